From an optimization exercise on the open Yosys and OpenROAD flow, aimed at small area, a short achievable clock period and few clock cycles per item; shortcuts taken in it are not production practice.
Function was checked by simulation only, so behaviour that the tests miss may differ from the original.
Order is by start time. A run may have started before the one above it ended, and the first run may already hold edits.
Some runs may be left out. An edit can pass the tests and still lose a function that they never use.

[run.sh]
#!/bin/bash
# synth_recipe.tcl (not shown) runs the flow's synth.tcl, then flattens the netlist and writes it again
# the make line also repeats each setting of config.mk as NAME=value (left out here)
make -C /OpenROAD-flow-scripts/flow DESIGN_CONFIG=/design/flow/config.mk WORK_HOME=/design/flow/orfs CLKGATE_MAP_FILE= SYNTH_SCRIPT=/design/flow/synth_recipe.tcl finish
[constraint.sdc]
create_clock -name core_clock -period 13.0 [get_ports {clk}]
set_input_delay 2.6000 -clock core_clock [delete_from_list [all_inputs] [get_ports {clk}]]
set_output_delay 2.6000 -clock core_clock [all_outputs]
set_load 0.01 [all_outputs]
[design.v]
package tci_pkg;
  localparam int MaxPointsDefault = 64;
  localparam int CfgWidth         = 7;
  localparam int CfgIndexWidth    = 1;
  localparam logic [0:0] OP_LOAD  = 1'b0;
  localparam logic [0:0] OP_QUERY = 1'b1;
  localparam logic [CfgIndexWidth-1:0] REG_POINTS_IN_USE = 1'b0;
  localparam logic [CfgIndexWidth-1:0] REG_INTERP_MODE   = 1'b1;
  localparam logic [1:0] POS_LOW    = 2'd0;
  localparam logic [1:0] POS_HIGH   = 2'd1;
  localparam logic [1:0] POS_INSIDE = 2'd2;
  typedef struct packed {
    logic [0:0]  opcode;
    logic [5:0]  point_index;
    logic [15:0] point_x;
    logic [15:0] point_y;
    logic [15:0] query_x;
  } in_item_t;
  typedef struct packed {
    logic signed [17:0] interp_value;
    logic [1:0]         position_code;
  } out_item_t;
endpackage
module tci_ram (
  input  logic             clk,
  input  logic             we,
  input  logic [5:0]       waddr,
  input  logic [15:0]      wx,
  input  logic [15:0]      wy,
  output logic [64*16-1:0] xs,
  output logic [64*16-1:0] ys
);
  for (genvar i = 0; i < 64; i++) begin : g_ent
    logic [15:0] xr, yr;
    always_ff @(posedge clk) begin
      if (we && waddr == 6'(i)) begin
        xr <= wx;
        yr <= wy;
      end
    end
    assign xs[i*16 +: 16] = xr;
    assign ys[i*16 +: 16] = yr;
  end
endmodule
module tci_front (
  input  logic [15:0]      q,
  input  logic [64*16-1:0] xs,
  input  logic [62:0]      seg_mask,    
  input  logic [63:0]      last_oh,     
  output logic             below,       
  output logic             above,       
  output logic [62:0]      cond         
);
  logic [63:0] lt, gt;
  for (genvar i = 0; i < 64; i++) begin : g_cmp
    assign lt[i] = q < xs[i*16 +: 16];
    assign gt[i] = q > xs[i*16 +: 16];
  end
  for (genvar i = 0; i < 63; i++) begin : g_cond
    assign cond[i] = !lt[i] && !gt[i+1] && seg_mask[i];
  end
  assign below = !gt[0];
  assign above = |(gt & last_oh);
endmodule
module tci_divrows #(
  parameter int R = 4
) (
  input  logic [15:0] r_in,
  input  logic [15:0] den,
  output logic [15:0] r_out,
  output logic [R-1:0] bits
);
  logic [15:0] r [R+1];
  assign r[0] = r_in;
  for (genvar k = 0; k < R; k++) begin : g_row
    logic [16:0] r2;
    logic [17:0] df;
    assign r2 = {r[k], 1'b0};
    assign df = {1'b0, r2} - {2'b00, den};
    assign bits[R-1-k] = !df[17];
    assign r[k+1] = df[17] ? r2[15:0] : df[15:0];
  end
  assign r_out = r[R];
endmodule
module tci_div4 #(
  parameter int R = 2
) (
  input  logic [15:0]    r_in,
  input  logic [15:0]    den,
  input  logic [17:0]    den3,
  output logic [15:0]    r_out,
  output logic [2*R-1:0] bits
);
  logic [15:0] r [R+1];
  assign r[0] = r_in;
  for (genvar k = 0; k < R; k++) begin : g_step
    logic [17:0] r4;
    logic [18:0] c1, c2, c3;
    assign r4 = {r[k], 2'b00};
    assign c1 = {1'b0, r4} - {3'b000, den};
    assign c2 = {1'b0, r4} - {2'b00, den, 1'b0};
    assign c3 = {1'b0, r4} - {1'b0, den3};
    always_comb begin
      if (!c3[18])      begin bits[2*(R-1-k) +: 2] = 2'd3; r[k+1] = c3[15:0]; end
      else if (!c2[18]) begin bits[2*(R-1-k) +: 2] = 2'd2; r[k+1] = c2[15:0]; end
      else if (!c1[18]) begin bits[2*(R-1-k) +: 2] = 2'd1; r[k+1] = c1[15:0]; end
      else              begin bits[2*(R-1-k) +: 2] = 2'd0; r[k+1] = r4[15:0]; end
    end
  end
  assign r_out = r[R];
endmodule
module tci_coef (
  input  logic               mode,      
  input  logic [1:0]         dsel,      
  input  logic [15:0]        p0, p1, p2, p3,
  output logic signed [19:0] ca,
  output logic signed [19:0] cb,
  output logic signed [17:0] cc,
  output logic [15:0]        cdv        
);
  logic signed [19:0] s0, s1, s2, s3;
  assign s0 = $signed({4'd0, p0});
  assign s1 = $signed({4'd0, p1});
  assign s2 = $signed({4'd0, p2});
  assign s3 = $signed({4'd0, p3});
  always_comb begin
    if (dsel != 2'd0) begin
      ca = '0; cb = '0; cc = '0;
    end else if (mode) begin
      ca = 20'sd3 * s1 - s0 - 20'sd3 * s2 + s3;
      cb = 20'sd2 * s0 - 20'sd5 * s1 + 20'sd4 * s2 - s3;
      cc = 18'(s2 - s0);
    end else begin
      ca = '0; cb = '0;
      cc = 18'(20'sd2 * (s2 - s1));
    end
    cdv = (dsel == 2'd2) ? p2 : p1;
  end
endmodule
module table_curve_interpolator_unit #(
  parameter int MaxPoints = tci_pkg::MaxPointsDefault
) (
  input  logic                              clk,
  input  logic                              rst,
  input  logic                              in_valid,
  output logic                              in_stall,
  input  tci_pkg::in_item_t                 in_data,
  output logic                              out_valid,
  input  logic                              out_stall,
  output tci_pkg::out_item_t                out_data,
  input  logic                              cfg_we,
  input  logic [tci_pkg::CfgIndexWidth-1:0] cfg_index,
  input  logic [tci_pkg::CfgWidth-1:0]      cfg_data
);
  localparam int R4    = 2;               
  localparam int DST   = 8 / R4;          
  localparam int CRED  = 15;              
  localparam int FD    = CRED - 1;        
  logic [6:0] points_in_use;
  logic       interp_mode;
  always_ff @(posedge clk) begin
    if (rst) begin
      points_in_use <= 7'd2;
      interp_mode   <= 1'b1;
    end else if (cfg_we) begin
      case (cfg_index)
        tci_pkg::REG_POINTS_IN_USE: points_in_use <= cfg_data;
        tci_pkg::REG_INTERP_MODE:   interp_mode   <= cfg_data[0];
        default: ;
      endcase
    end
  end
  logic [6:0]  n_eff;
  logic [5:0]  n_m1;
  logic [62:0] seg_mask;
  logic [63:0] last_oh;
  always_comb begin
    if (points_in_use < 7'd2)       n_eff = 7'd2;
    else if (points_in_use > 7'd64) n_eff = 7'd64;
    else                            n_eff = points_in_use;
  end
  assign n_m1 = 6'(n_eff - 7'd1);
  for (genvar i = 0; i < 64; i++) begin : g_dec
    assign last_oh[i] = (n_m1 == 6'(i));
    if (i < 63) begin : g_m
      assign seg_mask[i] = (7'(i) < 7'(n_eff - 7'd1));
    end
  end
  logic        a_v, a_ld;
  logic [15:0] a_q;
  logic [5:0]  a_idx;
  logic [15:0] a_px, a_py;
  logic        ld_block, ld_block_n, acc, take;
  logic        a_ld_n;
  logic [4:0]  cnt, cnt_n;
  logic        stall_r;
  assign in_stall = stall_r;
  assign acc      = in_valid && !stall_r;
  assign take     = out_valid && !out_stall;
  assign a_ld_n   = acc ? !in_data.opcode : (a_ld && ld_block);
  assign cnt_n    = cnt + 5'(acc && in_data.opcode) - 5'(take);
  always_ff @(posedge clk) begin
    if (rst) begin
      a_v     <= 1'b0;
      a_ld    <= 1'b0;
      cnt     <= '0;
      stall_r <= 1'b0;
    end else begin
      a_v     <= acc && in_data.opcode;
      a_ld    <= a_ld_n;
      cnt     <= cnt_n;
      stall_r <= (a_ld_n && ld_block_n) || (cnt_n >= 5'(CRED));
    end
    a_q <= in_data.query_x;
    if (!stall_r) begin
      a_idx <= in_data.point_index;
      a_px  <= in_data.point_x;
      a_py  <= in_data.point_y;
    end
  end
  logic [64*16-1:0] xs, ys;
  tci_ram u_ram (
    .clk, .we(a_ld && !ld_block), .waddr(a_idx), .wx(a_px), .wy(a_py),
    .xs, .ys
  );
  logic        s_below, s_above;
  logic [62:0] s_cond;
  tci_front u_front (
    .q(a_q), .xs, .seg_mask, .last_oh,
    .below(s_below), .above(s_above), .cond(s_cond)
  );
  logic        b_v, b_below, b_above;
  logic [15:0] b_q;
  logic [62:0] b_cond;
  always_ff @(posedge clk) begin
    if (rst) b_v <= 1'b0;
    else     b_v <= a_v;
    b_q     <= a_q;
    b_below <= s_below;
    b_above <= s_above;
    b_cond  <= s_cond;
  end
  logic [62:0] first;
  logic        found;
  logic [31:0] rowE, rowO;
  logic        par;
  logic [15:0] xE, xO;
  logic [5:0]  seg_bin;
  assign first = b_cond & (~b_cond + 63'd1);
  assign found = |b_cond;
  always_comb begin
    for (int r = 0; r < 32; r++) begin
      rowE[r] = first[2*r] | ((r > 0) ? first[2*r-1] : 1'b0);
      rowO[r] = first[2*r] | ((r < 31) ? first[2*r+1] : 1'b0);
    end
    par = 1'b0;
    for (int r = 0; r < 31; r++) par = par | first[2*r+1];
    xE = '0;
    xO = '0;
    for (int r = 0; r < 32; r++) begin
      xE = xE | ({16{rowE[r]}} & xs[(2*r)*16 +: 16]);
      xO = xO | ({16{rowO[r]}} & xs[(2*r+1)*16 +: 16]);
    end
    seg_bin = '0;
    for (int i = 0; i < 63; i++) seg_bin = seg_bin | ({6{first[i]}} & 6'(i));
  end
  logic        c_v, c_in;
  logic [15:0] c_q, c_x1, c_x2;
  logic [5:0]  c_s;
  logic [1:0]  c_code;
  always_ff @(posedge clk) begin
    if (rst) c_v <= 1'b0;
    else     c_v <= b_v;
    c_q  <= b_q;
    c_x1 <= par ? xO : xE;
    c_x2 <= par ? xE : xO;
    c_in <= 1'b0;
    if (b_below) begin
      c_s <= 6'd0;  c_code <= tci_pkg::POS_LOW;
    end else if (b_above || !found) begin
      c_s <= n_m1;  c_code <= tci_pkg::POS_HIGH;
    end else begin
      c_s <= seg_bin; c_code <= tci_pkg::POS_INSIDE; c_in <= 1'b1;
    end
  end
  logic        dd_v;
  logic [15:0] dd_d, dd_den;
  logic [17:0] dd_den3;
  logic [5:0]  dd_s;
  logic [1:0]  dd_code, dd_dsel;
  logic [15:0] den_c;
  assign den_c = c_x2 - c_x1;
  always_ff @(posedge clk) begin
    if (rst) dd_v <= 1'b0;
    else     dd_v <= c_v;
    dd_d    <= c_q - c_x1;
    dd_den  <= den_c;
    dd_den3 <= {2'b00, den_c} + {1'b0, den_c, 1'b0};
    dd_s    <= c_s;
    dd_code <= c_code;
    dd_dsel <= !c_in ? 2'd1 : (c_q == c_x1) ? 2'd1 : (c_q == c_x2) ? 2'd2 : 2'd0;
  end
  logic        e_v   [DST+1];
  logic [15:0] e_r   [DST+1];
  logic [15:0] e_den [DST+1];
  logic [17:0] e_den3[DST+1];
  logic [15:0] e_t   [DST+1];
  logic [5:0]  e_s   [DST+1];
  logic [1:0]  e_code[DST+1];
  logic [1:0]  e_dsel[DST+1];
  assign e_v[0]    = dd_v;
  assign e_r[0]    = dd_d;
  assign e_den[0]  = dd_den;
  assign e_den3[0] = dd_den3;
  assign e_t[0]    = '0;
  assign e_s[0]    = dd_s;
  assign e_code[0] = dd_code;
  assign e_dsel[0] = dd_dsel;
  for (genvar k = 0; k < DST; k++) begin : g_div
    logic [15:0]       r_nx;
    logic [2*R4-1:0]   bits;
    tci_div4 #(.R(R4)) u_steps (
      .r_in(e_r[k]), .den(e_den[k]), .den3(e_den3[k]), .r_out(r_nx), .bits
    );
    always_ff @(posedge clk) begin
      if (rst) e_v[k+1] <= 1'b0;
      else     e_v[k+1] <= e_v[k];
      e_r[k+1]    <= r_nx;
      e_den[k+1]  <= e_den[k];
      e_den3[k+1] <= e_den3[k];
      e_t[k+1]    <= 16'({e_t[k], bits});
      e_s[k+1]    <= e_s[k];
      e_code[k+1] <= e_code[k];
      e_dsel[k+1] <= e_dsel[k];
    end
  end
  logic [5:0]  ybase;
  logic [15:0] yb [4];
  logic [15:0] yraw [4];
  logic [5:0]  ys_s;
  assign ys_s  = e_s[DST];
  assign ybase = ys_s - 6'd1;
  always_comb begin
    for (int b = 0; b < 4; b++) begin
      logic [1:0] k;
      logic [5:0] e;
      k = 2'(b) - ybase[1:0];
      e = ybase + 6'(k);
      yb[b] = ys[{e[5:2], 2'(b)}*16 +: 16];
    end
    for (int k = 0; k < 4; k++) begin
      yraw[k] = yb[2'(ybase[1:0] + 2'(k))];
    end
  end
  logic        y1_v;
  logic [15:0] y1_p0, y1_p1, y1_p2, y1_p3, y1_t;
  logic [1:0]  y1_code, y1_dsel;
  always_ff @(posedge clk) begin
    if (rst) y1_v <= 1'b0;
    else     y1_v <= e_v[DST];
    y1_p1   <= yraw[1];
    y1_p2   <= yraw[2];
    y1_p0   <= (ys_s == 6'd0) ? yraw[1] : yraw[0];
    y1_p3   <= (7'(ys_s) + 7'd2 < n_eff) ? yraw[3] : yraw[2];
    y1_t    <= e_t[DST];
    y1_code <= e_code[DST];
    y1_dsel <= e_dsel[DST];
  end
  logic signed [19:0] k_ca, k_cb;
  logic signed [17:0] k_cc;
  logic [15:0]        k_cdv;
  tci_coef u_coef (
    .mode(interp_mode), .dsel(y1_dsel), .p0(y1_p0), .p1(y1_p1), .p2(y1_p2), .p3(y1_p3),
    .ca(k_ca), .cb(k_cb), .cc(k_cc), .cdv(k_cdv)
  );
  logic               y_v;
  logic signed [19:0] y_ca, y_cb;
  logic signed [17:0] y_cc;
  logic [15:0]        y_cdv, y_t;
  logic [1:0]         y_code;
  always_ff @(posedge clk) begin
    if (rst) y_v <= 1'b0;
    else     y_v <= y1_v;
    y_ca   <= k_ca;
    y_cb   <= k_cb;
    y_cc   <= k_cc;
    y_cdv  <= k_cdv;
    y_t    <= y1_t;
    y_code <= y1_code;
  end
  logic               m1_v;
  logic signed [35:0] m1_h;
  logic signed [17:0] m1_cc;
  logic [15:0]        m1_cdv, m1_t;
  logic [1:0]         m1_code;
  logic signed [36:0] h1_full;
  assign h1_full = y_ca * $signed({1'b0, y_t}) + $signed({y_cb, 16'd0});
  always_ff @(posedge clk) begin
    if (rst) m1_v <= 1'b0;
    else     m1_v <= y_v;
    m1_h    <= h1_full[35:0];
    m1_cc   <= y_cc;
    m1_cdv  <= y_cdv;
    m1_t    <= y_t;
    m1_code <= y_code;
  end
  logic               m2_v;
  logic signed [35:0] m2_h;
  logic [15:0]        m2_cdv, m2_t;
  logic [1:0]         m2_code;
  logic signed [52:0] h2_full;
  assign h2_full = m1_h * $signed({1'b0, m1_t}) + 53'sd32768 + $signed({m1_cc, 32'd0});
  always_ff @(posedge clk) begin
    if (rst) m2_v <= 1'b0;
    else     m2_v <= m1_v;
    m2_h    <= h2_full[51:16];
    m2_cdv  <= m1_cdv;
    m2_t    <= m1_t;
    m2_code <= m1_code;
  end
  logic signed [52:0] h3_full;
  assign h3_full = m2_h * $signed({1'b0, m2_t}) + 53'sd32768
                 + $signed({4'd0, m2_cdv, 1'b1, 32'd0});
  logic               m3_v;
  logic signed [19:0] m3_val;
  logic [1:0]         m3_code;
  always_ff @(posedge clk) begin
    if (rst) m3_v <= 1'b0;
    else     m3_v <= m2_v;
    m3_val  <= h3_full[52:33];
    m3_code <= m2_code;
  end
  logic [17:0] v_sat;
  logic [19:0] r_data;
  logic        r_v;
  always_comb begin
    if (m3_val < -20'sd131072)     v_sat = 18'h20000;
    else if (m3_val > 20'sd131071) v_sat = 18'h1ffff;
    else                           v_sat = m3_val[17:0];
  end
  assign r_v    = m3_v;
  assign r_data = {v_sat, m3_code};
  logic [19:0] fifo [FD];
  logic [3:0]  wp, rp;
  logic [4:0]  fcnt;
  logic        head_free, push, pop;
  assign head_free = !out_valid || !out_stall;
  assign pop  = head_free && (fcnt != '0);
  assign push = r_v && !(head_free && (fcnt == '0));
  always_ff @(posedge clk) begin
    if (rst) begin
      out_valid <= 1'b0;
      wp   <= '0;
      rp   <= '0;
      fcnt <= '0;
    end else begin
      if (head_free) out_valid <= (fcnt != '0) || r_v;
      if (push) wp <= (wp == 4'(FD - 1)) ? '0 : wp + 4'd1;
      if (pop)  rp <= (rp == 4'(FD - 1)) ? '0 : rp + 4'd1;
      fcnt <= fcnt + 5'(push) - 5'(pop);
    end
    if (head_free) out_data <= (fcnt != '0) ? fifo[rp] : r_data;
    if (push) fifo[wp] <= r_data;
  end
  always_comb begin
    ld_block   = b_v || c_v || dd_v;
    ld_block_n = a_v || b_v || c_v || dd_v;
    for (int k = 1; k < DST; k++)     ld_block   = ld_block || e_v[k];
    for (int k = 1; k < DST - 1; k++) ld_block_n = ld_block_n || e_v[k];
  end
endmodule
[config.mk]
export PLATFORM = sky130hd
export DESIGN_NAME = table_curve_interpolator_unit
export DESIGN_NICKNAME = table_curve_interpolator_unit
export VERILOG_FILES = /design/flow/design.v
export SDC_FILE = /design/flow/constraint.sdc
export NUM_CORES = 4
export LEC_CHECK = 0
export ABC_CLOCK_PERIOD_IN_PS = 6500
export CAP_MARGIN = 20
export CORE_MARGIN = 2
export CORE_UTILIZATION = 50
export SETUP_SLACK_MARGIN = 5
export SLEW_MARGIN = 20
==> results of run 1 <==
[synth_stat cells, drive strengths merged (352+ instances only)]
library cell / count
fa: 1559
inv: 3017
edfxtp: 2386
clkbuf: 507
a21oi: 763
nand2: 1477
and2: 742
dfxtp: 841
ha: 2014
o21ai: 570
nor2: 761
mux4: 352
[final timing paths]
check | endpoint | cells past startpoint
setup / recovery | m3_val[14] | 23
hold / removal | m1_cc[5] | 0
setup reg to reg | m3_val[14] | 23
hold reg to reg | m1_cc[5] | 0
[through the flow]
step	cell area, um^2	worst slack (ns)	hold WS [ns]	cells	util
after CTS	238000	5.29	0.312	25200	0.552
after global routing	238000	5.03	0.321	25300	0.552
after global placement	226000	5.33	0.310	24600	0.524
after floorplan	216000	6.20	0.310	19000	-
final	238000	5.48	0.315	25300	0.552
after detailed placement	226000	5.32	0.312	24600	0.524
[flip-flops by register name, indices dropped and copies added (netlist names), 20 cells and up, named ones only]
name	count
b_cond	63
m2_h	36
y_ca	20
fifo	280
u_ram.g_ent.xr	1024
m3_val	20
m1_h	36
e_den	45
u_ram.g_ent.yr	1024
out_data	20
e_t	40
e_s	24
y_cb	20
e_r	48
e_den3	54
[cell type report]
class                           count  share of cell area
Multi-Input combinational cell  12200               0.484
Sequential cell                  3227               0.373
Inverter                         3018              0.0477
Clock buffer                      450              0.0404
Tap cell                         5710              0.0301
Timing Repair Buffer              427              0.0145
Clock inverter                    213             0.00965
Antenna cell                       59            0.000621
[kinds of logic (layout without fill, tap and decap cells)]
| group | count (synthesis) | after routing | share of synthesized area |
|---|---|---|---|
| xor+xnor | 498 | 498 | 0.0202 |
| mux | 579 | 579 | 0.0477 |
| fa+ha+maj | 3573 | 3573 | 0.261 |
| compound gates | 3235 | 3235 | 0.102 |
| buf+inv | 3588 | 4108 | 0.0626 |
| flops | 3227 | 3227 | 0.409 |
| other cells | 0 | 59 | 0 |
| simple gates | 4291 | 4291 | 0.0975 |
[repair_timing]
| item | in CTS | in global routing |
|---|---|---|
| setup endpoints to repair | 0 | 6 |
| resized for setup | 0 | 2 |
| hold buffers | 0 | 0 |
[per-layer routing]
layer  vias to the layer above  wire length (um)  track usage
met5                         -                 8            0
met1                     74200            273000        0.406
met2                      5237            296000        0.470
met3                       958             45600       0.0403
li1                      66700                 -            -
met4                         2             23300       0.0953
[worst register-to-register path: cells and delay by family (launching register included)]
kind / cells / cell delay [ns]
xor+xnor: 1 / 0.13
simple gates: 2 / 0.37
compound gates: 9 / 2.22
fa+ha+maj: 7 / 3.29
buf+inv: 4 / 0.64
flops: 1 / 0.82
==> results.yml, run 1 <==
floorplanning:
  die_area_um2: 438000
  start_util: 0.502
  coreArea_um2: 431000
  die_y_um: 662
  io-pin-count: 90
  fp.dieW_um: 662
  placementRows: 241
logic_synthesis:
  yosysTopAreaCell: "edfxtp_1"
  syn_nets: 22600
  synth-edff-count: 2386
  async_flop_share: 0
  ys_seq_area_frac: 0.409
  postSynthAreaPerCell_um2: 11.4
  synth_ff_type: "edfxtp_1"
  synthCells: 19000
  ys_types: 99
  synth_top_area_frac: 0.331
  synth_area_um2: 216000
  synth_area_leaders: "edfxtp_1, fa_1, ha_1, dfxtp_1, inv_1"
  yosysWarningCount: 25
  ys_ff_latch: 3227
setup_path:
  critPathTopFamily: "adder cells"
  crit_type: "reg2reg"
  critPathLaunch: "m2_t[2]"
  crit_path_cell_trace: "buf_4 > nand2_1 > fa_1 > inv_1 > fa_1 > inv_1 > fa_1 > fa_1 > fa_1 > inv_1 > fa_1 > ha_1 > a21o_1 > a21o_1 > a211oi_1 > o21ai_0 > a22oi_1 > nand4_1 > a21oi_1 > o21ai_0 > a221o_1 > a21oi_1 > xnor2_1"
  endpoint_kind: "flip-flop"
  r2r_setup_slack_ns: 5.48
  r2r-start: "m2_t[2]"
  path_common_cell: "fa_1"
  cp_slowest_cell: "dfxtp_1"
  path_max_fanout: 20
  cp-start-kind: "flip-flop"
  critPathMaxStageDelay_ns: 0.82
  crit_buf_inv: 4
  crit_arrival_ns: 8.40
  cp.required_ns: 13.88
final_layout:
  fillCellCount: 36900
  syn2layout_area_growth_pct: 9.93
  mostFrequentLayoutCells: "inv_1, edfxtp_1, ha_1, fa_1, nand2_1"
  final_common_cell: "inv_1"
  drive_gt1_frac: 0.0791
  multi_input_area_um2: 115000
  ff_latch_area_um2: 88600
  nNetsFinal: 22800
worst_hold_path:
  min_from: "y_cc[5]"
  hold_class: "reg2reg"
grt:
  grt_max_degree: 81
  grt_pass1_wl_mm: 952
  grt_overflow: 0
  grt_usage: 0.291
  antenna_found_initial: 34
  grt_pass1_vias: 148000
run:
  max_cap_viol_count: 0
timing:
  skew_ns: 0.0736
  slew_headroom: 0.127
  worst_pin_slew_ns: 1.31
  finalCriticalPeriod_ns: 7.52
  fmax_mhz: 133
  finalMaxSlewViolations: 0
  rsz0062_at_grt: "no"
  setup_viol: 0
  tns_ns: 0
  layout_worst_path_cycle_share: 0.578
  finalHoldViolCount: 0
placed_design:
  post-dp-hpwl_mm: 466
  io_buffers: 89
  routabilityCongestion: 0.969
detailed_routing:
  route.detailed.drc: 0
  viasPerCell: 5.82
  totalWireLength_mm: 637
  drt_iter0_drc: 14600
  drtAntennaViolNets: 0
  dr.pass1.iters: 10
  wl_per_cell_um: 25.2
  vias: 147000
clocking:
  clockBufferDepth: 4
  clock-root-buffer: "clkbuf_16"
  cts_setup_buffers: 0
  clkTransAtPathRegs_ns: 0.06
  cts_tree: "done"
  clkSinkCount: 3227
  numCtsBuffers: 357
  htreeDepth: 5
  clk_latency_ns: 1.00
status:
  status: "complete, no violations"
Testbench counts, summed over its fixed seeds: cycles 3,968, items 3,072.
Power of run 1 is not shown: default switching activity piles up to over one toggle a cycle in this logic, so the estimate is an artifact.
==> run 2, diff against run 1 <==
--- a/design.v
+++ b/design.v
@@ -53,8 +53,7 @@
 );
   logic [63:0] lt, gt;
   for (genvar i = 0; i < 64; i++) begin : g_cmp
-    assign lt[i] = q < xs[i*16 +: 16];
-    assign gt[i] = q > xs[i*16 +: 16];
+    tci_cmp16 u_cmp (.a(q), .b(xs[i*16 +: 16]), .lt(lt[i]), .gt(gt[i]));
   end
   for (genvar i = 0; i < 63; i++) begin : g_cond
     assign cond[i] = !lt[i] && !gt[i+1] && seg_mask[i];
@@ -62,6 +61,33 @@
   assign below = !gt[0];
   assign above = |(gt & last_oh);
 endmodule
+module tci_cmp16 (
+  input  logic [15:0] a,
+  input  logic [15:0] b,
+  output logic        lt,
+  output logic        gt
+);
+  logic [15:0] g1, l1;
+  logic [7:0]  g2, l2;
+  logic [3:0]  g3, l3;
+  logic [1:0]  g4, l4;
+  assign g1 = a & ~b;
+  assign l1 = ~a & b;
+  for (genvar i = 0; i < 8; i++) begin : g_l2
+    assign g2[i] = g1[2*i+1] | (~l1[2*i+1] & g1[2*i]);
+    assign l2[i] = l1[2*i+1] | (~g1[2*i+1] & l1[2*i]);
+  end
+  for (genvar i = 0; i < 4; i++) begin : g_l3
+    assign g3[i] = g2[2*i+1] | (~l2[2*i+1] & g2[2*i]);
+    assign l3[i] = l2[2*i+1] | (~g2[2*i+1] & l2[2*i]);
+  end
+  for (genvar i = 0; i < 2; i++) begin : g_l4
+    assign g4[i] = g3[2*i+1] | (~l3[2*i+1] & g3[2*i]);
+    assign l4[i] = l3[2*i+1] | (~g3[2*i+1] & l3[2*i]);
+  end
+  assign gt = g4[1] | (~l4[1] & g4[0]);
+  assign lt = l4[1] | (~g4[1] & l4[0]);
+endmodule
 module tci_divrows #(
   parameter int R = 4
 ) (
@@ -118,25 +144,95 @@
   output logic signed [17:0] cc,
   output logic [15:0]        cdv        
 );
-  logic signed [19:0] s0, s1, s2, s3;
-  assign s0 = $signed({4'd0, p0});
-  assign s1 = $signed({4'd0, p1});
-  assign s2 = $signed({4'd0, p2});
-  assign s3 = $signed({4'd0, p3});
+  logic signed [19:0] e, f, w, ca_c, cb_c;
+  assign e    = $signed({4'd0, p0}) - $signed({4'd0, p1});
+  assign f    = $signed({4'd0, p2}) - $signed({4'd0, p1});
+  assign w    = $signed({4'd0, p3}) - $signed({4'd0, p0});
+  assign ca_c = w - f - (f <<< 1);
+  assign cb_c = e + f - ca_c;
   always_comb begin
     if (dsel != 2'd0) begin
       ca = '0; cb = '0; cc = '0;
     end else if (mode) begin
-      ca = 20'sd3 * s1 - s0 - 20'sd3 * s2 + s3;
-      cb = 20'sd2 * s0 - 20'sd5 * s1 + 20'sd4 * s2 - s3;
-      cc = 18'(s2 - s0);
+      ca = ca_c;
+      cb = cb_c;
+      cc = 18'(f - e);
     end else begin
       ca = '0; cb = '0;
-      cc = 18'(20'sd2 * (s2 - s1));
+      cc = 18'(f <<< 1);
     end
     cdv = (dsel == 2'd2) ? p2 : p1;
   end
 endmodule
+module tci_bmul #(parameter int W = 36, parameter int N = 53) (
+  input  logic signed [W-1:0] h,
+  input  logic [15:0]         t,
+  input  logic [N-1:0]        addend,
+  output logic [N-1:0]        sum
+);
+  localparam int NR = 9;
+  logic [17:0] tt;
+  assign tt = {2'b00, t};
+  logic [N-1:0] rows [NR];
+  logic [N-1:0] negs;
+  logic [N-1:0] kc;
+  always_comb begin
+    negs = '0;
+    kc = '0;
+    for (int j = 0; j < NR; j++) begin
+      logic b2, b1, b0, neg, one, two;
+      logic [W:0] pp;
+      logic [W:0] hx;
+      b2 = tt[2*j+1]; b1 = tt[2*j]; b0 = (j == 0) ? 1'b0 : tt[2*j-1];
+      neg = b2 & ~(b1 & b0);
+      one = b1 ^ b0;
+      two = (b2 & ~b1 & ~b0) | (~b2 & b1 & b0);
+      hx = {h[W-1], h};
+      for (int i = 0; i <= W; i++) begin
+        pp[i] = ((one & hx[i]) | (two & ((i == 0) ? 1'b0 : hx[i-1]))) ^ neg;
+      end
+      pp[W] = ~pp[W];
+      rows[j] = N'(pp) << (2*j);
+      negs[2*j] = neg;
+      kc = kc - (N'(1) << (W + 2*j));
+    end
+  end
+  logic [11*N-1:0] rr;
+  always_comb begin
+    for (int j = 0; j < NR; j++) rr[j*N +: N] = rows[j] | ((j > 0) ? (negs & (N'(1) << (2*j-2))) : '0);
+    rr[9*N +: N]  = addend;
+    rr[10*N +: N] = kc;
+  end
+  tci_csa11 #(.N(N)) u_tree (.rf(rr), .sum(sum));
+endmodule
+module tci_csa11 #(parameter int N = 53) (
+  input  logic [11*N-1:0] rf,
+  output logic [N-1:0] sum
+);
+  logic [N-1:0] r [11];
+  for (genvar k = 0; k < 11; k++) begin : g_in
+    assign r[k] = rf[k*N +: N];
+  end
+  logic [N-1:0] s [9];
+  logic [N-1:0] c [9];
+  logic [N-1:0] x [9][3];
+  always_comb begin
+    x[0][0] = r[0]; x[0][1] = r[1]; x[0][2] = r[2];
+    x[1][0] = r[3]; x[1][1] = r[4]; x[1][2] = r[5];
+    x[2][0] = r[6]; x[2][1] = r[7]; x[2][2] = r[8];
+    x[3][0] = s[0]; x[3][1] = c[0]; x[3][2] = s[1];
+    x[4][0] = c[1]; x[4][1] = s[2]; x[4][2] = c[2];
+    x[5][0] = s[3]; x[5][1] = c[3]; x[5][2] = s[4];
+    x[6][0] = c[4]; x[6][1] = r[9]; x[6][2] = r[10];
+    x[7][0] = s[5]; x[7][1] = c[5]; x[7][2] = s[6];
+    x[8][0] = s[7]; x[8][1] = c[7]; x[8][2] = c[6];
+  end
+  for (genvar k = 0; k < 9; k++) begin : g_csa
+    assign s[k] = x[k][0] ^ x[k][1] ^ x[k][2];
+    assign c[k] = N'({(x[k][0] & x[k][1]) | (x[k][0] & x[k][2]) | (x[k][1] & x[k][2]), 1'b0});
+  end
+  assign sum = s[8] + c[8];
+endmodule
 module table_curve_interpolator_unit #(
   parameter int MaxPoints = tci_pkg::MaxPointsDefault
 ) (
@@ -154,7 +250,8 @@
 );
   localparam int R4    = 2;               
   localparam int DST   = 8 / R4;          
-  localparam int CRED  = 15;              
+  localparam int YRD   = DST - 2;         
+  localparam int CRED  = 12;              
   localparam int FD    = CRED - 1;        
   logic [6:0] points_in_use;
   logic       interp_mode;
@@ -186,47 +283,32 @@
       assign seg_mask[i] = (7'(i) < 7'(n_eff - 7'd1));
     end
   end
-  logic        a_v, a_ld;
-  logic [15:0] a_q;
-  logic [5:0]  a_idx;
-  logic [15:0] a_px, a_py;
-  logic        ld_block, ld_block_n, acc, take;
-  logic        a_ld_n;
+  logic        ld_block, acc, take, isq;
   logic [4:0]  cnt, cnt_n;
-  logic        stall_r;
-  assign in_stall = stall_r;
-  assign acc      = in_valid && !stall_r;
+  logic        full_r;
+  assign isq      = (in_data.opcode == tci_pkg::OP_QUERY);
+  assign in_stall = isq ? full_r : ld_block;
+  assign acc      = in_valid && !in_stall;
   assign take     = out_valid && !out_stall;
-  assign a_ld_n   = acc ? !in_data.opcode : (a_ld && ld_block);
-  assign cnt_n    = cnt + 5'(acc && in_data.opcode) - 5'(take);
+  assign cnt_n    = cnt + 5'(acc && isq) - 5'(take);
   always_ff @(posedge clk) begin
     if (rst) begin
-      a_v     <= 1'b0;
-      a_ld    <= 1'b0;
-      cnt     <= '0;
-      stall_r <= 1'b0;
+      cnt    <= '0;
+      full_r <= 1'b0;
     end else begin
-      a_v     <= acc && in_data.opcode;
-      a_ld    <= a_ld_n;
-      cnt     <= cnt_n;
-      stall_r <= (a_ld_n && ld_block_n) || (cnt_n >= 5'(CRED));
-    end
-    a_q <= in_data.query_x;
-    if (!stall_r) begin
-      a_idx <= in_data.point_index;
-      a_px  <= in_data.point_x;
-      a_py  <= in_data.point_y;
+      cnt    <= cnt_n;
+      full_r <= (cnt_n >= 5'(CRED));
     end
   end
   logic [64*16-1:0] xs, ys;
   tci_ram u_ram (
-    .clk, .we(a_ld && !ld_block), .waddr(a_idx), .wx(a_px), .wy(a_py),
-    .xs, .ys
+    .clk, .we(acc && !isq), .waddr(in_data.point_index),
+    .wx(in_data.point_x), .wy(in_data.point_y), .xs, .ys
   );
   logic        s_below, s_above;
   logic [62:0] s_cond;
   tci_front u_front (
-    .q(a_q), .xs, .seg_mask, .last_oh,
+    .q(in_data.query_x), .xs, .seg_mask, .last_oh,
     .below(s_below), .above(s_above), .cond(s_cond)
   );
   logic        b_v, b_below, b_above;
@@ -234,8 +316,8 @@
   logic [62:0] b_cond;
   always_ff @(posedge clk) begin
     if (rst) b_v <= 1'b0;
-    else     b_v <= a_v;
-    b_q     <= a_q;
+    else     b_v <= acc && isq;
+    b_q     <= in_data.query_x;
     b_below <= s_below;
     b_above <= s_above;
     b_cond  <= s_cond;
@@ -338,7 +420,7 @@
   logic [15:0] yb [4];
   logic [15:0] yraw [4];
   logic [5:0]  ys_s;
-  assign ys_s  = e_s[DST];
+  assign ys_s  = e_s[YRD];
   assign ybase = ys_s - 6'd1;
   always_comb begin
     for (int b = 0; b < 4; b++) begin
@@ -352,49 +434,44 @@
       yraw[k] = yb[2'(ybase[1:0] + 2'(k))];
     end
   end
-  logic        y1_v;
-  logic [15:0] y1_p0, y1_p1, y1_p2, y1_p3, y1_t;
-  logic [1:0]  y1_code, y1_dsel;
-  always_ff @(posedge clk) begin
-    if (rst) y1_v <= 1'b0;
-    else     y1_v <= e_v[DST];
-    y1_p1   <= yraw[1];
-    y1_p2   <= yraw[2];
-    y1_p0   <= (ys_s == 6'd0) ? yraw[1] : yraw[0];
-    y1_p3   <= (7'(ys_s) + 7'd2 < n_eff) ? yraw[3] : yraw[2];
-    y1_t    <= e_t[DST];
-    y1_code <= e_code[DST];
-    y1_dsel <= e_dsel[DST];
+  logic [15:0] y1_p0, y1_p1, y1_p2, y1_p3;
+  always_ff @(posedge clk) begin
+    y1_p1 <= yraw[1];
+    y1_p2 <= yraw[2];
+    y1_p0 <= (ys_s == 6'd0) ? yraw[1] : yraw[0];
+    y1_p3 <= (7'(ys_s) + 7'd2 < n_eff) ? yraw[3] : yraw[2];
   end
   logic signed [19:0] k_ca, k_cb;
   logic signed [17:0] k_cc;
   logic [15:0]        k_cdv;
   tci_coef u_coef (
-    .mode(interp_mode), .dsel(y1_dsel), .p0(y1_p0), .p1(y1_p1), .p2(y1_p2), .p3(y1_p3),
+    .mode(interp_mode), .dsel(e_dsel[YRD+1]), .p0(y1_p0), .p1(y1_p1), .p2(y1_p2), .p3(y1_p3),
     .ca(k_ca), .cb(k_cb), .cc(k_cc), .cdv(k_cdv)
   );
-  logic               y_v;
   logic signed [19:0] y_ca, y_cb;
   logic signed [17:0] y_cc;
-  logic [15:0]        y_cdv, y_t;
-  logic [1:0]         y_code;
+  logic [15:0]        y_cdv;
   always_ff @(posedge clk) begin
-    if (rst) y_v <= 1'b0;
-    else     y_v <= y1_v;
-    y_ca   <= k_ca;
-    y_cb   <= k_cb;
-    y_cc   <= k_cc;
-    y_cdv  <= k_cdv;
-    y_t    <= y1_t;
-    y_code <= y1_code;
+    y_ca  <= k_ca;
+    y_cb  <= k_cb;
+    y_cc  <= k_cc;
+    y_cdv <= k_cdv;
   end
+  logic               y_v;
+  logic [15:0]        y_t;
+  logic [1:0]         y_code;
+  assign y_v    = e_v[DST];
+  assign y_t    = e_t[DST];
+  assign y_code = e_code[DST];
   logic               m1_v;
   logic signed [35:0] m1_h;
   logic signed [17:0] m1_cc;
   logic [15:0]        m1_cdv, m1_t;
   logic [1:0]         m1_code;
-  logic signed [36:0] h1_full;
-  assign h1_full = y_ca * $signed({1'b0, y_t}) + $signed({y_cb, 16'd0});
+  logic [36:0] h1_full;
+  tci_bmul #(.W(20), .N(37)) u_m1 (
+    .h(y_ca), .t(y_t), .addend({y_cb[19], y_cb, 16'd0}), .sum(h1_full)
+  );
   always_ff @(posedge clk) begin
     if (rst) m1_v <= 1'b0;
     else     m1_v <= y_v;
@@ -405,29 +482,32 @@
     m1_code <= y_code;
   end
   logic               m2_v;
-  logic signed [35:0] m2_h;
+  logic signed [34:0] m2_h;
   logic [15:0]        m2_cdv, m2_t;
   logic [1:0]         m2_code;
-  logic signed [52:0] h2_full;
-  assign h2_full = m1_h * $signed({1'b0, m1_t}) + 53'sd32768 + $signed({m1_cc, 32'd0});
+  logic [52:0] h2_full;
+  tci_bmul #(.W(36), .N(53)) u_m2 (
+    .h(m1_h), .t(m1_t), .addend({{3{m1_cc[17]}}, m1_cc, 16'd0, 16'd32768}), .sum(h2_full)
+  );
   always_ff @(posedge clk) begin
     if (rst) m2_v <= 1'b0;
     else     m2_v <= m1_v;
-    m2_h    <= h2_full[51:16];
+    m2_h    <= h2_full[50:16];
     m2_cdv  <= m1_cdv;
     m2_t    <= m1_t;
     m2_code <= m1_code;
   end
-  logic signed [52:0] h3_full;
-  assign h3_full = m2_h * $signed({1'b0, m2_t}) + 53'sd32768
-                 + $signed({4'd0, m2_cdv, 1'b1, 32'd0});
+  logic [52:0] h3_full;
+  tci_bmul #(.W(35), .N(53)) u_m3 (
+    .h(m2_h), .t(m2_t), .addend({4'd0, m2_cdv, 1'b1, 16'd0, 16'd32768}), .sum(h3_full)
+  );
   logic               m3_v;
   logic signed [19:0] m3_val;
   logic [1:0]         m3_code;
   always_ff @(posedge clk) begin
     if (rst) m3_v <= 1'b0;
     else     m3_v <= m2_v;
-    m3_val  <= h3_full[52:33];
+    m3_val  <= $signed(h3_full[52:33]);
     m3_code <= m2_code;
   end
   logic [17:0] v_sat;
@@ -463,9 +543,7 @@
     if (push) fifo[wp] <= r_data;
   end
   always_comb begin
-    ld_block   = b_v || c_v || dd_v;
-    ld_block_n = a_v || b_v || c_v || dd_v;
-    for (int k = 1; k < DST; k++)     ld_block   = ld_block || e_v[k];
-    for (int k = 1; k < DST - 1; k++) ld_block_n = ld_block_n || e_v[k];
+    ld_block = b_v || c_v || dd_v;
+    for (int k = 1; k <= YRD; k++) ld_block = ld_block || e_v[k];
   end
 endmodule
==> run 2 against run 1 <==
- largest cell class unchanged
- cell area is 10% lower
- clock skew shrank 0.016 ns
- first-iteration DRC count increased by 21%
- worst hold slack got worse by 0.0038 ns
==> results.yml, run 2 <==
status:
  status: "complete, no violations"
floorplanning:
  placementRows: 228
  start_util: 0.503
  fp.dieW_um: 627
  io-pin-count: 90
  die_area_um2: 394000
  coreArea_um2: 386000
  die_y_um: 627
placed_design:
  dp.cells: 22600
  routabilityCongestion: 0.965
  post-dp-hpwl_mm: 452
  io_buffers: 89
  placed_area_um2: 202000
clocking:
  numCtsBuffers: 340
  htreeDepth: 5
  clockBufferDepth: 4
  clk_latency_ns: 0.98
  hold_buffers: 0
  clock-root-buffer: "clkbuf_16"
  clkSinkCount: 3055
  clkTransAtPathRegs_ns: 0.06
  cts_tree: "done"
logic_synthesis:
  async_flop_share: 0
  yosysMostFrequentCell: "edfxtp_1"
  synthCells: 18000
  synth_ff_type: "edfxtp_1"
  postSynthAreaPerCell_um2: 10.8
  yosysWarningCount: 41
  ys_ff_latch: 3055
  synth-edff-count: 2288
  syn_nets: 19700
  synthTopCellsByCount: "edfxtp_1, inv_1, a21oi_1"
  ys_seq_area_frac: 0.433
  synth_top_area_frac: 0.354
  synth_area_leaders: "edfxtp_1, dfxtp_1, fa_1, ha_1, mux4_2"
  synth_area_um2: 194000
  yosysTopAreaCell: "edfxtp_1"
  ys_types: 102
final_layout:
  nNetsFinal: 19500
  fin_area_um2: 213000
  instances_no_fill: 23300
  utilization: 0.552
  reg_top3: "u_ram.g_ent.xr: 1024 flops, u_ram.g_ent.yr: 1024 flops, fifo: 220 flops"
  drive_gt1_frac: 0.0929
  final_common_cell: "edfxtp_1"
  mostFrequentLayoutCells: "edfxtp_1, inv_1, a21oi_1, nand2_1, o21ai_0"
  fillCellCount: 33400
  syn2layout_area_growth_pct: 9.62
detailed_routing:
  drtAntennaViolNets: 0
  wl_per_cell_um: 27.4
  dr.pass1.iters: 10
  totalWireLength_mm: 639
  vias: 147000
  route.detailed.drc: 0
  viasPerCell: 6.30
  drt_iter0_drc: 17600
grt:
  grt_pass1_vias: 141000
  grt_overflow: 0
  antenna_found_initial: 27
  grt_pass1_wl_mm: 933
  grt_max_degree: 81
  grt_usage: 0.317
timing:
  finalCriticalPeriod_ns: 7.68
  finalHoldViolCount: 0
  tns_ns: 0
  rsz0062_at_grt: "no"
  setup_viol: 0
  finalMaxSlewViolations: 0
  fmax_mhz: 130
  skew_ns: 0.0581
  layout_worst_path_cycle_share: 0.591
  slew_headroom: 0.129
  worst_pin_slew_ns: 1.30
setup_path:
  path_max_fanout: 12
  endpoint_kind: "flip-flop"
  reg2reg_depth: 23
  cp-start-kind: "flip-flop"
  crit_type: "reg2reg"
  cp.required_ns: 13.83
  crit_arrival_ns: 8.51
worst_hold_path:
  holdPathStages: 0
  hold_class: "reg2reg"
run:
  max_cap_viol_count: 0
[run 2: through the flow]
step | hold WS [ns] | setup WS, ns
finish | 0.311 | 5.32
floorplan | 0.310 | 6.07
detailed placement | 0.312 | 4.83
global route | 0.313 | 4.99
CTS | 0.307 | 5.02
global placement | 0.310 | 4.90
[run 2: worst paths after layout]
check / end / startpoint / slack (ns)
worst max-delay path: e_r[1][7] / dd_den3[0] / 5.32
worst min register to register: m1_cc[7] / y_cc[7] / 0.31
worst max register to register: e_r[1][7] / dd_den3[0] / 5.32
worst min-delay path: m1_cc[7] / y_cc[7] / 0.31
[run 2: area by class of cell]
class	count	area, um^2	area share
clock inverter	195	2000	0.00937
inverter	1635	6150	0.0289
timing repair buffer	504	3810	0.0179
tap	5175	6470	0.0304
multi-input combinational	12300	101000	0.476
antenna	17	42.5	0.000200
clock buffer	434	9180	0.0431
sequential	3055	84100	0.395
[run 2: per-layer routing]
metal	up-vias	wire, um	GRT usage
li1	65600	-	-
met3	1183	53900	0.0499
met1	73000	260000	0.427
met5	-	34	0
met4	6	29900	0.133
met2	6800	295000	0.510
[run 2: cell families after synthesis]
logic type	share of synthesized area
compound gates	0.168
mux	0.0519
simple gates	0.0854
flops	0.433
xor+xnor	0.0515
buf+inv	0.0523
fa+ha+maj	0.159
[run 2: timing repair]
action	in CTS	in global routing
gates cloned	0	0
setup endpoints to repair	2	24
pin swaps	0	1
setup buffers	0	2
resized for setup	3	9
[run 2: worst max-delay path, cell delays in order, from the launching register on]
cell and delay [ns]:
dfxtp_1 0.66, inv_1 0.29, ha_1 0.35, a211oi_1 0.32
o21bai_1 0.27, o2111ai_1 0.40, nand3_1 0.20, a41oi_1 0.46
o21a_1 0.16, buf_4 0.19, o21ai_0 0.18, and2_1 0.28
ha_1 0.34, nor2b_1 0.15, o31a_1 0.32, o41ai_1 0.62
nand4_1 0.32, nand3_1 0.19, a21oi_1 0.09, nor2_1 0.08
and3_2 0.41, and2_1 0.43, inv_1 0.43, o21ai_0 0.37
Testbench counts for the RTL of run 2, summed over its fixed seeds: cycles 3,776, items 3,072.
Power of run 2 is left out for the same reason.
==> run 3, diff against run 2 <==
--- a/design.v
+++ b/design.v
@@ -164,15 +164,29 @@
     cdv = (dsel == 2'd2) ? p2 : p1;
   end
 endmodule
+module tci_benc (
+  input  logic [15:0] t,
+  output logic [26:0] enc         
+);
+  logic [17:0] tt;
+  assign tt = {2'b00, t};
+  always_comb begin
+    for (int j = 0; j < 9; j++) begin
+      logic b2, b1, b0;
+      b2 = tt[2*j+1]; b1 = tt[2*j]; b0 = (j == 0) ? 1'b0 : tt[2*j-1];
+      enc[3*j]   = b1 ^ b0;
+      enc[3*j+1] = (b2 & ~b1 & ~b0) | (~b2 & b1 & b0);
+      enc[3*j+2] = b2 & ~(b1 & b0);
+    end
+  end
+endmodule
 module tci_bmul #(parameter int W = 36, parameter int N = 53) (
   input  logic signed [W-1:0] h,
-  input  logic [15:0]         t,
+  input  logic [26:0]         enc,    
   input  logic [N-1:0]        addend,
   output logic [N-1:0]        sum
 );
   localparam int NR = 9;
-  logic [17:0] tt;
-  assign tt = {2'b00, t};
   logic [N-1:0] rows [NR];
   logic [N-1:0] negs;
   logic [N-1:0] kc;
@@ -180,13 +194,12 @@
     negs = '0;
     kc = '0;
     for (int j = 0; j < NR; j++) begin
-      logic b2, b1, b0, neg, one, two;
+      logic neg, one, two;
       logic [W:0] pp;
       logic [W:0] hx;
-      b2 = tt[2*j+1]; b1 = tt[2*j]; b0 = (j == 0) ? 1'b0 : tt[2*j-1];
-      neg = b2 & ~(b1 & b0);
-      one = b1 ^ b0;
-      two = (b2 & ~b1 & ~b0) | (~b2 & b1 & b0);
+      one = enc[3*j];
+      two = enc[3*j+1];
+      neg = enc[3*j+2];
       hx = {h[W-1], h};
       for (int i = 0; i <= W; i++) begin
         pp[i] = ((one & hx[i]) | (two & ((i == 0) ? 1'b0 : hx[i-1]))) ^ neg;
@@ -466,11 +479,14 @@
   logic               m1_v;
   logic signed [35:0] m1_h;
   logic signed [17:0] m1_cc;
-  logic [15:0]        m1_cdv, m1_t;
+  logic [15:0]        m1_cdv;
+  logic [26:0]        m1_enc;
   logic [1:0]         m1_code;
-  logic [36:0] h1_full;
-  tci_bmul #(.W(20), .N(37)) u_m1 (
-    .h(y_ca), .t(y_t), .addend({y_cb[19], y_cb, 16'd0}), .sum(h1_full)
+  logic [35:0] h1_full;
+  logic [26:0] y_enc;
+  tci_benc u_enc (.t(y_t), .enc(y_enc));
+  tci_bmul #(.W(20), .N(36)) u_m1 (
+    .h(y_ca), .enc(y_enc), .addend({y_cb, 16'd0}), .sum(h1_full)
   );
   always_ff @(posedge clk) begin
     if (rst) m1_v <= 1'b0;
@@ -478,44 +494,45 @@
     m1_h    <= h1_full[35:0];
     m1_cc   <= y_cc;
     m1_cdv  <= y_cdv;
-    m1_t    <= y_t;
+    m1_enc  <= y_enc;
     m1_code <= y_code;
   end
   logic               m2_v;
   logic signed [34:0] m2_h;
-  logic [15:0]        m2_cdv, m2_t;
+  logic [15:0]        m2_cdv;
+  logic [26:0]        m2_enc;
   logic [1:0]         m2_code;
-  logic [52:0] h2_full;
-  tci_bmul #(.W(36), .N(53)) u_m2 (
-    .h(m1_h), .t(m1_t), .addend({{3{m1_cc[17]}}, m1_cc, 16'd0, 16'd32768}), .sum(h2_full)
+  logic [50:0] h2_full;
+  tci_bmul #(.W(36), .N(51)) u_m2 (
+    .h(m1_h), .enc(m1_enc), .addend({m1_cc[17], m1_cc, 16'd0, 16'd32768}), .sum(h2_full)
   );
   always_ff @(posedge clk) begin
     if (rst) m2_v <= 1'b0;
     else     m2_v <= m1_v;
     m2_h    <= h2_full[50:16];
     m2_cdv  <= m1_cdv;
-    m2_t    <= m1_t;
+    m2_enc  <= m1_enc;
     m2_code <= m1_code;
   end
-  logic [52:0] h3_full;
-  tci_bmul #(.W(35), .N(53)) u_m3 (
-    .h(m2_h), .t(m2_t), .addend({4'd0, m2_cdv, 1'b1, 16'd0, 16'd32768}), .sum(h3_full)
+  logic [51:0] h3_full;
+  tci_bmul #(.W(35), .N(52)) u_m3 (
+    .h(m2_h), .enc(m2_enc), .addend({3'd0, m2_cdv, 1'b1, 16'd0, 16'd32768}), .sum(h3_full)
   );
   logic               m3_v;
-  logic signed [19:0] m3_val;
+  logic signed [18:0] m3_val;
   logic [1:0]         m3_code;
   always_ff @(posedge clk) begin
     if (rst) m3_v <= 1'b0;
     else     m3_v <= m2_v;
-    m3_val  <= $signed(h3_full[52:33]);
+    m3_val  <= $signed(h3_full[51:33]);
     m3_code <= m2_code;
   end
   logic [17:0] v_sat;
   logic [19:0] r_data;
   logic        r_v;
   always_comb begin
-    if (m3_val < -20'sd131072)     v_sat = 18'h20000;
-    else if (m3_val > 20'sd131071) v_sat = 18'h1ffff;
+    if (m3_val < -19'sd131072)     v_sat = 18'h20000;
+    else if (m3_val > 19'sd131071) v_sat = 18'h1ffff;
     else                           v_sat = m3_val[17:0];
   end
   assign r_v    = m3_v;
==> run 3 against run 2 <==
- wire length shrank 3.2%
- highest routed layer unchanged
- cell area hardly changed
- area after synthesis barely moved
- non-clock buffer count down 31
- clock skew is 0.013 ns higher
- setup slack improved by 0.047 ns
- cell count down 0.79%
- sequential share of layout area grew 0.16 points
- first-iteration DRC count down 5.2%
- via count is 1.3% lower
- register-to-register slack improved by 0.05 ns
- worst hold slack better by 0.010 ns
==> results.yml, run 3 <==
setup_path:
  cp.required_ns: 13.80
  crit_buf_inv: 3
  crit_path_cell_trace: "nand2b_1 > clkinvlp_4 > xnor2_1 > fa_1 > inv_1 > fa_1 > fa_1 > fa_1 > fa_1 > inv_1 > ha_1 > a21oi_1 > o21ai_0 > o21ba_2 > a21boi_0 > a221oi_1 > o21ai_0 > o41ai_1 > o2111ai_1 > a31oi_1 > o21ai_0 > xor2_1"
  cp_slowest_cell: "fa_1"
  cp-endpoint: "m1_h[34]"
  critPathLaunch: "e_t[4][15]"
  critPathTopFamily: "adder cells"
  critPathMaxStageDelay_ns: 0.59
  path_max_fanout: 23
  reg2reg_depth: 22
  crit_arrival_ns: 8.43
  cp-start-kind: "flip-flop"
  r2r_setup_slack_ns: 5.36
  r2r-start: "e_t[4][15]"
  cp.depth: 22
  crit_type: "reg2reg"
  path_common_cell: "fa_1"
  r2r-end: "m1_h[34]"
  endpoint_kind: "flip-flop"
placed_design:
  routabilityCongestion: 0.975
  io_buffers: 89
  place_ws_ns: 5.24
  dp.cells: 22500
  post-dp-hpwl_mm: 433
floorplanning:
  die_y_um: 627
  start_util: 0.503
  placementRows: 228
  die_area_um2: 394000
  io-pin-count: 90
  fp.dieW_um: 627
  coreArea_um2: 386000
logic_synthesis:
  ys_ff_latch: 3072
  synthCells: 17900
  muxShareOfSynthArea: 0.0512
  synth-edff-count: 2288
  synth_area_um2: 194000
  yosys.area_share.adder: 0.157
  synth-simple-area-share: 0.0859
  synth_xor_area_frac: 0.0541
  synth_comb_area_leader: "compound AO/OA/AOI/OAI gates"
  ys_seq_area_frac: 0.434
  postSynthAreaPerCell_um2: 10.9
  ys_types: 99
  yosysWarningCount: 47
  synth_top_area_frac: 0.354
  syn_nets: 19500
  synth_area_leaders: "edfxtp_1, dfxtp_1, fa_1, ha_1, xnor2_1"
  synthTopCellsByCount: "edfxtp_1, inv_1, o21ai_0"
  synth-compound-area-share: 0.166
  yosysTopAreaCell: "edfxtp_1"
  async_flop_share: 0
  yosysMostFrequentCell: "edfxtp_1"
  synth_ff_type: "edfxtp_1"
grt:
  grt_usage: 0.308
  grt_pass1_wl_mm: 908
  grt_pass1_vias: 139000
  antenna_found_initial: 20
  grt_max_degree: 101
  grt_overflow: 0
clocking:
  clk_latency_ns: 0.96
  htreeDepth: 5
  clockBufferDepth: 4
  clkSinkCount: 3072
  clkTransAtPathRegs_ns: 0.06
  clock-root-buffer: "clkbuf_16"
  numCtsBuffers: 341
  cts_tree: "done"
timing:
  finalHoldViolCount: 0
  rsz0062_at_grt: "yes"
  fmax_mhz: 131
  worst_pin_slew_ns: 1.19
  layout_worst_path_cycle_share: 0.587
  setup_viol: 0
  slew_headroom: 0.202
  finalMaxSlewViolations: 0
  tns_ns: 0
  skew_ns: 0.0709
  finalCriticalPeriod_ns: 7.64
  hold_ws_ns: 0.321
  setup_slack_ns: 5.36
detailed_routing:
  drtAntennaViolNets: 0
  dr.pass1.iters: 7
  drt_iter0_drc: 16700
  totalWireLength_mm: 618
  wl_per_cell_um: 26.8
  route.detailed.drc: 0
  vias: 145000
  viasPerCell: 6.26
run:
  max_cap_viol_count: 0
final_layout:
  drive_gt1_frac: 0.0916
  final_common_cell: "edfxtp_1"
  mostFrequentLayoutCells: "edfxtp_1, inv_1, a21oi_1, o21ai_0, ha_1"
  syn2layout_area_growth_pct: 9.64
  instances_no_fill: 23100
  reg_top3: "u_ram.g_ent.xr: 1024 flops, u_ram.g_ent.yr: 1024 flops, fifo: 220 flops"
  nNetsFinal: 19300
status:
  status: "complete, no violations"
worst_hold_path:
  hold_class: "reg2reg"
==> run 3: layout make-up <==
| type | count | area, um^2 |
|---|---|---|
| antenna | 11 | 27.5 |
| clock buffer | 417 | 9140 |
| clock inverter | 209 | 2400 |
| fill | 33100 | 173000 |
| inverter | 1595 | 6000 |
| multi-input combinational | 12100 | 101000 |
| sequential | 3072 | 84400 |
| tap | 5175 | 6470 |
| timing repair buffer | 473 | 3600 |
==> run 3: cell families (layout without fill, tap and decap cells) <==
| group | count (synthesis) | after routing |
|---|---|---|
| AOI/OAI and AO/OA | 4826 | 4826 |
| xor gates and xnor gates | 1198 | 1198 |
| adders and majority gates | 2138 | 2138 |
| buffers and inverters | 2659 | 2694 |
| DFF | 3072 | 3072 |
| muxes | 597 | 597 |
| other | 0 | 11 |
| and+or+nand+nor | 3377 | 3377 |
==> run 3: per-stage QoR <==
| stage | instance area [um^2] | utilization |
|---|---|---|
| finish | 213000 | 0.552 |
| global route | 213000 | 0.552 |
| CTS | 213000 | 0.552 |
| detailed placement | 202000 | 0.522 |
| global placement | 201000 | 0.522 |
| floorplan | 194000 | - |
==> run 3: repair_timing <==
item | in CTS | in global routing
setup buffers | 0 | 0
hold buffers | 0 | 0
endpoints found under the setup margin | 0 | 18
gates resized for setup | 0 | 6
==> run 3: per-layer routing <==
metal | track usage | part of all wire | routed length (um) | vias up
met3 | 0.0490 | 0.083 | 51600 | 1187
met2 | 0.493 | 0.46 | 284000 | 6626
met1 | 0.418 | 0.41 | 256000 | 71700
met4 | 0.123 | 0.044 | 27000 | 16
met5 | 0 | 0.00015 | 95 | -
li1 | - | - | - | 65100
==> run 3: worst min path at each step <==
stage | start | end | slack (ns) | depth (start not counted)
2_1_floorplan | b_q[0] | c_q[0] | 0.31 | 0
3_3_place_gp | dd_code[1] | e_code[1][1] | 0.31 | 0
3_5_place_dp | b_q[14] | c_q[14] | 0.31 | 0
4_1_cts | m2_code[0] | m3_code[0] | 0.31 | 0
5_1_grt | e_dsel[2][0] | e_dsel[3][0] | 0.32 | 0
6_report | m2_code[0] | m3_code[0] | 0.32 | 0
Testbench counts for the RTL of run 3, summed over its fixed seeds: cycles 3,776, items 3,072.
Power of run 3 is left out for the same reason.
==> run 4, diff against run 3 <==
--- a/config.mk
+++ b/config.mk
@@ -9,5 +9,6 @@
 export CAP_MARGIN = 20
 export CORE_MARGIN = 2
 export CORE_UTILIZATION = 50
+export CTS_BUF_LIST = sky130_fd_sc_hd__clkbuf_8
 export SETUP_SLACK_MARGIN = 5
 export SLEW_MARGIN = 20
==> run 4 against run 3 <==
- still clean on timing, DRC and antenna
- cell area down 0.36%
- register-to-register slack better by 0.13 ns
- die area unchanged
- cell count up 1.5%
==> results.yml, run 4 <==
detailed_routing:
  totalWireLength_mm: 621
  viasPerCell: 6.20
  wl_met2_mm: 284
  wl_per_cell_um: 26.5
  top_layer: "met5"
  dr.pass1.iters: 10
  drtAntennaViolNets: 0
  route.detailed.drc: 0
  met3_length_mm: 51.6
  vias: 145000
  drt_iter0_drc: 16800
  wl_met1_mm: 258
final_layout:
  multi_input_area_um2: 101000
  reg_top3: "u_ram.g_ent.xr: 1024 flops, u_ram.g_ent.yr: 1024 flops, fifo: 220 flops"
  syn2layout_area_growth_pct: 9.25
  nNetsFinal: 19500
  mostFrequentLayoutCells: "edfxtp_1, inv_1, a21oi_1, o21ai_0, ha_1"
  drive_gt1_frac: 0.102
  instances_no_fill: 23400
  fillCellCount: 33500
  final_common_cell: "edfxtp_1"
  ff_latch_area_um2: 84400
setup_path:
  cp_slowest_cell: "or3_1"
  path_max_fanout: 14
  critPathLaunch: "dd_den3[0]"
  cp-start-kind: "flip-flop"
  critPathMaxStageDelay_ns: 0.67
  crit_arrival_ns: 8.57
  crit_type: "reg2reg"
  r2r-start: "dd_den3[0]"
  endpoint_kind: "flip-flop"
  cp.required_ns: 14.06
  crit_path_cell_trace: "inv_1 > ha_1 > a211oi_1 > o211ai_1 > a31oi_1 > a311oi_1 > a31o_2 > a31oi_1 > buf_4 > o21ai_0 > and2_1 > ha_1 > a21oi_1 > o21ai_0 > a21oi_1 > a21boi_0 > a41o_1 > o311a_1 > a2111oi_1 > inv_1 > or3_1 > mux2_2 > o221a_2"
clocking:
  clkSinkCount: 3072
  clkTransAtPathRegs_ns: 0.06
  clock-root-buffer: "clkbuf_8"
  hold_buffers: 0
  clk_latency_ns: 1.21
  clockBufferDepth: 4
  numCtsBuffers: 542
  htreeDepth: 6
  cts_tree: "done"
logic_synthesis:
  ys_types: 99
  yosysMostFrequentCell: "edfxtp_1"
  ys_ff_latch: 3072
  syn_nets: 19500
  synthTopCellsByCount: "edfxtp_1, inv_1, o21ai_0"
  postSynthAreaPerCell_um2: 10.9
  synth_area_leaders: "edfxtp_1, dfxtp_1, fa_1, ha_1, xnor2_1"
  synth_ff_type: "edfxtp_1"
  synthCells: 17900
  ys_seq_area_frac: 0.434
  synth_area_um2: 194000
  yosysWarningCount: 47
  async_flop_share: 0
  synth-edff-count: 2288
  synth_top_area_frac: 0.354
  yosysTopAreaCell: "edfxtp_1"
timing:
  skew_ns: 0.0958
  tns_ns: 0
  rsz0062_at_grt: "no"
  layout_worst_path_cycle_share: 0.578
  setup_viol: 0
  worst_pin_slew_ns: 1.15
  finalCriticalPeriod_ns: 7.51
  finalMaxSlewViolations: 0
  slew_headroom: 0.212
  finalHoldViolCount: 0
  fmax_mhz: 133
floorplanning:
  die_y_um: 627
  placementRows: 228
  start_util: 0.503
  coreArea_um2: 386000
  fp.dieW_um: 627
  io-pin-count: 90
  die_area_um2: 394000
status:
  status: "complete, no violations"
worst_hold_path:
  min_from: "e_dsel[1][1]"
  hold_class: "reg2reg"
placed_design:
  post-dp-hpwl_mm: 433
  routabilityCongestion: 0.975
  io_buffers: 89
  dp.cells: 22500
grt:
  grt_usage: 0.309
  grt_pass1_vias: 141000
  grt_max_degree: 101
  antenna_found_initial: 22
  grt_overflow: 0
  grt_pass1_wl_mm: 912
run:
  max_cap_viol_count: 0
## run 4: per-stage QoR
| stage | cell area [um^2] | hold WS [ns] | worst slack, ns | utilization |
|---|---|---|---|---|
| global route | 212000 | 0.259 | 5.08 | 0.550 |
| floorplan | 194000 | 0.310 | 6.29 | - |
| finish | 212000 | 0.265 | 5.49 | 0.550 |
| global placement | 201000 | 0.311 | 5.24 | 0.522 |
| detailed placement | 202000 | 0.312 | 5.24 | 0.522 |
| CTS | 212000 | 0.248 | 5.14 | 0.550 |
## run 4: cell families (layout without fill, tap and decap cells)
group	count (synthesis)	in the layout	share of synthesized area
AOI/OAI and AO/OA	4826	4826	0.166
muxes	597	597	0.0512
DFF	3072	3072	0.434
other	0	13	0
xor gates and xnor gates	1198	1198	0.0541
adders and majority gates	2138	2138	0.157
buffers and inverters	2659	3049	0.0517
and+or+nand+nor	3377	3377	0.0859
## run 4: critical path, delay by kind of cell (launching register included)
| kind | cells | cell delay, ns |
|---|---|---|
| DFF | 1 | 0.62 |
| muxes | 1 | 0.40 |
| AOI/OAI and AO/OA | 15 | 4.10 |
| adders and majority gates | 2 | 0.67 |
| buffers and inverters | 3 | 0.68 |
| and+or+nand+nor | 2 | 0.92 |
## run 4: layer usage
layer / up-vias / track usage
li1: 65600 / -
met3: 1294 / 0.0518
met4: 19 / 0.128
met2: 6619 / 0.492
met5: - / 0
met1: 72000 / 0.418
## run 4: repair_timing
action                                  in CTS  in global routing
gates resized for setup                      0                  7
endpoints found under the setup margin       0                 17
setup buffers                                0                  0
## run 4: area by class of cell
class	count	area share
flip-flops and latches	3072	0.398
clock buffers	583	0.0378
well taps	5175	0.0305
clock inverters	398	0.0129
diodes	13	0.000153
repair buffers	473	0.0170
multi-input cells	12100	0.476
inverters	1595	0.0283
## run 4: final timing paths
path	end	slack (ns)	cells after the start
setup / recovery	e_r[1][2]	5.49	23
hold / removal	e_dsel[2][1]	0.26	0
setup reg to reg	e_r[1][2]	5.49	23
hold reg to reg	e_dsel[2][1]	0.26	0
Power of run 4 is left out for the same reason.
==> run 5, diff against run 4 <==
--- a/design.v
+++ b/design.v
@@ -264,7 +264,7 @@
   localparam int R4    = 2;               
   localparam int DST   = 8 / R4;          
   localparam int YRD   = DST - 2;         
-  localparam int CRED  = 12;              
+  localparam int CRED  = 11;              
   localparam int FD    = CRED - 1;        
   logic [6:0] points_in_use;
   logic       interp_mode;
@@ -324,25 +324,13 @@
     .q(in_data.query_x), .xs, .seg_mask, .last_oh,
     .below(s_below), .above(s_above), .cond(s_cond)
   );
-  logic        b_v, b_below, b_above;
-  logic [15:0] b_q;
-  logic [62:0] b_cond;
-  always_ff @(posedge clk) begin
-    if (rst) b_v <= 1'b0;
-    else     b_v <= acc && isq;
-    b_q     <= in_data.query_x;
-    b_below <= s_below;
-    b_above <= s_above;
-    b_cond  <= s_cond;
-  end
   logic [62:0] first;
   logic        found;
   logic [31:0] rowE, rowO;
   logic        par;
-  logic [15:0] xE, xO;
   logic [5:0]  seg_bin;
-  assign first = b_cond & (~b_cond + 63'd1);
-  assign found = |b_cond;
+  assign first = s_cond & (~s_cond + 63'd1);
+  assign found = |s_cond;
   always_comb begin
     for (int r = 0; r < 32; r++) begin
       rowE[r] = first[2*r] | ((r > 0) ? first[2*r-1] : 1'b0);
@@ -350,50 +338,57 @@
     end
     par = 1'b0;
     for (int r = 0; r < 31; r++) par = par | first[2*r+1];
-    xE = '0;
-    xO = '0;
-    for (int r = 0; r < 32; r++) begin
-      xE = xE | ({16{rowE[r]}} & xs[(2*r)*16 +: 16]);
-      xO = xO | ({16{rowO[r]}} & xs[(2*r+1)*16 +: 16]);
-    end
     seg_bin = '0;
     for (int i = 0; i < 63; i++) seg_bin = seg_bin | ({6{first[i]}} & 6'(i));
   end
-  logic        c_v, c_in;
-  logic [15:0] c_q, c_x1, c_x2;
-  logic [5:0]  c_s;
-  logic [1:0]  c_code;
+  logic        b_v, b_below, b_above, b_found, b_par;
+  logic [15:0] b_q;
+  logic [31:0] b_rowE, b_rowO;
+  logic [5:0]  b_seg;
   always_ff @(posedge clk) begin
-    if (rst) c_v <= 1'b0;
-    else     c_v <= b_v;
-    c_q  <= b_q;
-    c_x1 <= par ? xO : xE;
-    c_x2 <= par ? xE : xO;
-    c_in <= 1'b0;
-    if (b_below) begin
-      c_s <= 6'd0;  c_code <= tci_pkg::POS_LOW;
-    end else if (b_above || !found) begin
-      c_s <= n_m1;  c_code <= tci_pkg::POS_HIGH;
-    end else begin
-      c_s <= seg_bin; c_code <= tci_pkg::POS_INSIDE; c_in <= 1'b1;
+    if (rst) b_v <= 1'b0;
+    else     b_v <= acc && isq;
+    b_q     <= in_data.query_x;
+    b_below <= s_below;
+    b_above <= s_above;
+    b_found <= found;
+    b_par   <= par;
+    b_rowE  <= rowE;
+    b_rowO  <= rowO;
+    b_seg   <= seg_bin;
+  end
+  logic [15:0] xE, xO, x1, x2;
+  always_comb begin
+    xE = '0;
+    xO = '0;
+    for (int r = 0; r < 32; r++) begin
+      xE = xE | ({16{b_rowE[r]}} & xs[(2*r)*16 +: 16]);
+      xO = xO | ({16{b_rowO[r]}} & xs[(2*r+1)*16 +: 16]);
     end
   end
+  assign x1 = b_par ? xO : xE;
+  assign x2 = b_par ? xE : xO;
   logic        dd_v;
   logic [15:0] dd_d, dd_den;
   logic [17:0] dd_den3;
   logic [5:0]  dd_s;
   logic [1:0]  dd_code, dd_dsel;
-  logic [15:0] den_c;
-  assign den_c = c_x2 - c_x1;
+  logic        b_in;
+  assign b_in = !b_below && !b_above && b_found;
   always_ff @(posedge clk) begin
     if (rst) dd_v <= 1'b0;
-    else     dd_v <= c_v;
-    dd_d    <= c_q - c_x1;
-    dd_den  <= den_c;
-    dd_den3 <= {2'b00, den_c} + {1'b0, den_c, 1'b0};
-    dd_s    <= c_s;
-    dd_code <= c_code;
-    dd_dsel <= !c_in ? 2'd1 : (c_q == c_x1) ? 2'd1 : (c_q == c_x2) ? 2'd2 : 2'd0;
+    else     dd_v <= b_v;
+    dd_d    <= b_q - x1;
+    dd_den  <= x2 - x1;
+    dd_den3 <= {1'b0, x2, 1'b0} + {2'b00, x2} - {1'b0, x1, 1'b0} - {2'b00, x1};
+    if (b_below) begin
+      dd_s <= 6'd0;  dd_code <= tci_pkg::POS_LOW;
+    end else if (b_above || !b_found) begin
+      dd_s <= n_m1;  dd_code <= tci_pkg::POS_HIGH;
+    end else begin
+      dd_s <= b_seg; dd_code <= tci_pkg::POS_INSIDE;
+    end
+    dd_dsel <= !b_in ? 2'd1 : (b_q == x1) ? 2'd1 : (b_q == x2) ? 2'd2 : 2'd0;
   end
   logic        e_v   [DST+1];
   logic [15:0] e_r   [DST+1];
@@ -560,7 +555,7 @@
     if (push) fifo[wp] <= r_data;
   end
   always_comb begin
-    ld_block = b_v || c_v || dd_v;
+    ld_block = b_v || dd_v;
     for (int k = 1; k <= YRD; k++) ld_block = ld_block || e_v[k];
   end
 endmodule
--- a/config.mk
+++ b/config.mk
@@ -9,6 +9,5 @@
 export CAP_MARGIN = 20
 export CORE_MARGIN = 2
 export CORE_UTILIZATION = 50
-export CTS_BUF_LIST = sky130_fd_sc_hd__clkbuf_8
 export SETUP_SLACK_MARGIN = 5
 export SLEW_MARGIN = 20
==> run 5 against run 4 <==
- clock skew is 0.026 ns lower
- worst hold slack better by 0.048 ns
- clock-buffer cell count is 141 lower
- setup slack worse by 0.49 ns
- synthesized cell count is 1.2% higher
- cell count is 0.39% lower
- cell area is 0.26% higher
- first-iteration DRC count is 32% higher
- critical path depth is 8 lower
- non-clock buffer count is 61 higher
- global-route usage is 7.2 points higher
- critical path type is now in2reg
==> results.yml, run 5 <==
status:
  status: "complete, no violations"
setup_path:
  r2r_setup_slack_ns: 5.36
  crit_arrival_ns: 8.94
  reg2reg_depth: 23
  crit_path_cell_trace: "buf_4 > inv_2 > buf_4 > o21ai_0 > a211o_1 > a21boi_0 > o21ai_0 > a21boi_0 > o22ai_1 > nor4bb_1 > and4bb_4 > nand4_1 > or4b_1 > nand4b_1 > or4_1"
  endpoint_kind: "flip-flop"
  cp-start-kind: "primary input"
  path_max_fanout: 48
  cp_slowest_cell: "a21boi_0"
  cp.required_ns: 13.94
  r2r-end: "m3_val[11]"
  critPathMaxStageDelay_ns: 0.86
  crit_type: "in2reg"
  r2r-start: "m2_enc[17]"
grt:
  grt_usage: 0.380
  use_met1: 0.514
  met3_usage: 0.0868
  grt_pass1_vias: 144000
  grt_pass1_wl_mm: 1070
  grt_overflow: 0
  antenna_found_initial: 55
  grt_max_degree: 108
  use_met2: 0.554
  grt_most_used_layer: "met2"
timing:
  tns_ns: 0
  layout_worst_path_cycle_share: 0.615
  setup_viol: 0
  worst_pin_slew_ns: 1.37
  setup_slack_ns: 5.00
  finalHoldViolCount: 0
  skew_ns: 0.0698
  finalCriticalPeriod_ns: 8.00
  rsz0062_at_grt: "no"
  finalMaxSlewViolations: 0
  fmax_mhz: 125
  hold_ws_ns: 0.313
  slew_headroom: 0.0833
placed_design:
  place_ws_ns: 4.12
  post-dp-hpwl_mm: 541
  routabilityCongestion: 1.10
  placed_area_um2: 201000
  io_buffers: 89
floorplanning:
  placementRows: 229
  coreArea_um2: 388000
  fp.dieW_um: 628
  die_area_um2: 394000
  die_y_um: 628
  io-pin-count: 90
  start_util: 0.501
logic_synthesis:
  ys_types: 121
  synth_ff_type: "edfxtp_1"
  yosysWarningCount: 47
  ys_ff_latch: 3003
  postSynthAreaPerCell_um2: 10.8
  synth_area_leaders: "edfxtp_1, dfxtp_1, fa_1, ha_1, a22oi_1"
  synth_top_area_frac: 0.350
  yosysMostFrequentCell: "edfxtp_1"
  synthCells: 18100
  synth-edff-count: 2268
  yosysTopAreaCell: "edfxtp_1"
  synth_area_um2: 194000
  syn_nets: 19800
  ys_seq_area_frac: 0.426
  async_flop_share: 0
  synthTopCellsByCount: "edfxtp_1, inv_1, a22oi_1"
clocking:
  clkTransAtPathRegs_ns: 0.06
  cts_tree: "done"
  clk_latency_ns: 1.00
  clockBufferDepth: 4
  numCtsBuffers: 333
  clkSinkCount: 3003
  clock-root-buffer: "clkbuf_16"
  htreeDepth: 5
  hold_buffers: 0
final_layout:
  final_common_cell: "edfxtp_1"
  drive_gt1_frac: 0.0986
  syn2layout_area_growth_pct: 9.47
  nNetsFinal: 19500
  fillCellCount: 33600
  mostFrequentLayoutCells: "edfxtp_1, inv_1, a22oi_1, a21oi_1, ha_1"
  reg_top3: "u_ram.g_ent.xr: 1024 flops, u_ram.g_ent.yr: 1024 flops, fifo: 200 flops"
  fin_area_um2: 213000
worst_hold_path:
  holdPathStages: 0
  min_from: "y_cc[3]"
  hold_class: "reg2reg"
  min_to: "m1_cc[3]"
detailed_routing:
  totalWireLength_mm: 765
  wl_per_cell_um: 32.8
  viasPerCell: 6.59
  vias: 154000
  dr.pass1.iters: 9
  drt_iter0_drc: 22100
  route.detailed.drc: 0
  drtAntennaViolNets: 0
run:
  max_cap_viol_count: 0
-- run 5: how the worst max path moves through the flow --
stage	startpoint	to	slack (ns)	depth (start not counted)
after floorplan	e_t[4][1]	m1_h[35]	6.25	26
after global placement	in_data[13]	b_seg[0]	3.99	16
after detailed placement	in_data[13]	b_seg[0]	4.12	16
after CTS	e_t[4][7]	m1_h[35]	5.03	24
after global routing	m1_enc[15]	m2_h[34]	5.01	24
final	in_data[2]	b_seg[4]	5.00	15
-- run 5: cells by family after synthesis --
family | after synthesis | synth area share
buffers and inverters | 2802 | 0.0570
AO/OA/AOI/OAI | 5306 | 0.184
adder cells (fa/ha/maj) | 1828 | 0.143
multiplexers | 567 | 0.0498
XOR/XNOR | 1179 | 0.0532
AND/OR/NAND/NOR | 3401 | 0.0872
flip-flops | 3003 | 0.426
-- run 5: layer usage --
metal	vias up	part of all wire
met2	9662	0.42
met1	76200	0.40
met4	20	0.074
li1	66100	-
met5	-	0.00016
met3	1989	0.11
-- run 5: layout make-up --
type	count	area (um^2)	share of cell area
clock inverter	174	2000	0.00939
multi-input combinational	12300	102000	0.478
sequential	3003	82900	0.389
antenna	49	123	0.000576
inverter	1673	6290	0.0295
tap	5197	6500	0.0305
clock buffer	442	9320	0.0438
timing repair buffer	534	4120	0.0194
-- run 5: repair_timing --
action                                  in CTS  in global routing
pin swaps                                    0                  1
gates cloned                                 0                  1
endpoints found under the setup margin      26                 54
gates resized for setup                     14                 29
setup buffers                                0                  1
hold endpoints to repair                     0                  0
-- run 5: worst max-delay path: cells and delay by family --
kind / cells / cell delay [ns]
compound gates: 6 / 2.52
simple gates: 6 / 2.26
buf+inv: 3 / 1.52
-- run 5: metrics by stage --
| step | util | cells |
|---|---|---|
| 2_1_floorplan | - | 18100 |
| 3_5_place_dp | 0.518 | 22700 |
| 4_1_cts | 0.548 | 23300 |
| 6_report | 0.548 | 23400 |
| 5_1_grt | 0.548 | 23300 |
| 3_3_place_gp | 0.518 | 22700 |
Testbench counts for the RTL of run 5, summed over its fixed seeds: cycles 3,712, items 3,072.
Power of run 5 is left out for the same reason.
==> run 6, diff against run 5 <==
--- a/config.mk
+++ b/config.mk
@@ -9,5 +9,6 @@
 export CAP_MARGIN = 20
 export CORE_MARGIN = 2
 export CORE_UTILIZATION = 50
+export CTS_BUF_LIST = sky130_fd_sc_hd__clkbuf_8
 export SETUP_SLACK_MARGIN = 5
 export SLEW_MARGIN = 20
==> run 6 against run 5 <==
- still clean on timing, DRC and antenna
- highest routed layer unchanged
- non-clock buffer count grew 3
- flip-flop and latch count is the same
- critical endpoint is now b_seg[1]
- critical path type unchanged
- worst hold slack lost 0.0039 ns
- critical path depth grew 1
- largest cell class unchanged
- synthesized cell count is the same
==> results.yml, run 6 <==
run:
  max_cap_viol_count: 0
final_layout:
  final_common_cell: "edfxtp_1"
  syn2layout_area_growth_pct: 9.08
  reg_top3: "u_ram.g_ent.xr: 1024 flops, u_ram.g_ent.yr: 1024 flops, fifo: 200 flops"
  nNetsFinal: 19700
  fillCellCount: 34000
  drive_gt1_frac: 0.108
  mostFrequentLayoutCells: "edfxtp_1, inv_1, a22oi_1, a21oi_1, ha_1"
logic_synthesis:
  yosysMostFrequentCell: "edfxtp_1"
  synth_area_leaders: "edfxtp_1, dfxtp_1, fa_1, ha_1, a22oi_1"
  synth_top_area_frac: 0.350
  synth-edff-count: 2268
  ys_ff_latch: 3003
  synth_area_um2: 194000
  ys_types: 121
  yosysWarningCount: 47
  async_flop_share: 0
  syn_nets: 19800
  synthCells: 18100
  synth_ff_type: "edfxtp_1"
  synthTopCellsByCount: "edfxtp_1, inv_1, a22oi_1"
  yosysTopAreaCell: "edfxtp_1"
  ys_seq_area_frac: 0.426
  postSynthAreaPerCell_um2: 10.8
clocking:
  htreeDepth: 6
  clkTransAtPathRegs_ns: 0.07
  clk_latency_ns: 1.27
  clkSinkCount: 3003
  cts_tree: "done"
  hold_buffers: 0
  clockBufferDepth: 4
  clock-root-buffer: "clkbuf_8"
  numCtsBuffers: 524
status:
  status: "complete, no violations"
grt:
  grt_pass1_vias: 146000
  grt_usage: 0.381
  grt_pass1_wl_mm: 1080
  grt_max_degree: 108
  grt_overflow: 0
  antenna_found_initial: 55
detailed_routing:
  route.detailed.drc: 0
  wl_per_cell_um: 32.4
  totalWireLength_mm: 768
  drtAntennaViolNets: 0
  dr.pass1.iters: 10
  viasPerCell: 6.52
  drt_iter0_drc: 22500
  vias: 154000
setup_path:
  crit_type: "in2reg"
  crit_arrival_ns: 9.00
  cp_slowest_cell: "a211oi_1"
  critPathMaxStageDelay_ns: 0.95
  path_max_fanout: 44
  crit_buf_inv: 3
  crit_path_cell_trace: "buf_2 > buf_4 > nand2_2 > o21a_1 > a2111oi_0 > o21bai_1 > a211oi_1 > nor3b_1 > a22oi_1 > nand4_2 > nor4_2 > buf_4 > nand3_1 > a211oi_1 > or3_1 > or4b_1"
  endpoint_kind: "flip-flop"
  cp.required_ns: 14.20
  cp-start-kind: "primary input"
  critPathTopFamily: "compound AO/OA/AOI/OAI gates"
timing:
  finalMaxSlewViolations: 0
  finalHoldViolCount: 0
  skew_ns: 0.105
  worst_pin_slew_ns: 1.35
  tns_ns: 0
  rsz0062_at_grt: "no"
  fmax_mhz: 128
  layout_worst_path_cycle_share: 0.600
  slew_headroom: 0.0884
  finalCriticalPeriod_ns: 7.80
  setup_viol: 0
worst_hold_path:
  hold_class: "reg2reg"
floorplanning:
  die_area_um2: 394000
  die_y_um: 628
  io-pin-count: 90
  coreArea_um2: 388000
  placementRows: 229
  fp.dieW_um: 628
  start_util: 0.501
placed_design:
  post-dp-hpwl_mm: 541
  io_buffers: 89
  routabilityCongestion: 1.10
[run 6: cell counts after synthesis]
Identical to the previous run, type by type.
[run 6: cell type report]
| class | count | area [um^2] | share of cell area |
|---|---|---|---|
| multi-input cells | 12300 | 102000 | 0.479 |
| well taps | 5197 | 6500 | 0.0307 |
| clock buffers | 564 | 7760 | 0.0366 |
| inverters | 1673 | 6290 | 0.0297 |
| repair buffers | 537 | 4150 | 0.0195 |
| clock inverters | 376 | 2780 | 0.0131 |
| diodes | 47 | 118 | 0.000554 |
| flip-flops and latches | 3003 | 82900 | 0.391 |
[run 6: kinds of logic (layout without fill, tap and decap cells)]
logic type | Yosys count | in the layout | share of synthesized area
AOI/OAI and AO/OA | 5306 | 5307 | 0.184
other | 0 | 47 | 0
muxes | 567 | 567 | 0.0498
xor gates and xnor gates | 1179 | 1179 | 0.0532
DFF | 3003 | 3003 | 0.426
and+or+nand+nor | 3401 | 3401 | 0.0872
adders and majority gates | 1828 | 1828 | 0.143
buffers and inverters | 2802 | 3150 | 0.0570
[run 6: metal layers]
metal  share of wire  global-route usage  up-vias
li1                -                   -    66500
met2            0.42               0.559     9638
met3            0.11              0.0886     2034
met5         0.00022                   0        -
met4           0.073               0.232       28
met1            0.40               0.513    76200
[run 6: final timing paths]
kind | from | endpoint | slack [ns] | cells past startpoint
max | in_data[1] | b_seg[1] | 5.20 | 16
min | m2_code[0] | m3_code[0] | 0.31 | 0
max reg2reg | points_in_use[6] | b_seg[1] | 5.24 | 18
min reg2reg | m2_code[0] | m3_code[0] | 0.31 | 0
[run 6: repair_timing]
| item | in CTS | in global routing |
|---|---|---|
| pin swaps | 0 | 2 |
| cloned | 0 | 1 |
| setup buffers | 0 | 3 |
| resized for setup | 14 | 27 |
| endpoints found under the setup margin | 29 | 49 |
[run 6: metrics by stage]
stage	hold WS [ns]	cell area, um^2	utilization	setup WS, ns	cells
after global routing	0.325	212000	0.546	4.97	23700
final	0.309	212000	0.546	5.20	23700
after detailed placement	0.312	201000	0.518	4.12	22700
after CTS	0.299	212000	0.546	5.02	23600
after global placement	0.312	201000	0.518	3.99	22700
after floorplan	0.310	194000	-	6.25	18100
Power of run 6 is left out for the same reason.

afterwards: timing with drivers on the ports:
The flow's constraints put no driver on any port. The routed layouts listed below were extracted and timed again, unchanged, in two steps.
Step 1 assumes that a clkbuf_16 drives the clock port and a buf_2 every other input.
Step 2 adds t to the input delays and takes it off the output delays; t is the mean of the earliest and latest rising clock arrival at the registers after step 1. Input paths then give back, and output paths get back, about the clock's delay inside the block.
a / b / c = ideal / step 1 / step 2; a / b = the first two.
run	t, ns	setup slack, ns	hold slack, ns	worst setup path at the end
run 1	1.079	5.480 / 5.480 / 5.480	0.315 / 0.315 / 0.315	register to register
run 2	1.045	5.318 / 5.318 / 5.147	0.311 / 0.311 / 0.311	input to register
run 3	1.050	5.365 / 5.365 / 5.365	0.321 / 0.321 / 0.321	register to register
run 4	1.280	5.491 / 5.491 / 5.491	0.265 / 0.265 / 0.265	register to register
run 5	1.087	5.005 / 5.088 / 4.001	0.313 / 0.313 / 0.313	input to register
run 6	1.346	5.204 / 5.238 / 3.942	0.309 / 0.309 / 0.309	input to register
After both steps every run listed still meets setup and hold. For run 6, which loses most, drivers alone change the setup slack by +0.034 ns; drivers and shift together by -1.262 ns.
